This is an optimization exercise on Yosys and OpenROAD, whose aim is small area, a short achievable clock period and few clock cycles, not a production implementation.
Function was checked by simulation only, so behaviour that the tests miss may differ from the original.
Order is by start time. A run may have started before the one above it ended, and the first run may already hold edits.
Some runs may be left out. An edit can pass the tests and still lose a function that they never use.

==> design.v <==
`default_nettype none
package vu_pkg;
	localparam int NUM_LANES   = 4;	 
	localparam int LANE_BITS   = 2;	 
	localparam int NUM_REGS    = 8;	 
	localparam int REG_BITS    = 3;	 
	localparam int DATA_W      = 32;	 
	localparam int ISSUE_W     = 4;	 
	localparam int TID_W       = 8;	 
	localparam int QUEUE_DEPTH = 4;	 
	typedef logic [DATA_W-1:0]    data_t;
	typedef logic [REG_BITS-1:0]  reg_idx_t;
	typedef logic [ISSUE_W-1:0]   issue_no_t;
	typedef logic [NUM_LANES-1:0] lane_mask_t;
	typedef logic [TID_W-1:0]     tid_t;
	typedef enum logic [2:0] {
		OP_ADD  = 3'd0,	 
		OP_SUB  = 3'd1,	 
		OP_AND  = 3'd2,
		OP_OR   = 3'd3,
		OP_XOR  = 3'd4,
		OP_MUL  = 3'd5,	 
		OP_ADDS = 3'd6,	 
		OP_TID  = 3'd7	 
	} opcode_e;
	typedef struct packed {
		logic       valid;
		opcode_e    op;
		reg_idx_t   rd;
		reg_idx_t   rs1;
		reg_idx_t   rs2;
		data_t      scalar;
		tid_t       thread_id;
		issue_no_t  issue_no;
		lane_mask_t lanes;	 
	} command_t;
	typedef struct packed {
		logic     valid;
		opcode_e  op;
		reg_idx_t rd;
		data_t    operand_a;
		data_t    operand_b;
		data_t    scalar;
		tid_t     thread_id;
	} exec_t;
	typedef struct packed {
		logic     valid;
		reg_idx_t rd;
		data_t    result;
	} wb_t;
endpackage
`default_nettype wire
`default_nettype none
module lane_regfile (
	input  wire                     clock,
	input  wire                     rst,
	input  wire  vu_pkg::reg_idx_t  rd_addr_a,	 
	input  wire  vu_pkg::reg_idx_t  rd_addr_b,	 
	input  wire  vu_pkg::reg_idx_t  rd_addr_s,	 
	output vu_pkg::data_t           rd_data_a,
	output vu_pkg::data_t           rd_data_b,
	output vu_pkg::data_t           rd_data_s,
	input  wire                     wr_en,
	input  wire  vu_pkg::reg_idx_t  wr_addr,
	input  wire  vu_pkg::data_t     wr_data
);
	vu_pkg::data_t regs [vu_pkg::NUM_REGS];
	always_ff @(posedge clock) begin
		if (rst) begin
			for (int i = 0; i < vu_pkg::NUM_REGS; i++) begin
				regs[i] <= '0;	 
			end
		end else if (wr_en) begin
			regs[wr_addr] <= wr_data;
		end
	end
	assign rd_data_a = regs[rd_addr_a];
	assign rd_data_b = regs[rd_addr_b];
	assign rd_data_s = regs[rd_addr_s];	 
endmodule
`default_nettype wire
`default_nettype none
module lane_alu #(
	parameter int LANE_ID = 0	 
) (
	input  wire                    clock,
	input  wire                    rst,
	input  wire  vu_pkg::exec_t    exec,
	output vu_pkg::wb_t            wb
);
	vu_pkg::data_t result;
	vu_pkg::data_t tid_index;
	assign tid_index = vu_pkg::data_t'(exec.thread_id) * vu_pkg::data_t'(vu_pkg::NUM_LANES)
		+ vu_pkg::data_t'(LANE_ID);
	always_comb begin
		case (exec.op)
			vu_pkg::OP_ADD:  result = exec.operand_a + exec.operand_b;
			vu_pkg::OP_SUB:  result = exec.operand_a - exec.operand_b;
			vu_pkg::OP_AND:  result = exec.operand_a & exec.operand_b;
			vu_pkg::OP_OR:   result = exec.operand_a | exec.operand_b;
			vu_pkg::OP_XOR:  result = exec.operand_a ^ exec.operand_b;
			vu_pkg::OP_MUL:  result = exec.operand_a * exec.operand_b;	 
			vu_pkg::OP_ADDS: result = exec.operand_a + exec.scalar;
			vu_pkg::OP_TID:  result = tid_index;
			default:         result = '0;
		endcase
	end
	always_ff @(posedge clock) begin
		if (rst) begin
			wb.valid <= 1'b0;
		end else begin
			wb.valid  <= exec.valid;
			wb.rd     <= exec.rd;
			wb.result <= result;
		end
	end
endmodule
`default_nettype wire
`default_nettype none
module lane_unit #(
	parameter int LANE_ID = 0
) (
	input  wire                       clock,
	input  wire                       rst,
	input  wire  vu_pkg::command_t    cmd,	 
	input  wire  vu_pkg::reg_idx_t    scalar_reg,
	output vu_pkg::data_t             scalar_data,
	output logic                      done	 
);
	vu_pkg::data_t rf_data_a;
	vu_pkg::data_t rf_data_b;
	vu_pkg::exec_t exec_d;
	vu_pkg::exec_t exec_q;
	vu_pkg::exec_t exec_alu;	 
	vu_pkg::wb_t   wb;
	logic          fwd_a_d;
	logic          fwd_b_d;
	logic          fwd_a_q;
	logic          fwd_b_q;
	lane_regfile regfile_i (
		.clock     (clock),
		.rst       (rst),
		.rd_addr_a (cmd.rs1),
		.rd_addr_b (cmd.rs2),
		.rd_addr_s (scalar_reg),
		.rd_data_a (rf_data_a),
		.rd_data_b (rf_data_b),
		.rd_data_s (scalar_data),
		.wr_en     (wb.valid),
		.wr_addr   (wb.rd),
		.wr_data   (wb.result)
	);
	always_comb begin
		fwd_a_d = exec_q.valid && (exec_q.rd == cmd.rs1);	 
		fwd_b_d = exec_q.valid && (exec_q.rd == cmd.rs2);
		exec_d.valid     = cmd.valid;
		exec_d.op        = cmd.op;
		exec_d.rd        = cmd.rd;
		exec_d.scalar    = cmd.scalar;
		exec_d.thread_id = cmd.thread_id;
		exec_d.operand_a = (wb.valid && wb.rd == cmd.rs1) ? wb.result : rf_data_a;
		exec_d.operand_b = (wb.valid && wb.rd == cmd.rs2) ? wb.result : rf_data_b;
	end
	always_ff @(posedge clock) begin
		if (rst) begin
			exec_q.valid <= 1'b0;
			fwd_a_q      <= 1'b0;
			fwd_b_q      <= 1'b0;
		end else begin
			exec_q  <= exec_d;
			fwd_a_q <= fwd_a_d;
			fwd_b_q <= fwd_b_d;
		end
	end
	always_comb begin
		exec_alu = exec_q;
		if (fwd_a_q) begin
			exec_alu.operand_a = wb.result;
		end
		if (fwd_b_q) begin
			exec_alu.operand_b = wb.result;
		end
	end
	lane_alu #(
		.LANE_ID (LANE_ID)
	) alu_i (
		.clock (clock),
		.rst   (rst),
		.exec  (exec_alu),
		.wb    (wb)
	);
	always_ff @(posedge clock) begin
		if (rst) begin
			done <= 1'b0;
		end else begin
			done <= wb.valid;
		end
	end
endmodule
`default_nettype wire
`default_nettype none
module commit_agg (
	input  wire                        clock,
	input  wire                        rst,
	input  wire                        accept,
	input  wire  vu_pkg::issue_no_t    issue_no,
	input  wire  vu_pkg::lane_mask_t   lanes,
	input  wire  vu_pkg::lane_mask_t   lane_done,	 
	output logic                       full,
	output logic                       commit_req,
	output vu_pkg::issue_no_t          commit_no,
	input  wire                        commit_grant
);
	typedef logic [$clog2(vu_pkg::QUEUE_DEPTH)-1:0]   qptr_t;
	typedef logic [$clog2(vu_pkg::QUEUE_DEPTH+1)-1:0] cnt_t;
	vu_pkg::issue_no_t  q_issue   [vu_pkg::QUEUE_DEPTH];
	vu_pkg::lane_mask_t q_mask    [vu_pkg::QUEUE_DEPTH];
	vu_pkg::lane_mask_t q_done    [vu_pkg::QUEUE_DEPTH];
	vu_pkg::lane_mask_t done_next [vu_pkg::QUEUE_DEPTH];
	logic [vu_pkg::QUEUE_DEPTH-1:0] occupied;
	logic [vu_pkg::QUEUE_DEPTH-1:0] complete;
	qptr_t head_ptr;
	qptr_t next_ptr;
	qptr_t wr_ptr;
	qptr_t cmp_ptr [vu_pkg::NUM_LANES];	 
	qptr_t cmp_hit [vu_pkg::NUM_LANES];	 
	cnt_t  count;
	logic  retire;
	assign full     = (count == cnt_t'(vu_pkg::QUEUE_DEPTH));
	assign retire   = commit_req && commit_grant;
	assign next_ptr = head_ptr + qptr_t'(1);
	always_comb begin
		for (int i = 0; i < vu_pkg::QUEUE_DEPTH; i++) begin
			occupied[i] = cnt_t'(qptr_t'(qptr_t'(i) - head_ptr)) < count;
		end
		for (int l = 0; l < vu_pkg::NUM_LANES; l++) begin
			logic  found;
			qptr_t slot;
			found      = 1'b0;
			cmp_hit[l] = cmp_ptr[l];
			for (int k = 0; k < vu_pkg::QUEUE_DEPTH; k++) begin
				slot = cmp_ptr[l] + qptr_t'(k);
				if (!found && occupied[slot] && q_mask[slot][l] && !q_done[slot][l]) begin
					cmp_hit[l] = slot;
					found      = 1'b1;
				end
			end
		end
		for (int i = 0; i < vu_pkg::QUEUE_DEPTH; i++) begin
			done_next[i] = q_done[i];
		end
		for (int l = 0; l < vu_pkg::NUM_LANES; l++) begin
			if (lane_done[l]) begin
				done_next[cmp_hit[l]][l] = 1'b1;
			end
		end
		for (int i = 0; i < vu_pkg::QUEUE_DEPTH; i++) begin
			complete[i] = &(done_next[i] | ~q_mask[i]);	 
		end
	end
	always_ff @(posedge clock) begin
		if (accept) begin
			q_issue[wr_ptr] <= issue_no;
			q_mask[wr_ptr]  <= lanes;
		end
	end
	always_ff @(posedge clock) begin
		if (rst) begin
			head_ptr   <= '0;
			wr_ptr     <= '0;
			count      <= '0;
			commit_req <= 1'b0;
			commit_no  <= '0;
			for (int i = 0; i < vu_pkg::QUEUE_DEPTH; i++) begin
				q_done[i] <= '0;
			end
			for (int l = 0; l < vu_pkg::NUM_LANES; l++) begin
				cmp_ptr[l] <= '0;
			end
		end else begin
			for (int i = 0; i < vu_pkg::QUEUE_DEPTH; i++) begin
				q_done[i] <= done_next[i];
			end
			for (int l = 0; l < vu_pkg::NUM_LANES; l++) begin
				if (lane_done[l]) begin
					cmp_ptr[l] <= cmp_hit[l] + qptr_t'(1);
				end else if (retire && cmp_ptr[l] == head_ptr) begin
					cmp_ptr[l] <= next_ptr;	 
				end
			end
			if (accept) begin
				q_done[wr_ptr] <= '0;	 
				wr_ptr         <= wr_ptr + qptr_t'(1);
			end
			if (retire) begin
				head_ptr <= next_ptr;
			end
			count <= count + cnt_t'(accept) - cnt_t'(retire);
			if (retire) begin
				if (occupied[next_ptr] && complete[next_ptr]) begin
					commit_no <= q_issue[next_ptr];	 
				end else begin
					commit_req <= 1'b0;
				end
			end else if (!commit_req && occupied[head_ptr] && complete[head_ptr]) begin
				commit_req <= 1'b1;
				commit_no  <= q_issue[head_ptr];
			end
		end
	end
endmodule
`default_nettype wire
`default_nettype none
module vector_unit (
	input  wire                                 clock,
	input  wire                                 rst,
	input  wire                                 cmd_valid,
	input  wire  [2:0]                          cmd_op,
	input  wire  [vu_pkg::REG_BITS-1:0]         cmd_rd,
	input  wire  [vu_pkg::REG_BITS-1:0]         cmd_rs1,
	input  wire  [vu_pkg::REG_BITS-1:0]         cmd_rs2,
	input  wire  [vu_pkg::DATA_W-1:0]           cmd_scalar,
	input  wire  [vu_pkg::TID_W-1:0]            cmd_thread_id,
	input  wire  [vu_pkg::ISSUE_W-1:0]          cmd_issue_no,
	input  wire  [vu_pkg::NUM_LANES-1:0]        cmd_lanes,
	output logic                                cmd_ready,
	input  wire  [vu_pkg::LANE_BITS-1:0]        scalar_lane,
	input  wire  [vu_pkg::REG_BITS-1:0]         scalar_reg,
	output logic [vu_pkg::DATA_W-1:0]           scalar_data,
	output logic                                commit_req,
	output logic [vu_pkg::ISSUE_W-1:0]          commit_no,
	input  wire                                 commit_grant
);
	vu_pkg::command_t   cmd;
	logic               accept;
	logic               full;
	vu_pkg::lane_mask_t lane_done;
	vu_pkg::data_t      lane_sdata [vu_pkg::NUM_LANES];
	always_comb begin
		cmd.valid     = cmd_valid;
		cmd.op        = vu_pkg::opcode_e'(cmd_op);
		cmd.rd        = cmd_rd;
		cmd.rs1       = cmd_rs1;
		cmd.rs2       = cmd_rs2;
		cmd.scalar    = cmd_scalar;
		cmd.thread_id = cmd_thread_id;
		cmd.issue_no  = cmd_issue_no;
		cmd.lanes     = cmd_lanes;
	end
	assign cmd_ready   = ~full;	 
	assign accept      = cmd.valid & ~full;
	assign scalar_data = lane_sdata[scalar_lane];
	for (genvar i = 0; i < vu_pkg::NUM_LANES; i++) begin : g_lane
		vu_pkg::command_t lane_cmd;
		always_comb begin
			lane_cmd       = cmd;
			lane_cmd.valid = accept & cmd.lanes[i];	 
		end
		lane_unit #(
			.LANE_ID (i)
		) lane_i (
			.clock       (clock),
			.rst         (rst),
			.cmd         (lane_cmd),
			.scalar_reg  (scalar_reg),
			.scalar_data (lane_sdata[i]),
			.done        (lane_done[i])
		);
	end
	commit_agg commit_agg_i (
		.clock        (clock),
		.rst          (rst),
		.accept       (accept),
		.issue_no     (cmd.issue_no),
		.lanes        (cmd.lanes),
		.lane_done    (lane_done),
		.full         (full),
		.commit_req   (commit_req),
		.commit_no    (commit_no),
		.commit_grant (commit_grant)
	);
endmodule
`default_nettype wire
==> run.sh <==
#!/bin/bash
# synth_recipe.tcl (not shown) runs the flow's synth.tcl, then flattens the netlist and writes it again
# the make line also repeats each setting of config.mk as NAME=value (left out here)
make -C /OpenROAD-flow-scripts/flow DESIGN_CONFIG=/design/flow/config.mk WORK_HOME=/design/flow/orfs CLKGATE_MAP_FILE= SYNTH_SCRIPT=/design/flow/synth_recipe.tcl finish
==> config.mk <==
export PLATFORM = sky130hd
export DESIGN_NAME = vector_unit
export DESIGN_NICKNAME = vector_unit
export VERILOG_FILES = /design/flow/design.v
export SDC_FILE = /design/flow/constraint.sdc
export NUM_CORES = 4
export LEC_CHECK = 0
export CAP_MARGIN = 20
export CORE_MARGIN = 2
export CORE_UTILIZATION = 40
export PLACE_DENSITY = 0.6
export SLEW_MARGIN = 20
==> constraint.sdc <==
create_clock -name core_clock -period 10.0 [get_ports {clock}]
set_input_delay 2.0000 -clock core_clock [delete_from_list [all_inputs] [get_ports {clock}]]
set_output_delay 2.0000 -clock core_clock [all_outputs]
set_load 0.01 [all_outputs]
==> impl_results.md, run 1 <==
- Cell area after synthesis: 162000 um2
- Share of layout cells above drive strength 1: around 14%
- CTS Buf Count: 186
- Hold_sp: g_lane[0].lane_i.alu_i.wb[35]
- CTS tree: built
- Skew final: roughly 0.09 ns
- Detailed-router iteration count before antenna repair: 10
- Reg-to-Reg End: g_lane[3].lane_i.alu_i.wb[31]
- FF-to-FF Start: g_lane[3].lane_i.alu_i.wb[9]
- Fin Hold WS: 0.434 ns
- Hold endpoint: g_lane[0].lane_i.done
- Area Growth Syn to Fin: 10.1%
- Max_cap viols: 0
- Global-route usage over all layers: between 30% and 40%
- Congestion Overflow GR: 0
- Io pins: 107
- Startpoint types: flip-flop
- Final Cycle Share: 94.2%
- Setup TNS: 0 ns
- Crit path capture type: flip-flop
- RSZ-0062 raised after global routing: no
- DR iter-0 viols: 17466
- # hold bufs at CTS: 0
- Final RePlAce weighted congestion: 1.04
- Worst skew pair latency: 0.92 ns
- Residual DRC: 0
- Width of the die: ~640 um
- Yosys warns: 15
- Min Clock Period, post-route: roughly 9.4 ns
- Most frequent cells in the layout: nor2_1, inv_1, fa_1
- Worst hold path class: flip-flop to flip-flop
- Post-Syn Nets: 17772
- Post-layout worst setup margin: 0.576 ns
- Slew @ Worst Pin: 1.20 ns
- Largest area contributor in the netlist: edfxtp_1
- Die Area: 410000 um2
- Crit path DAT: ~10 ns
- Hold path depth: 2
- Reg2Reg Setup Slack: 0.58 ns
- Post-cts resize count: 0
- Synth cell types: slightly below 100
- Synth top area cells: edfxtp_1, fa_1, mux4_2, ha_1, nor2_1
- Post-Syn Instances: roughly 15000
- CTS clk-pin slew, worst paths: 0.06 ns
- # rows: 233
- CTS root buffer: clkbuf_16
- Dpl hpwl: between 400000 and 500000 um
- Nets@finish: 17708
- Via density: 5.99
- # clock sinks: approximately 1600
- WL final: approximately 650000 um
- CTS Buffer Depth: 4
- Post-Place Worst Slack: 0.708 ns
- Setup CP Type: flip-flop to flip-flop
- Vias in the first global route: 122949
- H-tree levels: 4
- Pin count of the biggest net entering global routing: between 150 and 200
- Setup Viol. Count Final: 0
- Outcome: no timing/DRC/antenna violations
- Post-synth EDFFs: between 1000 and 1500
- Core area: 403000 um2
- First-pass GRT wire length: 918000 um
- Setup bufs post-CTS: 0
- Post-route ant nets: 0
- Final Hold Fails: 0
- DR vias: 124108
- Fmax: 0.106 GHz
- Post-synth top flop: edfxtp_1
- Critical path required time: 10.62 ns
- Share of flip-flops with an asynchronous set or reset: 0%
- Max-slew violations: 0
- Initial antenna violation count: 65
- Syn Area/Cell: 10.7 um2
- Rel. slew slack: 17.6%
- Sequential cell area fraction in the yosys report: 28.4%
- Port Buffers: 106
- Die Y: between 600 and 700 um
- Post-synth top area share: 27.6%
- Initial Utilization: 40.2%
- FF+latch count, synth: 1555
- Finished Core Util: 44.2%
- Most common cell after layout, fill and taps aside: nor2_1
- Worst-path fanout max: 15
- FF-to-FF path depth: 26
- Routed len/inst: 31.4 um
## registers in the layout, summed over array words and instances (netlist names), named ones only
signal	cells
commit_agg_i.cmp_ptr	8
commit_agg_i.commit_req	1
commit_agg_i.commit_no	4
commit_agg_i.head_ptr	2
commit_agg_i.count	3
g_lane.lane_i.regfile_i.regs	1024
g_lane.lane_i.alu_i.wb	135
g_lane.lane_i.fwd_a_q	4
commit_agg_i.wr_ptr	2
g_lane.lane_i.exec_q	306
commit_agg_i.q_mask	16
g_lane.lane_i.done	4
g_lane.lane_i.fwd_b_q	4
commit_agg_i.q_issue	16
commit_agg_i.q_done	16
## synthesized netlist by cell type (23+ instances only)
| cell | number |
|---|---|
| nor2_1 | 1816 |
| inv_1 | 1705 |
| fa_1 | 1637 |
| edfxtp_1 | 1489 |
| nand2_1 | 1234 |
| and2_1 | 1047 |
| ha_1 | 902 |
| mux4_2 | 850 |
| clkbuf_1 | 770 |
| a21oi_1 | 569 |
| o21ai_0 | 551 |
| mux2i_1 | 480 |
| xnor2_1 | 413 |
| buf_1 | 158 |
| a21o_1 | 110 |
| nor3_1 | 103 |
| o22ai_1 | 102 |
| xor2_1 | 93 |
| clkinv_1 | 83 |
| nand3_1 | 71 |
| a211oi_1 | 68 |
| dfxtp_1 | 66 |
| a221oi_1 | 61 |
| nand2b_1 | 58 |
| nor2b_1 | 51 |
| o21a_1 | 47 |
| mux2_2 | 40 |
| inv_2 | 36 |
| nand4_1 | 34 |
| and3_1 | 33 |
| a22oi_1 | 31 |
| a31oi_1 | 30 |
| mux2i_2 | 28 |
| or3_1 | 28 |
| o21bai_1 | 23 |
## cell families after synthesis
group | after synthesis | synth area share (%)
compound gates | 1776 | 6.58
simple gates | 4570 | 12.9
buf+inv | 2796 | 6.60
mux | 1419 | 15.6
flops | 1555 | 28.4
fa+ha+maj | 2539 | 27.2
xor+xnor | 509 | 2.77
## how the worst max path moves through the flow
stage	slack (ns)	start	end
final	0.58	g_lane[3].lane_i.alu_i.wb[9]	g_lane[3].lane_i.alu_i.wb[31]
after CTS	0.75	g_lane[1].lane_i.fwd_b_q	g_lane[1].lane_i.alu_i.wb[30]
after global placement	0.82	g_lane[1].lane_i.fwd_b_q	g_lane[1].lane_i.alu_i.wb[30]
after floorplan	0.62	rst	g_lane[0].lane_i.regfile_i.regs[0][0]
after global routing	0.27	g_lane[2].lane_i.alu_i.wb[3]	g_lane[2].lane_i.alu_i.wb[31]
after detailed placement	0.71	g_lane[1].lane_i.fwd_b_q	g_lane[1].lane_i.alu_i.wb[30]
## per-stage QoR
stage	instances	cell area, um2
3_3_place_gp	20316	172000
2_1_floorplan	15164	162000
3_5_place_dp	20316	172000
4_1_cts	20656	178000
6_report	20707	178000
5_1_grt	20680	178000
## final cells by class
type	count	area, um2
Timing Repair Buffer	720	5880
Inverter	1824	6860
Fill cell	37534	225000
Antenna cell	50	125
Clock inverter	110	1280
Multi-Input combinational cell	10813	106000
Sequential cell	1555	46000
Tap cell	5405	6760
Clock buffer	230	5000
## critical path, cell delays in order (launching register included)
cell and delay, ns:
edfxtp_1 0.89, mux2i_2 0.19, inv_1 0.79, ha_1 0.28, inv_1 0.10, fa_1 0.41, inv_1 0.08, fa_1 0.43
fa_1 0.51, inv_1 0.05, fa_1 0.48, inv_1 0.06, fa_1 0.48, fa_1 0.58, fa_1 0.46, fa_1 0.46
ha_1 0.34, a21oi_1 0.33, nor2b_1 0.08, o21ai_0 0.45, a21oi_1 0.24, o41ai_1 0.39, buf_4 0.18, o21ai_0 0.26
xnor2_1 0.36, o22a_1 0.19, a21oi_1 0.04
## metal layers
| layer | GRT usage, % | wire length (um) | vias to the layer above |
|---|---|---|---|
| li1 | - | - | 51292 |
| met1 | 42.2 | 248000 | 62653 |
| met2 | 43.9 | 264000 | 8620 |
| met3 | 12.4 | 99300 | 1517 |
| met4 | 16.0 | 38900 | 26 |
| met5 | 0 | 299 | - |
Testbench counts, summed over its fixed seeds: cycles 4,023.
Power of run 1 is not shown: default switching activity piles up to over one toggle a cycle in this logic, so the estimate is an artifact.
==> run 2: changes to the inputs <==
==> design.v (replaced) <==
`default_nettype none
package vu_pkg;
	localparam int NUM_LANES = 4;	 
	localparam int LANE_BITS = 2;	 
	localparam int NUM_REGS  = 8;	 
	localparam int REG_BITS  = 3;	 
	localparam int DATA_W    = 32;	 
	localparam int ISSUE_W   = 4;	 
	localparam int TID_W     = 8;	 
	typedef logic [DATA_W-1:0]    data_t;
	typedef logic [REG_BITS-1:0]  reg_idx_t;
	typedef logic [ISSUE_W-1:0]   issue_no_t;
	typedef logic [NUM_LANES-1:0] lane_mask_t;
	typedef logic [TID_W-1:0]     tid_t;
	typedef logic [NUM_REGS-1:0]  reg_sel_t;	 
	typedef enum logic [2:0] {
		OP_ADD  = 3'd0,	 
		OP_SUB  = 3'd1,	 
		OP_AND  = 3'd2,
		OP_OR   = 3'd3,
		OP_XOR  = 3'd4,
		OP_MUL  = 3'd5,	 
		OP_ADDS = 3'd6,	 
		OP_TID  = 3'd7	 
	} opcode_e;
	typedef struct packed {
		logic arith;	 
		logic sub;	 
		logic adds;	 
		logic land;
		logic lor;
		logic lxor;
		logic mul;
		logic tid;
	} ctrl_t;
endpackage
`default_nettype wire
`default_nettype none
module lane_regfile (
	input  wire                     clock,
	input  wire                     rst,
	input  wire  vu_pkg::reg_sel_t  rd_sel_a,	 
	input  wire  vu_pkg::reg_sel_t  rd_sel_b,	 
	input  wire  vu_pkg::reg_sel_t  rd_sel_s,	 
	output vu_pkg::data_t           rd_data_a,
	output vu_pkg::data_t           rd_data_b,
	output vu_pkg::data_t           rd_data_s,
	input  wire                     wr_en,
	input  wire  vu_pkg::reg_idx_t  wr_addr,
	input  wire  vu_pkg::data_t     wr_data
);
	vu_pkg::data_t regs [vu_pkg::NUM_REGS];
	vu_pkg::data_t wr_word;
	assign wr_word = wr_data & {vu_pkg::DATA_W{~rst}};	 
	always_ff @(posedge clock) begin
		for (int i = 0; i < vu_pkg::NUM_REGS; i++) begin
			if (rst || (wr_en && wr_addr == vu_pkg::reg_idx_t'(i))) begin
				regs[i] <= wr_word;
			end
		end
	end
	always_comb begin
		rd_data_a = '0;
		rd_data_b = '0;
		for (int i = 0; i < vu_pkg::NUM_REGS; i++) begin
			rd_data_a = rd_data_a | (regs[i] & {vu_pkg::DATA_W{rd_sel_a[i]}});
			rd_data_b = rd_data_b | (regs[i] & {vu_pkg::DATA_W{rd_sel_b[i]}});
		end
	end
	always_comb begin
		rd_data_s = '0;
		for (int i = 0; i < vu_pkg::NUM_REGS; i++) begin
			rd_data_s = rd_data_s | (regs[i] & {vu_pkg::DATA_W{rd_sel_s[i]}});
		end
	end
endmodule
`default_nettype wire
`default_nettype none
module lane_alu #(
	parameter int LANE_ID = 0	 
) (
	input  wire  vu_pkg::ctrl_t    ctrl,
	input  wire  vu_pkg::data_t    a,
	input  wire  vu_pkg::data_t    b,
	input  wire  vu_pkg::data_t    scalar,
	input  wire  vu_pkg::tid_t     thread_id,
	output vu_pkg::data_t          result
);
	vu_pkg::data_t                addend;	 
	vu_pkg::data_t                prop;
	vu_pkg::data_t                gen;
	logic [vu_pkg::DATA_W:0]      sum;	 
	assign addend = ctrl.adds ? scalar : (b ^ {vu_pkg::DATA_W{ctrl.sub}});
	assign prop   = a ^ addend;
	assign gen    = a & addend;
	assign sum    = {a, 1'b1} + {addend, ctrl.sub};	 
	assign result = ({vu_pkg::DATA_W{ctrl.arith}} & sum[vu_pkg::DATA_W:1])
		| ({vu_pkg::DATA_W{ctrl.land}} & gen)
		| ({vu_pkg::DATA_W{ctrl.lor}}  & (prop | gen))
		| ({vu_pkg::DATA_W{ctrl.lxor}} & prop)
		| ({vu_pkg::DATA_W{ctrl.tid}}  & vu_pkg::data_t'({thread_id, 2'(LANE_ID)}));
endmodule
module mul_stage_a (
	input  wire [31:0] a,
	input  wire [31:0] b,
	output logic [128:0] s
);
	logic one0;
	logic two0;
	logic neg0;
	logic pp0_0;
	logic pp0_1;
	logic pp0_2;
	logic pp0_3;
	logic pp0_4;
	logic pp0_5;
	logic pp0_6;
	logic pp0_7;
	logic pp0_8;
	logic pp0_9;
	logic pp0_10;
	logic pp0_11;
	logic pp0_12;
	logic pp0_13;
	logic pp0_14;
	logic pp0_15;
	logic pp0_16;
	logic pp0_17;
	logic pp0_18;
	logic pp0_19;
	logic pp0_20;
	logic pp0_21;
	logic pp0_22;
	logic pp0_23;
	logic pp0_24;
	logic pp0_25;
	logic pp0_26;
	logic pp0_27;
	logic pp0_28;
	logic pp0_29;
	logic pp0_30;
	logic pp0_31;
	logic one1;
	logic two1;
	logic neg1;
	logic pp1_0;
	logic pp1_1;
	logic pp1_2;
	logic pp1_3;
	logic pp1_4;
	logic pp1_5;
	logic pp1_6;
	logic pp1_7;
	logic pp1_8;
	logic pp1_9;
	logic pp1_10;
	logic pp1_11;
	logic pp1_12;
	logic pp1_13;
	logic pp1_14;
	logic pp1_15;
	logic pp1_16;
	logic pp1_17;
	logic pp1_18;
	logic pp1_19;
	logic pp1_20;
	logic pp1_21;
	logic pp1_22;
	logic pp1_23;
	logic pp1_24;
	logic pp1_25;
	logic pp1_26;
	logic pp1_27;
	logic pp1_28;
	logic pp1_29;
	logic one2;
	logic two2;
	logic neg2;
	logic pp2_0;
	logic pp2_1;
	logic pp2_2;
	logic pp2_3;
	logic pp2_4;
	logic pp2_5;
	logic pp2_6;
	logic pp2_7;
	logic pp2_8;
	logic pp2_9;
	logic pp2_10;
	logic pp2_11;
	logic pp2_12;
	logic pp2_13;
	logic pp2_14;
	logic pp2_15;
	logic pp2_16;
	logic pp2_17;
	logic pp2_18;
	logic pp2_19;
	logic pp2_20;
	logic pp2_21;
	logic pp2_22;
	logic pp2_23;
	logic pp2_24;
	logic pp2_25;
	logic pp2_26;
	logic pp2_27;
	logic one3;
	logic two3;
	logic neg3;
	logic pp3_0;
	logic pp3_1;
	logic pp3_2;
	logic pp3_3;
	logic pp3_4;
	logic pp3_5;
	logic pp3_6;
	logic pp3_7;
	logic pp3_8;
	logic pp3_9;
	logic pp3_10;
	logic pp3_11;
	logic pp3_12;
	logic pp3_13;
	logic pp3_14;
	logic pp3_15;
	logic pp3_16;
	logic pp3_17;
	logic pp3_18;
	logic pp3_19;
	logic pp3_20;
	logic pp3_21;
	logic pp3_22;
	logic pp3_23;
	logic pp3_24;
	logic pp3_25;
	logic one4;
	logic two4;
	logic neg4;
	logic pp4_0;
	logic pp4_1;
	logic pp4_2;
	logic pp4_3;
	logic pp4_4;
	logic pp4_5;
	logic pp4_6;
	logic pp4_7;
	logic pp4_8;
	logic pp4_9;
	logic pp4_10;
	logic pp4_11;
	logic pp4_12;
	logic pp4_13;
	logic pp4_14;
	logic pp4_15;
	logic pp4_16;
	logic pp4_17;
	logic pp4_18;
	logic pp4_19;
	logic pp4_20;
	logic pp4_21;
	logic pp4_22;
	logic pp4_23;
	logic one5;
	logic two5;
	logic neg5;
	logic pp5_0;
	logic pp5_1;
	logic pp5_2;
	logic pp5_3;
	logic pp5_4;
	logic pp5_5;
	logic pp5_6;
	logic pp5_7;
	logic pp5_8;
	logic pp5_9;
	logic pp5_10;
	logic pp5_11;
	logic pp5_12;
	logic pp5_13;
	logic pp5_14;
	logic pp5_15;
	logic pp5_16;
	logic pp5_17;
	logic pp5_18;
	logic pp5_19;
	logic pp5_20;
	logic pp5_21;
	logic one6;
	logic two6;
	logic neg6;
	logic pp6_0;
	logic pp6_1;
	logic pp6_2;
	logic pp6_3;
	logic pp6_4;
	logic pp6_5;
	logic pp6_6;
	logic pp6_7;
	logic pp6_8;
	logic pp6_9;
	logic pp6_10;
	logic pp6_11;
	logic pp6_12;
	logic pp6_13;
	logic pp6_14;
	logic pp6_15;
	logic pp6_16;
	logic pp6_17;
	logic pp6_18;
	logic pp6_19;
	logic one7;
	logic two7;
	logic neg7;
	logic pp7_0;
	logic pp7_1;
	logic pp7_2;
	logic pp7_3;
	logic pp7_4;
	logic pp7_5;
	logic pp7_6;
	logic pp7_7;
	logic pp7_8;
	logic pp7_9;
	logic pp7_10;
	logic pp7_11;
	logic pp7_12;
	logic pp7_13;
	logic pp7_14;
	logic pp7_15;
	logic pp7_16;
	logic pp7_17;
	logic one8;
	logic two8;
	logic neg8;
	logic pp8_0;
	logic pp8_1;
	logic pp8_2;
	logic pp8_3;
	logic pp8_4;
	logic pp8_5;
	logic pp8_6;
	logic pp8_7;
	logic pp8_8;
	logic pp8_9;
	logic pp8_10;
	logic pp8_11;
	logic pp8_12;
	logic pp8_13;
	logic pp8_14;
	logic pp8_15;
	logic one9;
	logic two9;
	logic neg9;
	logic pp9_0;
	logic pp9_1;
	logic pp9_2;
	logic pp9_3;
	logic pp9_4;
	logic pp9_5;
	logic pp9_6;
	logic pp9_7;
	logic pp9_8;
	logic pp9_9;
	logic pp9_10;
	logic pp9_11;
	logic pp9_12;
	logic pp9_13;
	logic one10;
	logic two10;
	logic neg10;
	logic pp10_0;
	logic pp10_1;
	logic pp10_2;
	logic pp10_3;
	logic pp10_4;
	logic pp10_5;
	logic pp10_6;
	logic pp10_7;
	logic pp10_8;
	logic pp10_9;
	logic pp10_10;
	logic pp10_11;
	logic one11;
	logic two11;
	logic neg11;
	logic pp11_0;
	logic pp11_1;
	logic pp11_2;
	logic pp11_3;
	logic pp11_4;
	logic pp11_5;
	logic pp11_6;
	logic pp11_7;
	logic pp11_8;
	logic pp11_9;
	logic one12;
	logic two12;
	logic neg12;
	logic pp12_0;
	logic pp12_1;
	logic pp12_2;
	logic pp12_3;
	logic pp12_4;
	logic pp12_5;
	logic pp12_6;
	logic pp12_7;
	logic one13;
	logic two13;
	logic neg13;
	logic pp13_0;
	logic pp13_1;
	logic pp13_2;
	logic pp13_3;
	logic pp13_4;
	logic pp13_5;
	logic one14;
	logic two14;
	logic neg14;
	logic pp14_0;
	logic pp14_1;
	logic pp14_2;
	logic pp14_3;
	logic one15;
	logic two15;
	logic neg15;
	logic pp15_0;
	logic pp15_1;
	logic xt0;
	logic xt1;
	logic xt2;
	logic xt3;
	logic xt4;
	logic xt5;
	logic xt6;
	logic xt7;
	logic xt8;
	logic xt9;
	logic xt10;
	logic xt11;
	logic xt12;
	logic xt13;
	logic xt14;
	logic hs15;
	logic hc15;
	logic hs16;
	logic hc16;
	logic fs17;
	logic fc17;
	logic hs18;
	logic hc18;
	logic fs19;
	logic fc19;
	logic hs20;
	logic hc20;
	logic fs21;
	logic fc21;
	logic fs22;
	logic fc22;
	logic hs23;
	logic hc23;
	logic fs24;
	logic fc24;
	logic fs25;
	logic fc25;
	logic hs26;
	logic hc26;
	logic fs27;
	logic fc27;
	logic fs28;
	logic fc28;
	logic fs29;
	logic fc29;
	logic hs30;
	logic hc30;
	logic hs31;
	logic hc31;
	logic hs32;
	logic hc32;
	logic fs33;
	logic fc33;
	logic hs34;
	logic hc34;
	logic fs35;
	logic fc35;
	logic hs36;
	logic hc36;
	logic fs37;
	logic fc37;
	logic fs38;
	logic fc38;
	logic hs39;
	logic hc39;
	logic fs40;
	logic fc40;
	logic fs41;
	logic fc41;
	logic hs42;
	logic hc42;
	logic fs43;
	logic fc43;
	logic fs44;
	logic fc44;
	logic fs45;
	logic fc45;
	logic hs46;
	logic hc46;
	logic fs47;
	logic fc47;
	logic fs48;
	logic fc48;
	logic fs49;
	logic fc49;
	logic hs50;
	logic hc50;
	logic fs51;
	logic fc51;
	logic fs52;
	logic fc52;
	logic fs53;
	logic fc53;
	logic fs54;
	logic fc54;
	logic fs55;
	logic fc55;
	logic fs56;
	logic fc56;
	logic fs57;
	logic fc57;
	logic fs58;
	logic fc58;
	logic fs59;
	logic fc59;
	logic fs60;
	logic fc60;
	logic fs61;
	logic fc61;
	logic fs62;
	logic fc62;
	logic fs63;
	logic fc63;
	logic fs64;
	logic fc64;
	logic fs65;
	logic fc65;
	logic fs66;
	logic fc66;
	logic fs67;
	logic fc67;
	logic fs68;
	logic fc68;
	logic fs69;
	logic fc69;
	logic fs70;
	logic fc70;
	logic fs71;
	logic fc71;
	logic fs72;
	logic fc72;
	logic fs73;
	logic fc73;
	logic fs74;
	logic fc74;
	logic fs75;
	logic fc75;
	logic fs76;
	logic fc76;
	logic fs77;
	logic fc77;
	logic fs78;
	logic fc78;
	logic hs79;
	logic hc79;
	logic hs80;
	logic hc80;
	logic fs81;
	logic fc81;
	logic hs82;
	logic hc82;
	logic fs83;
	logic fc83;
	logic hs84;
	logic hc84;
	logic fs85;
	logic fc85;
	logic fs86;
	logic fc86;
	logic hs87;
	logic hc87;
	logic fs88;
	logic fc88;
	logic fs89;
	logic fc89;
	logic hs90;
	logic hc90;
	logic fs91;
	logic fc91;
	logic fs92;
	logic fc92;
	logic fs93;
	logic fc93;
	logic fs94;
	logic fc94;
	logic fs95;
	logic fc95;
	logic fs96;
	logic fc96;
	logic fs97;
	logic fc97;
	logic fs98;
	logic fc98;
	logic fs99;
	logic fc99;
	logic fs100;
	logic fc100;
	logic fs101;
	logic fc101;
	logic fs102;
	logic fc102;
	logic fs103;
	logic fc103;
	logic fs104;
	logic fc104;
	logic fs105;
	logic fc105;
	logic fs106;
	logic fc106;
	logic fs107;
	logic fc107;
	logic fs108;
	logic fc108;
	logic fs109;
	logic fc109;
	logic fs110;
	logic fc110;
	logic fs111;
	logic fc111;
	logic fs112;
	logic fc112;
	logic fs113;
	logic fc113;
	logic fs114;
	logic fc114;
	logic fs115;
	logic fc115;
	logic fs116;
	logic fc116;
	logic fs117;
	logic fc117;
	logic fs118;
	logic fc118;
	logic fs119;
	logic fc119;
	logic fs120;
	logic fc120;
	logic fs121;
	logic fc121;
	logic fs122;
	logic fc122;
	logic fs123;
	logic fc123;
	logic fs124;
	logic fc124;
	logic fs125;
	logic fc125;
	logic fs126;
	logic fc126;
	logic fs127;
	logic fc127;
	logic fs128;
	logic fc128;
	logic fs129;
	logic fc129;
	logic fs130;
	logic fc130;
	logic fs131;
	logic fc131;
	logic fs132;
	logic fc132;
	logic fs133;
	logic fc133;
	logic fs134;
	logic fc134;
	logic fs135;
	logic fc135;
	logic hs136;
	logic hc136;
	logic hs137;
	logic hc137;
	logic fs138;
	logic fc138;
	logic hs139;
	logic hc139;
	logic fs140;
	logic fc140;
	logic hs141;
	logic hc141;
	logic fs142;
	logic fc142;
	logic fs143;
	logic fc143;
	logic fs144;
	logic fc144;
	logic fs145;
	logic fc145;
	logic fs146;
	logic fc146;
	logic fs147;
	logic fc147;
	logic fs148;
	logic fc148;
	logic fs149;
	logic fc149;
	logic fs150;
	logic fc150;
	logic fs151;
	logic fc151;
	logic fs152;
	logic fc152;
	logic fs153;
	logic fc153;
	logic fs154;
	logic fc154;
	logic fs155;
	logic fc155;
	logic fs156;
	logic fc156;
	logic fs157;
	logic fc157;
	logic fs158;
	logic fc158;
	logic fs159;
	logic fc159;
	logic fs160;
	logic fc160;
	logic fs161;
	logic fc161;
	logic fs162;
	logic fc162;
	logic fs163;
	logic fc163;
	logic fs164;
	logic fc164;
	logic fs165;
	logic fc165;
	logic fs166;
	logic fc166;
	logic fs167;
	logic fc167;
	logic fs168;
	logic fc168;
	logic fs169;
	logic fc169;
	logic fs170;
	logic fc170;
	logic fs171;
	logic fc171;
	logic fs172;
	logic fc172;
	logic fs173;
	logic fc173;
	logic fs174;
	logic fc174;
	logic fs175;
	logic fc175;
	logic fs176;
	logic fc176;
	logic fs177;
	logic fc177;
	logic fs178;
	logic fc178;
	logic fs179;
	logic fc179;
	logic fs180;
	logic fc180;
	logic fs181;
	logic fc181;
	logic fs182;
	logic fc182;
	logic fs183;
	logic fc183;
	assign one0 = b[0] ^ 1'b0;
	assign two0 = (b[1] & ~b[0] & ~1'b0) | (~b[1] & b[0] & 1'b0);
	assign neg0 = b[1];
	assign pp0_0 = ((one0 & a[0]) | (two0 & 1'b0)) ^ neg0;
	assign pp0_1 = ((one0 & a[1]) | (two0 & a[0])) ^ neg0;
	assign pp0_2 = ((one0 & a[2]) | (two0 & a[1])) ^ neg0;
	assign pp0_3 = ((one0 & a[3]) | (two0 & a[2])) ^ neg0;
	assign pp0_4 = ((one0 & a[4]) | (two0 & a[3])) ^ neg0;
	assign pp0_5 = ((one0 & a[5]) | (two0 & a[4])) ^ neg0;
	assign pp0_6 = ((one0 & a[6]) | (two0 & a[5])) ^ neg0;
	assign pp0_7 = ((one0 & a[7]) | (two0 & a[6])) ^ neg0;
	assign pp0_8 = ((one0 & a[8]) | (two0 & a[7])) ^ neg0;
	assign pp0_9 = ((one0 & a[9]) | (two0 & a[8])) ^ neg0;
	assign pp0_10 = ((one0 & a[10]) | (two0 & a[9])) ^ neg0;
	assign pp0_11 = ((one0 & a[11]) | (two0 & a[10])) ^ neg0;
	assign pp0_12 = ((one0 & a[12]) | (two0 & a[11])) ^ neg0;
	assign pp0_13 = ((one0 & a[13]) | (two0 & a[12])) ^ neg0;
	assign pp0_14 = ((one0 & a[14]) | (two0 & a[13])) ^ neg0;
	assign pp0_15 = ((one0 & a[15]) | (two0 & a[14])) ^ neg0;
	assign pp0_16 = ((one0 & a[16]) | (two0 & a[15])) ^ neg0;
	assign pp0_17 = ((one0 & a[17]) | (two0 & a[16])) ^ neg0;
	assign pp0_18 = ((one0 & a[18]) | (two0 & a[17])) ^ neg0;
	assign pp0_19 = ((one0 & a[19]) | (two0 & a[18])) ^ neg0;
	assign pp0_20 = ((one0 & a[20]) | (two0 & a[19])) ^ neg0;
	assign pp0_21 = ((one0 & a[21]) | (two0 & a[20])) ^ neg0;
	assign pp0_22 = ((one0 & a[22]) | (two0 & a[21])) ^ neg0;
	assign pp0_23 = ((one0 & a[23]) | (two0 & a[22])) ^ neg0;
	assign pp0_24 = ((one0 & a[24]) | (two0 & a[23])) ^ neg0;
	assign pp0_25 = ((one0 & a[25]) | (two0 & a[24])) ^ neg0;
	assign pp0_26 = ((one0 & a[26]) | (two0 & a[25])) ^ neg0;
	assign pp0_27 = ((one0 & a[27]) | (two0 & a[26])) ^ neg0;
	assign pp0_28 = ((one0 & a[28]) | (two0 & a[27])) ^ neg0;
	assign pp0_29 = ((one0 & a[29]) | (two0 & a[28])) ^ neg0;
	assign pp0_30 = ((one0 & a[30]) | (two0 & a[29])) ^ neg0;
	assign pp0_31 = ((one0 & a[31]) | (two0 & a[30])) ^ neg0;
	assign one1 = b[2] ^ b[1];
	assign two1 = (b[3] & ~b[2] & ~b[1]) | (~b[3] & b[2] & b[1]);
	assign neg1 = b[3];
	assign pp1_0 = ((one1 & a[0]) | (two1 & 1'b0)) ^ neg1;
	assign pp1_1 = ((one1 & a[1]) | (two1 & a[0])) ^ neg1;
	assign pp1_2 = ((one1 & a[2]) | (two1 & a[1])) ^ neg1;
	assign pp1_3 = ((one1 & a[3]) | (two1 & a[2])) ^ neg1;
	assign pp1_4 = ((one1 & a[4]) | (two1 & a[3])) ^ neg1;
	assign pp1_5 = ((one1 & a[5]) | (two1 & a[4])) ^ neg1;
	assign pp1_6 = ((one1 & a[6]) | (two1 & a[5])) ^ neg1;
	assign pp1_7 = ((one1 & a[7]) | (two1 & a[6])) ^ neg1;
	assign pp1_8 = ((one1 & a[8]) | (two1 & a[7])) ^ neg1;
	assign pp1_9 = ((one1 & a[9]) | (two1 & a[8])) ^ neg1;
	assign pp1_10 = ((one1 & a[10]) | (two1 & a[9])) ^ neg1;
	assign pp1_11 = ((one1 & a[11]) | (two1 & a[10])) ^ neg1;
	assign pp1_12 = ((one1 & a[12]) | (two1 & a[11])) ^ neg1;
	assign pp1_13 = ((one1 & a[13]) | (two1 & a[12])) ^ neg1;
	assign pp1_14 = ((one1 & a[14]) | (two1 & a[13])) ^ neg1;
	assign pp1_15 = ((one1 & a[15]) | (two1 & a[14])) ^ neg1;
	assign pp1_16 = ((one1 & a[16]) | (two1 & a[15])) ^ neg1;
	assign pp1_17 = ((one1 & a[17]) | (two1 & a[16])) ^ neg1;
	assign pp1_18 = ((one1 & a[18]) | (two1 & a[17])) ^ neg1;
	assign pp1_19 = ((one1 & a[19]) | (two1 & a[18])) ^ neg1;
	assign pp1_20 = ((one1 & a[20]) | (two1 & a[19])) ^ neg1;
	assign pp1_21 = ((one1 & a[21]) | (two1 & a[20])) ^ neg1;
	assign pp1_22 = ((one1 & a[22]) | (two1 & a[21])) ^ neg1;
	assign pp1_23 = ((one1 & a[23]) | (two1 & a[22])) ^ neg1;
	assign pp1_24 = ((one1 & a[24]) | (two1 & a[23])) ^ neg1;
	assign pp1_25 = ((one1 & a[25]) | (two1 & a[24])) ^ neg1;
	assign pp1_26 = ((one1 & a[26]) | (two1 & a[25])) ^ neg1;
	assign pp1_27 = ((one1 & a[27]) | (two1 & a[26])) ^ neg1;
	assign pp1_28 = ((one1 & a[28]) | (two1 & a[27])) ^ neg1;
	assign pp1_29 = ((one1 & a[29]) | (two1 & a[28])) ^ neg1;
	assign one2 = b[4] ^ b[3];
	assign two2 = (b[5] & ~b[4] & ~b[3]) | (~b[5] & b[4] & b[3]);
	assign neg2 = b[5];
	assign pp2_0 = ((one2 & a[0]) | (two2 & 1'b0)) ^ neg2;
	assign pp2_1 = ((one2 & a[1]) | (two2 & a[0])) ^ neg2;
	assign pp2_2 = ((one2 & a[2]) | (two2 & a[1])) ^ neg2;
	assign pp2_3 = ((one2 & a[3]) | (two2 & a[2])) ^ neg2;
	assign pp2_4 = ((one2 & a[4]) | (two2 & a[3])) ^ neg2;
	assign pp2_5 = ((one2 & a[5]) | (two2 & a[4])) ^ neg2;
	assign pp2_6 = ((one2 & a[6]) | (two2 & a[5])) ^ neg2;
	assign pp2_7 = ((one2 & a[7]) | (two2 & a[6])) ^ neg2;
	assign pp2_8 = ((one2 & a[8]) | (two2 & a[7])) ^ neg2;
	assign pp2_9 = ((one2 & a[9]) | (two2 & a[8])) ^ neg2;
	assign pp2_10 = ((one2 & a[10]) | (two2 & a[9])) ^ neg2;
	assign pp2_11 = ((one2 & a[11]) | (two2 & a[10])) ^ neg2;
	assign pp2_12 = ((one2 & a[12]) | (two2 & a[11])) ^ neg2;
	assign pp2_13 = ((one2 & a[13]) | (two2 & a[12])) ^ neg2;
	assign pp2_14 = ((one2 & a[14]) | (two2 & a[13])) ^ neg2;
	assign pp2_15 = ((one2 & a[15]) | (two2 & a[14])) ^ neg2;
	assign pp2_16 = ((one2 & a[16]) | (two2 & a[15])) ^ neg2;
	assign pp2_17 = ((one2 & a[17]) | (two2 & a[16])) ^ neg2;
	assign pp2_18 = ((one2 & a[18]) | (two2 & a[17])) ^ neg2;
	assign pp2_19 = ((one2 & a[19]) | (two2 & a[18])) ^ neg2;
	assign pp2_20 = ((one2 & a[20]) | (two2 & a[19])) ^ neg2;
	assign pp2_21 = ((one2 & a[21]) | (two2 & a[20])) ^ neg2;
	assign pp2_22 = ((one2 & a[22]) | (two2 & a[21])) ^ neg2;
	assign pp2_23 = ((one2 & a[23]) | (two2 & a[22])) ^ neg2;
	assign pp2_24 = ((one2 & a[24]) | (two2 & a[23])) ^ neg2;
	assign pp2_25 = ((one2 & a[25]) | (two2 & a[24])) ^ neg2;
	assign pp2_26 = ((one2 & a[26]) | (two2 & a[25])) ^ neg2;
	assign pp2_27 = ((one2 & a[27]) | (two2 & a[26])) ^ neg2;
	assign one3 = b[6] ^ b[5];
	assign two3 = (b[7] & ~b[6] & ~b[5]) | (~b[7] & b[6] & b[5]);
	assign neg3 = b[7];
	assign pp3_0 = ((one3 & a[0]) | (two3 & 1'b0)) ^ neg3;
	assign pp3_1 = ((one3 & a[1]) | (two3 & a[0])) ^ neg3;
	assign pp3_2 = ((one3 & a[2]) | (two3 & a[1])) ^ neg3;
	assign pp3_3 = ((one3 & a[3]) | (two3 & a[2])) ^ neg3;
	assign pp3_4 = ((one3 & a[4]) | (two3 & a[3])) ^ neg3;
	assign pp3_5 = ((one3 & a[5]) | (two3 & a[4])) ^ neg3;
	assign pp3_6 = ((one3 & a[6]) | (two3 & a[5])) ^ neg3;
	assign pp3_7 = ((one3 & a[7]) | (two3 & a[6])) ^ neg3;
	assign pp3_8 = ((one3 & a[8]) | (two3 & a[7])) ^ neg3;
	assign pp3_9 = ((one3 & a[9]) | (two3 & a[8])) ^ neg3;
	assign pp3_10 = ((one3 & a[10]) | (two3 & a[9])) ^ neg3;
	assign pp3_11 = ((one3 & a[11]) | (two3 & a[10])) ^ neg3;
	assign pp3_12 = ((one3 & a[12]) | (two3 & a[11])) ^ neg3;
	assign pp3_13 = ((one3 & a[13]) | (two3 & a[12])) ^ neg3;
	assign pp3_14 = ((one3 & a[14]) | (two3 & a[13])) ^ neg3;
	assign pp3_15 = ((one3 & a[15]) | (two3 & a[14])) ^ neg3;
	assign pp3_16 = ((one3 & a[16]) | (two3 & a[15])) ^ neg3;
	assign pp3_17 = ((one3 & a[17]) | (two3 & a[16])) ^ neg3;
	assign pp3_18 = ((one3 & a[18]) | (two3 & a[17])) ^ neg3;
	assign pp3_19 = ((one3 & a[19]) | (two3 & a[18])) ^ neg3;
	assign pp3_20 = ((one3 & a[20]) | (two3 & a[19])) ^ neg3;
	assign pp3_21 = ((one3 & a[21]) | (two3 & a[20])) ^ neg3;
	assign pp3_22 = ((one3 & a[22]) | (two3 & a[21])) ^ neg3;
	assign pp3_23 = ((one3 & a[23]) | (two3 & a[22])) ^ neg3;
	assign pp3_24 = ((one3 & a[24]) | (two3 & a[23])) ^ neg3;
	assign pp3_25 = ((one3 & a[25]) | (two3 & a[24])) ^ neg3;
	assign one4 = b[8] ^ b[7];
	assign two4 = (b[9] & ~b[8] & ~b[7]) | (~b[9] & b[8] & b[7]);
	assign neg4 = b[9];
	assign pp4_0 = ((one4 & a[0]) | (two4 & 1'b0)) ^ neg4;
	assign pp4_1 = ((one4 & a[1]) | (two4 & a[0])) ^ neg4;
	assign pp4_2 = ((one4 & a[2]) | (two4 & a[1])) ^ neg4;
	assign pp4_3 = ((one4 & a[3]) | (two4 & a[2])) ^ neg4;
	assign pp4_4 = ((one4 & a[4]) | (two4 & a[3])) ^ neg4;
	assign pp4_5 = ((one4 & a[5]) | (two4 & a[4])) ^ neg4;
	assign pp4_6 = ((one4 & a[6]) | (two4 & a[5])) ^ neg4;
	assign pp4_7 = ((one4 & a[7]) | (two4 & a[6])) ^ neg4;
	assign pp4_8 = ((one4 & a[8]) | (two4 & a[7])) ^ neg4;
	assign pp4_9 = ((one4 & a[9]) | (two4 & a[8])) ^ neg4;
	assign pp4_10 = ((one4 & a[10]) | (two4 & a[9])) ^ neg4;
	assign pp4_11 = ((one4 & a[11]) | (two4 & a[10])) ^ neg4;
	assign pp4_12 = ((one4 & a[12]) | (two4 & a[11])) ^ neg4;
	assign pp4_13 = ((one4 & a[13]) | (two4 & a[12])) ^ neg4;
	assign pp4_14 = ((one4 & a[14]) | (two4 & a[13])) ^ neg4;
	assign pp4_15 = ((one4 & a[15]) | (two4 & a[14])) ^ neg4;
	assign pp4_16 = ((one4 & a[16]) | (two4 & a[15])) ^ neg4;
	assign pp4_17 = ((one4 & a[17]) | (two4 & a[16])) ^ neg4;
	assign pp4_18 = ((one4 & a[18]) | (two4 & a[17])) ^ neg4;
	assign pp4_19 = ((one4 & a[19]) | (two4 & a[18])) ^ neg4;
	assign pp4_20 = ((one4 & a[20]) | (two4 & a[19])) ^ neg4;
	assign pp4_21 = ((one4 & a[21]) | (two4 & a[20])) ^ neg4;
	assign pp4_22 = ((one4 & a[22]) | (two4 & a[21])) ^ neg4;
	assign pp4_23 = ((one4 & a[23]) | (two4 & a[22])) ^ neg4;
	assign one5 = b[10] ^ b[9];
	assign two5 = (b[11] & ~b[10] & ~b[9]) | (~b[11] & b[10] & b[9]);
	assign neg5 = b[11];
	assign pp5_0 = ((one5 & a[0]) | (two5 & 1'b0)) ^ neg5;
	assign pp5_1 = ((one5 & a[1]) | (two5 & a[0])) ^ neg5;
	assign pp5_2 = ((one5 & a[2]) | (two5 & a[1])) ^ neg5;
	assign pp5_3 = ((one5 & a[3]) | (two5 & a[2])) ^ neg5;
	assign pp5_4 = ((one5 & a[4]) | (two5 & a[3])) ^ neg5;
	assign pp5_5 = ((one5 & a[5]) | (two5 & a[4])) ^ neg5;
	assign pp5_6 = ((one5 & a[6]) | (two5 & a[5])) ^ neg5;
	assign pp5_7 = ((one5 & a[7]) | (two5 & a[6])) ^ neg5;
	assign pp5_8 = ((one5 & a[8]) | (two5 & a[7])) ^ neg5;
	assign pp5_9 = ((one5 & a[9]) | (two5 & a[8])) ^ neg5;
	assign pp5_10 = ((one5 & a[10]) | (two5 & a[9])) ^ neg5;
	assign pp5_11 = ((one5 & a[11]) | (two5 & a[10])) ^ neg5;
	assign pp5_12 = ((one5 & a[12]) | (two5 & a[11])) ^ neg5;
	assign pp5_13 = ((one5 & a[13]) | (two5 & a[12])) ^ neg5;
	assign pp5_14 = ((one5 & a[14]) | (two5 & a[13])) ^ neg5;
	assign pp5_15 = ((one5 & a[15]) | (two5 & a[14])) ^ neg5;
	assign pp5_16 = ((one5 & a[16]) | (two5 & a[15])) ^ neg5;
	assign pp5_17 = ((one5 & a[17]) | (two5 & a[16])) ^ neg5;
	assign pp5_18 = ((one5 & a[18]) | (two5 & a[17])) ^ neg5;
	assign pp5_19 = ((one5 & a[19]) | (two5 & a[18])) ^ neg5;
	assign pp5_20 = ((one5 & a[20]) | (two5 & a[19])) ^ neg5;
	assign pp5_21 = ((one5 & a[21]) | (two5 & a[20])) ^ neg5;
	assign one6 = b[12] ^ b[11];
	assign two6 = (b[13] & ~b[12] & ~b[11]) | (~b[13] & b[12] & b[11]);
	assign neg6 = b[13];
	assign pp6_0 = ((one6 & a[0]) | (two6 & 1'b0)) ^ neg6;
	assign pp6_1 = ((one6 & a[1]) | (two6 & a[0])) ^ neg6;
	assign pp6_2 = ((one6 & a[2]) | (two6 & a[1])) ^ neg6;
	assign pp6_3 = ((one6 & a[3]) | (two6 & a[2])) ^ neg6;
	assign pp6_4 = ((one6 & a[4]) | (two6 & a[3])) ^ neg6;
	assign pp6_5 = ((one6 & a[5]) | (two6 & a[4])) ^ neg6;
	assign pp6_6 = ((one6 & a[6]) | (two6 & a[5])) ^ neg6;
	assign pp6_7 = ((one6 & a[7]) | (two6 & a[6])) ^ neg6;
	assign pp6_8 = ((one6 & a[8]) | (two6 & a[7])) ^ neg6;
	assign pp6_9 = ((one6 & a[9]) | (two6 & a[8])) ^ neg6;
	assign pp6_10 = ((one6 & a[10]) | (two6 & a[9])) ^ neg6;
	assign pp6_11 = ((one6 & a[11]) | (two6 & a[10])) ^ neg6;
	assign pp6_12 = ((one6 & a[12]) | (two6 & a[11])) ^ neg6;
	assign pp6_13 = ((one6 & a[13]) | (two6 & a[12])) ^ neg6;
	assign pp6_14 = ((one6 & a[14]) | (two6 & a[13])) ^ neg6;
	assign pp6_15 = ((one6 & a[15]) | (two6 & a[14])) ^ neg6;
	assign pp6_16 = ((one6 & a[16]) | (two6 & a[15])) ^ neg6;
	assign pp6_17 = ((one6 & a[17]) | (two6 & a[16])) ^ neg6;
	assign pp6_18 = ((one6 & a[18]) | (two6 & a[17])) ^ neg6;
	assign pp6_19 = ((one6 & a[19]) | (two6 & a[18])) ^ neg6;
	assign one7 = b[14] ^ b[13];
	assign two7 = (b[15] & ~b[14] & ~b[13]) | (~b[15] & b[14] & b[13]);
	assign neg7 = b[15];
	assign pp7_0 = ((one7 & a[0]) | (two7 & 1'b0)) ^ neg7;
	assign pp7_1 = ((one7 & a[1]) | (two7 & a[0])) ^ neg7;
	assign pp7_2 = ((one7 & a[2]) | (two7 & a[1])) ^ neg7;
	assign pp7_3 = ((one7 & a[3]) | (two7 & a[2])) ^ neg7;
	assign pp7_4 = ((one7 & a[4]) | (two7 & a[3])) ^ neg7;
	assign pp7_5 = ((one7 & a[5]) | (two7 & a[4])) ^ neg7;
	assign pp7_6 = ((one7 & a[6]) | (two7 & a[5])) ^ neg7;
	assign pp7_7 = ((one7 & a[7]) | (two7 & a[6])) ^ neg7;
	assign pp7_8 = ((one7 & a[8]) | (two7 & a[7])) ^ neg7;
	assign pp7_9 = ((one7 & a[9]) | (two7 & a[8])) ^ neg7;
	assign pp7_10 = ((one7 & a[10]) | (two7 & a[9])) ^ neg7;
	assign pp7_11 = ((one7 & a[11]) | (two7 & a[10])) ^ neg7;
	assign pp7_12 = ((one7 & a[12]) | (two7 & a[11])) ^ neg7;
	assign pp7_13 = ((one7 & a[13]) | (two7 & a[12])) ^ neg7;
	assign pp7_14 = ((one7 & a[14]) | (two7 & a[13])) ^ neg7;
	assign pp7_15 = ((one7 & a[15]) | (two7 & a[14])) ^ neg7;
	assign pp7_16 = ((one7 & a[16]) | (two7 & a[15])) ^ neg7;
	assign pp7_17 = ((one7 & a[17]) | (two7 & a[16])) ^ neg7;
	assign one8 = b[16] ^ b[15];
	assign two8 = (b[17] & ~b[16] & ~b[15]) | (~b[17] & b[16] & b[15]);
	assign neg8 = b[17];
	assign pp8_0 = ((one8 & a[0]) | (two8 & 1'b0)) ^ neg8;
	assign pp8_1 = ((one8 & a[1]) | (two8 & a[0])) ^ neg8;
	assign pp8_2 = ((one8 & a[2]) | (two8 & a[1])) ^ neg8;
	assign pp8_3 = ((one8 & a[3]) | (two8 & a[2])) ^ neg8;
	assign pp8_4 = ((one8 & a[4]) | (two8 & a[3])) ^ neg8;
	assign pp8_5 = ((one8 & a[5]) | (two8 & a[4])) ^ neg8;
	assign pp8_6 = ((one8 & a[6]) | (two8 & a[5])) ^ neg8;
	assign pp8_7 = ((one8 & a[7]) | (two8 & a[6])) ^ neg8;
	assign pp8_8 = ((one8 & a[8]) | (two8 & a[7])) ^ neg8;
	assign pp8_9 = ((one8 & a[9]) | (two8 & a[8])) ^ neg8;
	assign pp8_10 = ((one8 & a[10]) | (two8 & a[9])) ^ neg8;
	assign pp8_11 = ((one8 & a[11]) | (two8 & a[10])) ^ neg8;
	assign pp8_12 = ((one8 & a[12]) | (two8 & a[11])) ^ neg8;
	assign pp8_13 = ((one8 & a[13]) | (two8 & a[12])) ^ neg8;
	assign pp8_14 = ((one8 & a[14]) | (two8 & a[13])) ^ neg8;
	assign pp8_15 = ((one8 & a[15]) | (two8 & a[14])) ^ neg8;
	assign one9 = b[18] ^ b[17];
	assign two9 = (b[19] & ~b[18] & ~b[17]) | (~b[19] & b[18] & b[17]);
	assign neg9 = b[19];
	assign pp9_0 = ((one9 & a[0]) | (two9 & 1'b0)) ^ neg9;
	assign pp9_1 = ((one9 & a[1]) | (two9 & a[0])) ^ neg9;
	assign pp9_2 = ((one9 & a[2]) | (two9 & a[1])) ^ neg9;
	assign pp9_3 = ((one9 & a[3]) | (two9 & a[2])) ^ neg9;
	assign pp9_4 = ((one9 & a[4]) | (two9 & a[3])) ^ neg9;
	assign pp9_5 = ((one9 & a[5]) | (two9 & a[4])) ^ neg9;
	assign pp9_6 = ((one9 & a[6]) | (two9 & a[5])) ^ neg9;
	assign pp9_7 = ((one9 & a[7]) | (two9 & a[6])) ^ neg9;
	assign pp9_8 = ((one9 & a[8]) | (two9 & a[7])) ^ neg9;
	assign pp9_9 = ((one9 & a[9]) | (two9 & a[8])) ^ neg9;
	assign pp9_10 = ((one9 & a[10]) | (two9 & a[9])) ^ neg9;
	assign pp9_11 = ((one9 & a[11]) | (two9 & a[10])) ^ neg9;
	assign pp9_12 = ((one9 & a[12]) | (two9 & a[11])) ^ neg9;
	assign pp9_13 = ((one9 & a[13]) | (two9 & a[12])) ^ neg9;
	assign one10 = b[20] ^ b[19];
	assign two10 = (b[21] & ~b[20] & ~b[19]) | (~b[21] & b[20] & b[19]);
	assign neg10 = b[21];
	assign pp10_0 = ((one10 & a[0]) | (two10 & 1'b0)) ^ neg10;
	assign pp10_1 = ((one10 & a[1]) | (two10 & a[0])) ^ neg10;
	assign pp10_2 = ((one10 & a[2]) | (two10 & a[1])) ^ neg10;
	assign pp10_3 = ((one10 & a[3]) | (two10 & a[2])) ^ neg10;
	assign pp10_4 = ((one10 & a[4]) | (two10 & a[3])) ^ neg10;
	assign pp10_5 = ((one10 & a[5]) | (two10 & a[4])) ^ neg10;
	assign pp10_6 = ((one10 & a[6]) | (two10 & a[5])) ^ neg10;
	assign pp10_7 = ((one10 & a[7]) | (two10 & a[6])) ^ neg10;
	assign pp10_8 = ((one10 & a[8]) | (two10 & a[7])) ^ neg10;
	assign pp10_9 = ((one10 & a[9]) | (two10 & a[8])) ^ neg10;
	assign pp10_10 = ((one10 & a[10]) | (two10 & a[9])) ^ neg10;
	assign pp10_11 = ((one10 & a[11]) | (two10 & a[10])) ^ neg10;
	assign one11 = b[22] ^ b[21];
	assign two11 = (b[23] & ~b[22] & ~b[21]) | (~b[23] & b[22] & b[21]);
	assign neg11 = b[23];
	assign pp11_0 = ((one11 & a[0]) | (two11 & 1'b0)) ^ neg11;
	assign pp11_1 = ((one11 & a[1]) | (two11 & a[0])) ^ neg11;
	assign pp11_2 = ((one11 & a[2]) | (two11 & a[1])) ^ neg11;
	assign pp11_3 = ((one11 & a[3]) | (two11 & a[2])) ^ neg11;
	assign pp11_4 = ((one11 & a[4]) | (two11 & a[3])) ^ neg11;
	assign pp11_5 = ((one11 & a[5]) | (two11 & a[4])) ^ neg11;
	assign pp11_6 = ((one11 & a[6]) | (two11 & a[5])) ^ neg11;
	assign pp11_7 = ((one11 & a[7]) | (two11 & a[6])) ^ neg11;
	assign pp11_8 = ((one11 & a[8]) | (two11 & a[7])) ^ neg11;
	assign pp11_9 = ((one11 & a[9]) | (two11 & a[8])) ^ neg11;
	assign one12 = b[24] ^ b[23];
	assign two12 = (b[25] & ~b[24] & ~b[23]) | (~b[25] & b[24] & b[23]);
	assign neg12 = b[25];
	assign pp12_0 = ((one12 & a[0]) | (two12 & 1'b0)) ^ neg12;
	assign pp12_1 = ((one12 & a[1]) | (two12 & a[0])) ^ neg12;
	assign pp12_2 = ((one12 & a[2]) | (two12 & a[1])) ^ neg12;
	assign pp12_3 = ((one12 & a[3]) | (two12 & a[2])) ^ neg12;
	assign pp12_4 = ((one12 & a[4]) | (two12 & a[3])) ^ neg12;
	assign pp12_5 = ((one12 & a[5]) | (two12 & a[4])) ^ neg12;
	assign pp12_6 = ((one12 & a[6]) | (two12 & a[5])) ^ neg12;
	assign pp12_7 = ((one12 & a[7]) | (two12 & a[6])) ^ neg12;
	assign one13 = b[26] ^ b[25];
	assign two13 = (b[27] & ~b[26] & ~b[25]) | (~b[27] & b[26] & b[25]);
	assign neg13 = b[27];
	assign pp13_0 = ((one13 & a[0]) | (two13 & 1'b0)) ^ neg13;
	assign pp13_1 = ((one13 & a[1]) | (two13 & a[0])) ^ neg13;
	assign pp13_2 = ((one13 & a[2]) | (two13 & a[1])) ^ neg13;
	assign pp13_3 = ((one13 & a[3]) | (two13 & a[2])) ^ neg13;
	assign pp13_4 = ((one13 & a[4]) | (two13 & a[3])) ^ neg13;
	assign pp13_5 = ((one13 & a[5]) | (two13 & a[4])) ^ neg13;
	assign one14 = b[28] ^ b[27];
	assign two14 = (b[29] & ~b[28] & ~b[27]) | (~b[29] & b[28] & b[27]);
	assign neg14 = b[29];
	assign pp14_0 = ((one14 & a[0]) | (two14 & 1'b0)) ^ neg14;
	assign pp14_1 = ((one14 & a[1]) | (two14 & a[0])) ^ neg14;
	assign pp14_2 = ((one14 & a[2]) | (two14 & a[1])) ^ neg14;
	assign pp14_3 = ((one14 & a[3]) | (two14 & a[2])) ^ neg14;
	assign one15 = b[30] ^ b[29];
	assign two15 = (b[31] & ~b[30] & ~b[29]) | (~b[31] & b[30] & b[29]);
	assign neg15 = b[31];
	assign pp15_0 = ((one15 & a[0]) | (two15 & 1'b0)) ^ neg15;
	assign pp15_1 = ((one15 & a[1]) | (two15 & a[0])) ^ neg15;
	assign xt0 = pp0_31 ^ pp1_29;
	assign xt1 = pp2_27 ^ pp3_25;
	assign xt2 = pp4_23 ^ pp5_21;
	assign xt3 = pp6_19 ^ pp7_17;
	assign xt4 = pp8_15 ^ pp9_13;
	assign xt5 = pp10_11 ^ pp11_9;
	assign xt6 = pp12_7 ^ pp13_5;
	assign xt7 = pp14_3 ^ pp15_1;
	assign xt8 = xt0 ^ xt1;
	assign xt9 = xt2 ^ xt3;
	assign xt10 = xt4 ^ xt5;
	assign xt11 = xt6 ^ xt7;
	assign xt12 = xt8 ^ xt9;
	assign xt13 = xt10 ^ xt11;
	assign xt14 = xt12 ^ xt13;
	assign hs15 = neg12 ^ pp0_24;
	assign hc15 = neg12 & pp0_24;
	assign hs16 = pp0_25 ^ pp10_5;
	assign hc16 = pp0_25 & pp10_5;
	assign fs17 = neg13 ^ pp0_26 ^ pp10_6;
	assign fc17 = (neg13 & pp0_26) | (neg13 & pp10_6) | (pp0_26 & pp10_6);
	assign hs18 = pp11_4 ^ pp12_2;
	assign hc18 = pp11_4 & pp12_2;
	assign fs19 = pp0_27 ^ pp10_7 ^ pp11_5;
	assign fc19 = (pp0_27 & pp10_7) | (pp0_27 & pp11_5) | (pp10_7 & pp11_5);
	assign hs20 = pp12_3 ^ pp13_1;
	assign hc20 = pp12_3 & pp13_1;
	assign fs21 = neg14 ^ pp0_28 ^ pp10_8;
	assign fc21 = (neg14 & pp0_28) | (neg14 & pp10_8) | (pp0_28 & pp10_8);
	assign fs22 = pp11_6 ^ pp12_4 ^ pp13_2;
	assign fc22 = (pp11_6 & pp12_4) | (pp11_6 & pp13_2) | (pp12_4 & pp13_2);
	assign hs23 = pp14_0 ^ pp1_26;
	assign hc23 = pp14_0 & pp1_26;
	assign fs24 = pp0_29 ^ pp10_9 ^ pp11_7;
	assign fc24 = (pp0_29 & pp10_9) | (pp0_29 & pp11_7) | (pp10_9 & pp11_7);
	assign fs25 = pp12_5 ^ pp13_3 ^ pp14_1;
	assign fc25 = (pp12_5 & pp13_3) | (pp12_5 & pp14_1) | (pp13_3 & pp14_1);
	assign hs26 = pp1_27 ^ pp2_25;
	assign hc26 = pp1_27 & pp2_25;
	assign fs27 = neg15 ^ pp0_30 ^ pp10_10;
	assign fc27 = (neg15 & pp0_30) | (neg15 & pp10_10) | (pp0_30 & pp10_10);
	assign fs28 = pp11_8 ^ pp12_6 ^ pp13_4;
	assign fc28 = (pp11_8 & pp12_6) | (pp11_8 & pp13_4) | (pp12_6 & pp13_4);
	assign fs29 = pp14_2 ^ pp15_0 ^ pp1_28;
	assign fc29 = (pp14_2 & pp15_0) | (pp14_2 & pp1_28) | (pp15_0 & pp1_28);
	assign hs30 = pp2_26 ^ pp3_24;
	assign hc30 = pp2_26 & pp3_24;
	assign hs31 = neg8 ^ pp0_16;
	assign hc31 = neg8 & pp0_16;
	assign hs32 = pp0_17 ^ pp1_15;
	assign hc32 = pp0_17 & pp1_15;
	assign fs33 = neg9 ^ pp0_18 ^ pp1_16;
	assign fc33 = (neg9 & pp0_18) | (neg9 & pp1_16) | (pp0_18 & pp1_16);
	assign hs34 = pp2_14 ^ pp3_12;
	assign hc34 = pp2_14 & pp3_12;
	assign fs35 = pp0_19 ^ pp1_17 ^ pp2_15;
	assign fc35 = (pp0_19 & pp1_17) | (pp0_19 & pp2_15) | (pp1_17 & pp2_15);
	assign hs36 = pp3_13 ^ pp4_11;
	assign hc36 = pp3_13 & pp4_11;
	assign fs37 = neg10 ^ pp0_20 ^ pp10_0;
	assign fc37 = (neg10 & pp0_20) | (neg10 & pp10_0) | (pp0_20 & pp10_0);
	assign fs38 = pp1_18 ^ pp2_16 ^ pp3_14;
	assign fc38 = (pp1_18 & pp2_16) | (pp1_18 & pp3_14) | (pp2_16 & pp3_14);
	assign hs39 = pp4_12 ^ pp5_10;
	assign hc39 = pp4_12 & pp5_10;
	assign fs40 = pp0_21 ^ pp10_1 ^ pp1_19;
	assign fc40 = (pp0_21 & pp10_1) | (pp0_21 & pp1_19) | (pp10_1 & pp1_19);
	assign fs41 = pp2_17 ^ pp3_15 ^ pp4_13;
	assign fc41 = (pp2_17 & pp3_15) | (pp2_17 & pp4_13) | (pp3_15 & pp4_13);
	assign hs42 = pp5_11 ^ pp6_9;
	assign hc42 = pp5_11 & pp6_9;
	assign fs43 = neg11 ^ pp0_22 ^ pp10_2;
	assign fc43 = (neg11 & pp0_22) | (neg11 & pp10_2) | (pp0_22 & pp10_2);
	assign fs44 = pp11_0 ^ pp1_20 ^ pp2_18;
	assign fc44 = (pp11_0 & pp1_20) | (pp11_0 & pp2_18) | (pp1_20 & pp2_18);
	assign fs45 = pp3_16 ^ pp4_14 ^ pp5_12;
	assign fc45 = (pp3_16 & pp4_14) | (pp3_16 & pp5_12) | (pp4_14 & pp5_12);
	assign hs46 = pp6_10 ^ pp7_8;
	assign hc46 = pp6_10 & pp7_8;
	assign fs47 = pp0_23 ^ pp10_3 ^ pp11_1;
	assign fc47 = (pp0_23 & pp10_3) | (pp0_23 & pp11_1) | (pp10_3 & pp11_1);
	assign fs48 = pp1_21 ^ pp2_19 ^ pp3_17;
	assign fc48 = (pp1_21 & pp2_19) | (pp1_21 & pp3_17) | (pp2_19 & pp3_17);
	assign fs49 = pp4_15 ^ pp5_13 ^ pp6_11;
	assign fc49 = (pp4_15 & pp5_13) | (pp4_15 & pp6_11) | (pp5_13 & pp6_11);
	assign hs50 = pp7_9 ^ pp8_7;
	assign hc50 = pp7_9 & pp8_7;
	assign fs51 = pp10_4 ^ pp11_2 ^ pp12_0;
	assign fc51 = (pp10_4 & pp11_2) | (pp10_4 & pp12_0) | (pp11_2 & pp12_0);
	assign fs52 = pp1_22 ^ pp2_20 ^ pp3_18;
	assign fc52 = (pp1_22 & pp2_20) | (pp1_22 & pp3_18) | (pp2_20 & pp3_18);
	assign fs53 = pp4_16 ^ pp5_14 ^ pp6_12;
	assign fc53 = (pp4_16 & pp5_14) | (pp4_16 & pp6_12) | (pp5_14 & pp6_12);
	assign fs54 = pp7_10 ^ pp8_8 ^ pp9_6;
	assign fc54 = (pp7_10 & pp8_8) | (pp7_10 & pp9_6) | (pp8_8 & pp9_6);
	assign fs55 = pp11_3 ^ pp12_1 ^ pp1_23;
	assign fc55 = (pp11_3 & pp12_1) | (pp11_3 & pp1_23) | (pp12_1 & pp1_23);
	assign fs56 = pp2_21 ^ pp3_19 ^ pp4_17;
	assign fc56 = (pp2_21 & pp3_19) | (pp2_21 & pp4_17) | (pp3_19 & pp4_17);
	assign fs57 = pp5_15 ^ pp6_13 ^ pp7_11;
	assign fc57 = (pp5_15 & pp6_13) | (pp5_15 & pp7_11) | (pp6_13 & pp7_11);
	assign fs58 = pp8_9 ^ pp9_7 ^ hc15;
	assign fc58 = (pp8_9 & pp9_7) | (pp8_9 & hc15) | (pp9_7 & hc15);
	assign fs59 = pp13_0 ^ pp1_24 ^ pp2_22;
	assign fc59 = (pp13_0 & pp1_24) | (pp13_0 & pp2_22) | (pp1_24 & pp2_22);
	assign fs60 = pp3_20 ^ pp4_18 ^ pp5_16;
	assign fc60 = (pp3_20 & pp4_18) | (pp3_20 & pp5_16) | (pp4_18 & pp5_16);
	assign fs61 = pp6_14 ^ pp7_12 ^ pp8_10;
	assign fc61 = (pp6_14 & pp7_12) | (pp6_14 & pp8_10) | (pp7_12 & pp8_10);
	assign fs62 = pp9_8 ^ hc16 ^ hs18;
	assign fc62 = (pp9_8 & hc16) | (pp9_8 & hs18) | (hc16 & hs18);
	assign fs63 = pp1_25 ^ pp2_23 ^ pp3_21;
	assign fc63 = (pp1_25 & pp2_23) | (pp1_25 & pp3_21) | (pp2_23 & pp3_21);
	assign fs64 = pp4_19 ^ pp5_17 ^ pp6_15;
	assign fc64 = (pp4_19 & pp5_17) | (pp4_19 & pp6_15) | (pp5_17 & pp6_15);
	assign fs65 = pp7_13 ^ pp8_11 ^ pp9_9;
	assign fc65 = (pp7_13 & pp8_11) | (pp7_13 & pp9_9) | (pp8_11 & pp9_9);
	assign fs66 = hc18 ^ hs20 ^ fc17;
	assign fc66 = (hc18 & hs20) | (hc18 & fc17) | (hs20 & fc17);
	assign fs67 = pp2_24 ^ pp3_22 ^ pp4_20;
	assign fc67 = (pp2_24 & pp3_22) | (pp2_24 & pp4_20) | (pp3_22 & pp4_20);
	assign fs68 = pp5_18 ^ pp6_16 ^ pp7_14;
	assign fc68 = (pp5_18 & pp6_16) | (pp5_18 & pp7_14) | (pp6_16 & pp7_14);
	assign fs69 = pp8_12 ^ pp9_10 ^ hc20;
	assign fc69 = (pp8_12 & pp9_10) | (pp8_12 & hc20) | (pp9_10 & hc20);
	assign fs70 = hs23 ^ fc19 ^ fs21;
	assign fc70 = (hs23 & fc19) | (hs23 & fs21) | (fc19 & fs21);
	assign fs71 = pp3_23 ^ pp4_21 ^ pp5_19;
	assign fc71 = (pp3_23 & pp4_21) | (pp3_23 & pp5_19) | (pp4_21 & pp5_19);
	assign fs72 = pp6_17 ^ pp7_15 ^ pp8_13;
	assign fc72 = (pp6_17 & pp7_15) | (pp6_17 & pp8_13) | (pp7_15 & pp8_13);
	assign fs73 = pp9_11 ^ hc23 ^ hs26;
	assign fc73 = (pp9_11 & hc23) | (pp9_11 & hs26) | (hc23 & hs26);
	assign fs74 = fc21 ^ fc22 ^ fs24;
	assign fc74 = (fc21 & fc22) | (fc21 & fs24) | (fc22 & fs24);
	assign fs75 = pp4_22 ^ pp5_20 ^ pp6_18;
	assign fc75 = (pp4_22 & pp5_20) | (pp4_22 & pp6_18) | (pp5_20 & pp6_18);
	assign fs76 = pp7_16 ^ pp8_14 ^ pp9_12;
	assign fc76 = (pp7_16 & pp8_14) | (pp7_16 & pp9_12) | (pp8_14 & pp9_12);
	assign fs77 = hc26 ^ hs30 ^ fc24;
	assign fc77 = (hc26 & hs30) | (hc26 & fc24) | (hs30 & fc24);
	assign fs78 = fc25 ^ fs27 ^ fs28;
	assign fc78 = (fc25 & fs27) | (fc25 & fs28) | (fs27 & fs28);
	assign hs79 = neg5 ^ pp0_10;
	assign hc79 = neg5 & pp0_10;
	assign hs80 = pp0_11 ^ pp1_9;
	assign hc80 = pp0_11 & pp1_9;
	assign fs81 = neg6 ^ pp0_12 ^ pp1_10;
	assign fc81 = (neg6 & pp0_12) | (neg6 & pp1_10) | (pp0_12 & pp1_10);
	assign hs82 = pp2_8 ^ pp3_6;
	assign hc82 = pp2_8 & pp3_6;
	assign fs83 = pp0_13 ^ pp1_11 ^ pp2_9;
	assign fc83 = (pp0_13 & pp1_11) | (pp0_13 & pp2_9) | (pp1_11 & pp2_9);
	assign hs84 = pp3_7 ^ pp4_5;
	assign hc84 = pp3_7 & pp4_5;
	assign fs85 = neg7 ^ pp0_14 ^ pp1_12;
	assign fc85 = (neg7 & pp0_14) | (neg7 & pp1_12) | (pp0_14 & pp1_12);
	assign fs86 = pp2_10 ^ pp3_8 ^ pp4_6;
	assign fc86 = (pp2_10 & pp3_8) | (pp2_10 & pp4_6) | (pp3_8 & pp4_6);
	assign hs87 = pp5_4 ^ pp6_2;
	assign hc87 = pp5_4 & pp6_2;
	assign fs88 = pp0_15 ^ pp1_13 ^ pp2_11;
	assign fc88 = (pp0_15 & pp1_13) | (pp0_15 & pp2_11) | (pp1_13 & pp2_11);
	assign fs89 = pp3_9 ^ pp4_7 ^ pp5_5;
	assign fc89 = (pp3_9 & pp4_7) | (pp3_9 & pp5_5) | (pp4_7 & pp5_5);
	assign hs90 = pp6_3 ^ pp7_1;
	assign hc90 = pp6_3 & pp7_1;
	assign fs91 = pp1_14 ^ pp2_12 ^ pp3_10;
	assign fc91 = (pp1_14 & pp2_12) | (pp1_14 & pp3_10) | (pp2_12 & pp3_10);
	assign fs92 = pp4_8 ^ pp5_6 ^ pp6_4;
	assign fc92 = (pp4_8 & pp5_6) | (pp4_8 & pp6_4) | (pp5_6 & pp6_4);
	assign fs93 = pp7_2 ^ pp8_0 ^ hs31;
	assign fc93 = (pp7_2 & pp8_0) | (pp7_2 & hs31) | (pp8_0 & hs31);
	assign fs94 = pp2_13 ^ pp3_11 ^ pp4_9;
	assign fc94 = (pp2_13 & pp3_11) | (pp2_13 & pp4_9) | (pp3_11 & pp4_9);
	assign fs95 = pp5_7 ^ pp6_5 ^ pp7_3;
	assign fc95 = (pp5_7 & pp6_5) | (pp5_7 & pp7_3) | (pp6_5 & pp7_3);
	assign fs96 = pp8_1 ^ hc31 ^ hs32;
	assign fc96 = (pp8_1 & hc31) | (pp8_1 & hs32) | (hc31 & hs32);
	assign fs97 = pp4_10 ^ pp5_8 ^ pp6_6;
	assign fc97 = (pp4_10 & pp5_8) | (pp4_10 & pp6_6) | (pp5_8 & pp6_6);
	assign fs98 = pp7_4 ^ pp8_2 ^ pp9_0;
	assign fc98 = (pp7_4 & pp8_2) | (pp7_4 & pp9_0) | (pp8_2 & pp9_0);
	assign fs99 = hc32 ^ hs34 ^ fs33;
	assign fc99 = (hc32 & hs34) | (hc32 & fs33) | (hs34 & fs33);
	assign fs100 = pp5_9 ^ pp6_7 ^ pp7_5;
	assign fc100 = (pp5_9 & pp6_7) | (pp5_9 & pp7_5) | (pp6_7 & pp7_5);
	assign fs101 = pp8_3 ^ pp9_1 ^ hc34;
	assign fc101 = (pp8_3 & pp9_1) | (pp8_3 & hc34) | (pp9_1 & hc34);
	assign fs102 = hs36 ^ fc33 ^ fs35;
	assign fc102 = (hs36 & fc33) | (hs36 & fs35) | (fc33 & fs35);
	assign fs103 = pp6_8 ^ pp7_6 ^ pp8_4;
	assign fc103 = (pp6_8 & pp7_6) | (pp6_8 & pp8_4) | (pp7_6 & pp8_4);
	assign fs104 = pp9_2 ^ hc36 ^ hs39;
	assign fc104 = (pp9_2 & hc36) | (pp9_2 & hs39) | (hc36 & hs39);
	assign fs105 = fc35 ^ fs37 ^ fs38;
	assign fc105 = (fc35 & fs37) | (fc35 & fs38) | (fs37 & fs38);
	assign fs106 = pp7_7 ^ pp8_5 ^ pp9_3;
	assign fc106 = (pp7_7 & pp8_5) | (pp7_7 & pp9_3) | (pp8_5 & pp9_3);
	assign fs107 = hc39 ^ hs42 ^ fc37;
	assign fc107 = (hc39 & hs42) | (hc39 & fc37) | (hs42 & fc37);
	assign fs108 = fc38 ^ fs40 ^ fs41;
	assign fc108 = (fc38 & fs40) | (fc38 & fs41) | (fs40 & fs41);
	assign fs109 = pp8_6 ^ pp9_4 ^ hc42;
	assign fc109 = (pp8_6 & pp9_4) | (pp8_6 & hc42) | (pp9_4 & hc42);
	assign fs110 = hs46 ^ fc40 ^ fc41;
	assign fc110 = (hs46 & fc40) | (hs46 & fc41) | (fc40 & fc41);
	assign fs111 = fs43 ^ fs44 ^ fs45;
	assign fc111 = (fs43 & fs44) | (fs43 & fs45) | (fs44 & fs45);
	assign fs112 = pp9_5 ^ hc46 ^ hs50;
	assign fc112 = (pp9_5 & hc46) | (pp9_5 & hs50) | (hc46 & hs50);
	assign fs113 = fc43 ^ fc44 ^ fc45;
	assign fc113 = (fc43 & fc44) | (fc43 & fc45) | (fc44 & fc45);
	assign fs114 = fs47 ^ fs48 ^ fs49;
	assign fc114 = (fs47 & fs48) | (fs47 & fs49) | (fs48 & fs49);
	assign fs115 = hc50 ^ hs15 ^ fc47;
	assign fc115 = (hc50 & hs15) | (hc50 & fc47) | (hs15 & fc47);
	assign fs116 = fc48 ^ fc49 ^ fs51;
	assign fc116 = (fc48 & fc49) | (fc48 & fs51) | (fc49 & fs51);
	assign fs117 = fs52 ^ fs53 ^ fs54;
	assign fc117 = (fs52 & fs53) | (fs52 & fs54) | (fs53 & fs54);
	assign fs118 = hs16 ^ fc51 ^ fc52;
	assign fc118 = (hs16 & fc51) | (hs16 & fc52) | (fc51 & fc52);
	assign fs119 = fc53 ^ fc54 ^ fs55;
	assign fc119 = (fc53 & fc54) | (fc53 & fs55) | (fc54 & fs55);
	assign fs120 = fs56 ^ fs57 ^ fs58;
	assign fc120 = (fs56 & fs57) | (fs56 & fs58) | (fs57 & fs58);
	assign fs121 = fc55 ^ fc56 ^ fc57;
	assign fc121 = (fc55 & fc56) | (fc55 & fc57) | (fc56 & fc57);
	assign fs122 = fs17 ^ fs59 ^ fs60;
	assign fc122 = (fs17 & fs59) | (fs17 & fs60) | (fs59 & fs60);
	assign fs123 = fs61 ^ fc58 ^ fs62;
	assign fc123 = (fs61 & fc58) | (fs61 & fs62) | (fc58 & fs62);
	assign fs124 = fc59 ^ fc60 ^ fc61;
	assign fc124 = (fc59 & fc60) | (fc59 & fc61) | (fc60 & fc61);
	assign fs125 = fs19 ^ fs63 ^ fs64;
	assign fc125 = (fs19 & fs63) | (fs19 & fs64) | (fs63 & fs64);
	assign fs126 = fs65 ^ fc62 ^ fs66;
	assign fc126 = (fs65 & fc62) | (fs65 & fs66) | (fc62 & fs66);
	assign fs127 = fc63 ^ fc64 ^ fc65;
	assign fc127 = (fc63 & fc64) | (fc63 & fc65) | (fc64 & fc65);
	assign fs128 = fs22 ^ fs67 ^ fs68;
	assign fc128 = (fs22 & fs67) | (fs22 & fs68) | (fs67 & fs68);
	assign fs129 = fs69 ^ fc66 ^ fs70;
	assign fc129 = (fs69 & fc66) | (fs69 & fs70) | (fc66 & fs70);
	assign fs130 = fc67 ^ fc68 ^ fs25;
	assign fc130 = (fc67 & fc68) | (fc67 & fs25) | (fc68 & fs25);
	assign fs131 = fs71 ^ fs72 ^ fc69;
	assign fc131 = (fs71 & fs72) | (fs71 & fc69) | (fs72 & fc69);
	assign fs132 = fs73 ^ fc70 ^ fs74;
	assign fc132 = (fs73 & fc70) | (fs73 & fs74) | (fc70 & fs74);
	assign fs133 = fc71 ^ fc72 ^ fs29;
	assign fc133 = (fc71 & fc72) | (fc71 & fs29) | (fc72 & fs29);
	assign fs134 = fs75 ^ fs76 ^ fc73;
	assign fc134 = (fs75 & fs76) | (fs75 & fc73) | (fs76 & fc73);
	assign fs135 = fc74 ^ fs77 ^ fs78;
	assign fc135 = (fc74 & fs77) | (fc74 & fs78) | (fs77 & fs78);
	assign hs136 = neg3 ^ pp0_6;
	assign hc136 = neg3 & pp0_6;
	assign hs137 = pp0_7 ^ pp1_5;
	assign hc137 = pp0_7 & pp1_5;
	assign fs138 = neg4 ^ pp0_8 ^ pp1_6;
	assign fc138 = (neg4 & pp0_8) | (neg4 & pp1_6) | (pp0_8 & pp1_6);
	assign hs139 = pp2_4 ^ pp3_2;
	assign hc139 = pp2_4 & pp3_2;
	assign fs140 = pp0_9 ^ pp1_7 ^ pp2_5;
	assign fc140 = (pp0_9 & pp1_7) | (pp0_9 & pp2_5) | (pp1_7 & pp2_5);
	assign hs141 = pp3_3 ^ pp4_1;
	assign hc141 = pp3_3 & pp4_1;
	assign fs142 = pp1_8 ^ pp2_6 ^ pp3_4;
	assign fc142 = (pp1_8 & pp2_6) | (pp1_8 & pp3_4) | (pp2_6 & pp3_4);
	assign fs143 = pp4_2 ^ pp5_0 ^ hs79;
	assign fc143 = (pp4_2 & pp5_0) | (pp4_2 & hs79) | (pp5_0 & hs79);
	assign fs144 = pp2_7 ^ pp3_5 ^ pp4_3;
	assign fc144 = (pp2_7 & pp3_5) | (pp2_7 & pp4_3) | (pp3_5 & pp4_3);
	assign fs145 = pp5_1 ^ hc79 ^ hs80;
	assign fc145 = (pp5_1 & hc79) | (pp5_1 & hs80) | (hc79 & hs80);
	assign fs146 = pp4_4 ^ pp5_2 ^ pp6_0;
	assign fc146 = (pp4_4 & pp5_2) | (pp4_4 & pp6_0) | (pp5_2 & pp6_0);
	assign fs147 = hc80 ^ hs82 ^ fs81;
	assign fc147 = (hc80 & hs82) | (hc80 & fs81) | (hs82 & fs81);
	assign fs148 = pp5_3 ^ pp6_1 ^ hc82;
	assign fc148 = (pp5_3 & pp6_1) | (pp5_3 & hc82) | (pp6_1 & hc82);
	assign fs149 = hs84 ^ fc81 ^ fs83;
	assign fc149 = (hs84 & fc81) | (hs84 & fs83) | (fc81 & fs83);
	assign fs150 = pp7_0 ^ hc84 ^ hs87;
	assign fc150 = (pp7_0 & hc84) | (pp7_0 & hs87) | (hc84 & hs87);
	assign fs151 = fc83 ^ fs85 ^ fs86;
	assign fc151 = (fc83 & fs85) | (fc83 & fs86) | (fs85 & fs86);
	assign fs152 = hc87 ^ hs90 ^ fc85;
	assign fc152 = (hc87 & hs90) | (hc87 & fc85) | (hs90 & fc85);
	assign fs153 = fc86 ^ fs88 ^ fs89;
	assign fc153 = (fc86 & fs88) | (fc86 & fs89) | (fs88 & fs89);
	assign fs154 = hc90 ^ fc88 ^ fc89;
	assign fc154 = (hc90 & fc88) | (hc90 & fc89) | (fc88 & fc89);
	assign fs155 = fs91 ^ fs92 ^ fs93;
	assign fc155 = (fs91 & fs92) | (fs91 & fs93) | (fs92 & fs93);
	assign fs156 = fc91 ^ fc92 ^ fs94;
	assign fc156 = (fc91 & fc92) | (fc91 & fs94) | (fc92 & fs94);
	assign fs157 = fs95 ^ fc93 ^ fs96;
	assign fc157 = (fs95 & fc93) | (fs95 & fs96) | (fc93 & fs96);
	assign fs158 = fc94 ^ fc95 ^ fs97;
	assign fc158 = (fc94 & fc95) | (fc94 & fs97) | (fc95 & fs97);
	assign fs159 = fs98 ^ fc96 ^ fs99;
	assign fc159 = (fs98 & fc96) | (fs98 & fs99) | (fc96 & fs99);
	assign fs160 = fc97 ^ fc98 ^ fs100;
	assign fc160 = (fc97 & fc98) | (fc97 & fs100) | (fc98 & fs100);
	assign fs161 = fs101 ^ fc99 ^ fs102;
	assign fc161 = (fs101 & fc99) | (fs101 & fs102) | (fc99 & fs102);
	assign fs162 = fc100 ^ fs103 ^ fc101;
	assign fc162 = (fc100 & fs103) | (fc100 & fc101) | (fs103 & fc101);
	assign fs163 = fs104 ^ fc102 ^ fs105;
	assign fc163 = (fs104 & fc102) | (fs104 & fs105) | (fc102 & fs105);
	assign fs164 = fc103 ^ fs106 ^ fc104;
	assign fc164 = (fc103 & fs106) | (fc103 & fc104) | (fs106 & fc104);
	assign fs165 = fc105 ^ fs107 ^ fs108;
	assign fc165 = (fc105 & fs107) | (fc105 & fs108) | (fs107 & fs108);
	assign fs166 = fc106 ^ fs109 ^ fc107;
	assign fc166 = (fc106 & fs109) | (fc106 & fc107) | (fs109 & fc107);
	assign fs167 = fc108 ^ fs110 ^ fs111;
	assign fc167 = (fc108 & fs110) | (fc108 & fs111) | (fs110 & fs111);
	assign fs168 = fc109 ^ fs112 ^ fc110;
	assign fc168 = (fc109 & fs112) | (fc109 & fc110) | (fs112 & fc110);
	assign fs169 = fc111 ^ fs113 ^ fs114;
	assign fc169 = (fc111 & fs113) | (fc111 & fs114) | (fs113 & fs114);
	assign fs170 = fc112 ^ fc113 ^ fc114;
	assign fc170 = (fc112 & fc113) | (fc112 & fc114) | (fc113 & fc114);
	assign fs171 = fs115 ^ fs116 ^ fs117;
	assign fc171 = (fs115 & fs116) | (fs115 & fs117) | (fs116 & fs117);
	assign fs172 = fc115 ^ fc116 ^ fc117;
	assign fc172 = (fc115 & fc116) | (fc115 & fc117) | (fc116 & fc117);
	assign fs173 = fs118 ^ fs119 ^ fs120;
	assign fc173 = (fs118 & fs119) | (fs118 & fs120) | (fs119 & fs120);
	assign fs174 = fc118 ^ fc119 ^ fs121;
	assign fc174 = (fc118 & fc119) | (fc118 & fs121) | (fc119 & fs121);
	assign fs175 = fs122 ^ fc120 ^ fs123;
	assign fc175 = (fs122 & fc120) | (fs122 & fs123) | (fc120 & fs123);
	assign fs176 = fc121 ^ fc122 ^ fs124;
	assign fc176 = (fc121 & fc122) | (fc121 & fs124) | (fc122 & fs124);
	assign fs177 = fs125 ^ fc123 ^ fs126;
	assign fc177 = (fs125 & fc123) | (fs125 & fs126) | (fc123 & fs126);
	assign fs178 = fc124 ^ fc125 ^ fs127;
	assign fc178 = (fc124 & fc125) | (fc124 & fs127) | (fc125 & fs127);
	assign fs179 = fs128 ^ fc126 ^ fs129;
	assign fc179 = (fs128 & fc126) | (fs128 & fs129) | (fc126 & fs129);
	assign fs180 = fc127 ^ fc128 ^ fs130;
	assign fc180 = (fc127 & fc128) | (fc127 & fs130) | (fc128 & fs130);
	assign fs181 = fs131 ^ fc129 ^ fs132;
	assign fc181 = (fs131 & fc129) | (fs131 & fs132) | (fc129 & fs132);
	assign fs182 = fc130 ^ fs133 ^ fc131;
	assign fc182 = (fc130 & fs133) | (fc130 & fc131) | (fs133 & fc131);
	assign fs183 = fs134 ^ fc132 ^ fs135;
	assign fc183 = (fs134 & fc132) | (fs134 & fs135) | (fc132 & fs135);
	assign s = {fc135, fc134, fc78, fc133, fc77, xt14, fc76, fc75, fc29, fc28, fc27, hc30, fc183, fc182, fs183, fs182, fc181, fc180, fs181, fs180, fc179, fc178, fs179, fs178, fc177, fc176, fs177, fs176, fc175, fc174, fs175, fs174, fc173, fc172, fs173, fs172, fc171, fc170, fs171, fs170, fc169, fc168, fs169, fs168, fc167, fc166, fs167, fs166, fc165, fc164, fs165, fs164, fc163, fc162, fs163, fs162, fc161, fc160, fs161, fs160, fc159, fc158, fs159, fs158, fc157, fc156, fs157, fs156, fc155, fc154, fs155, fs154, fc153, fc152, fs153, fs152, fc151, fc150, fs151, fs150, fc149, fc148, fs149, fs148, fc147, fc146, fs147, fs146, fc145, fc144, fs145, fs144, fc143, fc142, fs143, fs142, hc141, fc140, hs141, fs140, hc139, fc138, pp4_0, hs139, fs138, hc137, pp3_1, pp2_3, hs137, hc136, pp3_0, pp2_2, pp1_4, hs136, pp2_1, pp1_3, pp0_5, pp2_0, pp1_2, pp0_4, neg2, pp1_1, pp0_3, pp1_0, pp0_2, neg1, pp0_1, pp0_0, neg0};
endmodule
module mul_stage_b (
	input  wire [128:0] s,
	output logic [31:0] p
);
	logic xs0;
	logic xs1;
	logic xs2;
	logic xs3;
	logic xs4;
	logic xs5;
	logic hs6;
	logic hc6;
	logic hs7;
	logic hc7;
	logic fs8;
	logic fc8;
	logic fs9;
	logic fc9;
	logic fs10;
	logic fc10;
	logic fs11;
	logic fc11;
	logic fs12;
	logic fc12;
	logic fs13;
	logic fc13;
	logic fs14;
	logic fc14;
	logic fs15;
	logic fc15;
	logic fs16;
	logic fc16;
	logic fs17;
	logic fc17;
	logic fs18;
	logic fc18;
	logic fs19;
	logic fc19;
	logic fs20;
	logic fc20;
	logic fs21;
	logic fc21;
	logic fs22;
	logic fc22;
	logic fs23;
	logic fc23;
	logic fs24;
	logic fc24;
	logic fs25;
	logic fc25;
	logic fs26;
	logic fc26;
	logic fs27;
	logic fc27;
	logic fs28;
	logic fc28;
	logic fs29;
	logic fc29;
	logic fs30;
	logic fc30;
	logic fs31;
	logic fc31;
	logic fs32;
	logic fc32;
	logic xs33;
	logic hs34;
	logic hc34;
	logic hs35;
	logic hc35;
	logic fs36;
	logic fc36;
	logic fs37;
	logic fc37;
	logic fs38;
	logic fc38;
	logic fs39;
	logic fc39;
	logic fs40;
	logic fc40;
	logic fs41;
	logic fc41;
	logic fs42;
	logic fc42;
	logic fs43;
	logic fc43;
	logic fs44;
	logic fc44;
	logic fs45;
	logic fc45;
	logic fs46;
	logic fc46;
	logic fs47;
	logic fc47;
	logic fs48;
	logic fc48;
	logic fs49;
	logic fc49;
	logic fs50;
	logic fc50;
	logic fs51;
	logic fc51;
	logic fs52;
	logic fc52;
	logic fs53;
	logic fc53;
	logic fs54;
	logic fc54;
	logic fs55;
	logic fc55;
	logic fs56;
	logic fc56;
	logic fs57;
	logic fc57;
	logic fs58;
	logic fc58;
	logic fs59;
	logic fc59;
	logic fs60;
	logic fc60;
	logic fs61;
	logic fc61;
	logic fs62;
	logic fc62;
	logic xs63;
	assign xs0 = s[115] ^ s[116];
	assign xs1 = s[117] ^ s[118] ^ s[119];
	assign xs2 = s[120] ^ s[121] ^ s[122];
	assign xs3 = s[123] ^ s[124] ^ s[125];
	assign xs4 = s[126] ^ s[127];
	assign xs5 = s[128] ^ xs0 ^ xs4;
	assign hs6 = s[10] ^ s[11];
	assign hc6 = s[10] & s[11];
	assign hs7 = s[12] ^ s[13];
	assign hc7 = s[12] & s[13];
	assign fs8 = s[15] ^ s[16] ^ s[17];
	assign fc8 = (s[15] & s[16]) | (s[15] & s[17]) | (s[16] & s[17]);
	assign fs9 = s[19] ^ s[20] ^ s[21];
	assign fc9 = (s[19] & s[20]) | (s[19] & s[21]) | (s[20] & s[21]);
	assign fs10 = s[23] ^ s[24] ^ s[25];
	assign fc10 = (s[23] & s[24]) | (s[23] & s[25]) | (s[24] & s[25]);
	assign fs11 = s[27] ^ s[28] ^ s[29];
	assign fc11 = (s[27] & s[28]) | (s[27] & s[29]) | (s[28] & s[29]);
	assign fs12 = s[31] ^ s[32] ^ s[33];
	assign fc12 = (s[31] & s[32]) | (s[31] & s[33]) | (s[32] & s[33]);
	assign fs13 = s[35] ^ s[36] ^ s[37];
	assign fc13 = (s[35] & s[36]) | (s[35] & s[37]) | (s[36] & s[37]);
	assign fs14 = s[39] ^ s[40] ^ s[41];
	assign fc14 = (s[39] & s[40]) | (s[39] & s[41]) | (s[40] & s[41]);
	assign fs15 = s[43] ^ s[44] ^ s[45];
	assign fc15 = (s[43] & s[44]) | (s[43] & s[45]) | (s[44] & s[45]);
	assign fs16 = s[47] ^ s[48] ^ s[49];
	assign fc16 = (s[47] & s[48]) | (s[47] & s[49]) | (s[48] & s[49]);
	assign fs17 = s[51] ^ s[52] ^ s[53];
	assign fc17 = (s[51] & s[52]) | (s[51] & s[53]) | (s[52] & s[53]);
	assign fs18 = s[55] ^ s[56] ^ s[57];
	assign fc18 = (s[55] & s[56]) | (s[55] & s[57]) | (s[56] & s[57]);
	assign fs19 = s[59] ^ s[60] ^ s[61];
	assign fc19 = (s[59] & s[60]) | (s[59] & s[61]) | (s[60] & s[61]);
	assign fs20 = s[63] ^ s[64] ^ s[65];
	assign fc20 = (s[63] & s[64]) | (s[63] & s[65]) | (s[64] & s[65]);
	assign fs21 = s[67] ^ s[68] ^ s[69];
	assign fc21 = (s[67] & s[68]) | (s[67] & s[69]) | (s[68] & s[69]);
	assign fs22 = s[71] ^ s[72] ^ s[73];
	assign fc22 = (s[71] & s[72]) | (s[71] & s[73]) | (s[72] & s[73]);
	assign fs23 = s[75] ^ s[76] ^ s[77];
	assign fc23 = (s[75] & s[76]) | (s[75] & s[77]) | (s[76] & s[77]);
	assign fs24 = s[79] ^ s[80] ^ s[81];
	assign fc24 = (s[79] & s[80]) | (s[79] & s[81]) | (s[80] & s[81]);
	assign fs25 = s[83] ^ s[84] ^ s[85];
	assign fc25 = (s[83] & s[84]) | (s[83] & s[85]) | (s[84] & s[85]);
	assign fs26 = s[87] ^ s[88] ^ s[89];
	assign fc26 = (s[87] & s[88]) | (s[87] & s[89]) | (s[88] & s[89]);
	assign fs27 = s[91] ^ s[92] ^ s[93];
	assign fc27 = (s[91] & s[92]) | (s[91] & s[93]) | (s[92] & s[93]);
	assign fs28 = s[95] ^ s[96] ^ s[97];
	assign fc28 = (s[95] & s[96]) | (s[95] & s[97]) | (s[96] & s[97]);
	assign fs29 = s[100] ^ s[101] ^ s[102];
	assign fc29 = (s[100] & s[101]) | (s[100] & s[102]) | (s[101] & s[102]);
	assign fs30 = s[103] ^ s[104] ^ s[105];
	assign fc30 = (s[103] & s[104]) | (s[103] & s[105]) | (s[104] & s[105]);
	assign fs31 = s[107] ^ s[108] ^ s[109];
	assign fc31 = (s[107] & s[108]) | (s[107] & s[109]) | (s[108] & s[109]);
	assign fs32 = s[111] ^ s[112] ^ s[113];
	assign fc32 = (s[111] & s[112]) | (s[111] & s[113]) | (s[112] & s[113]);
	assign xs33 = xs1 ^ xs2 ^ xs3;
	assign hs34 = s[3] ^ s[4];
	assign hc34 = s[3] & s[4];
	assign hs35 = s[6] ^ s[7];
	assign hc35 = s[6] & s[7];
	assign fs36 = s[8] ^ s[9] ^ hs6;
	assign fc36 = (s[8] & s[9]) | (s[8] & hs6) | (s[9] & hs6);
	assign fs37 = s[14] ^ hc6 ^ hs7;
	assign fc37 = (s[14] & hc6) | (s[14] & hs7) | (hc6 & hs7);
	assign fs38 = s[18] ^ hc7 ^ fs8;
	assign fc38 = (s[18] & hc7) | (s[18] & fs8) | (hc7 & fs8);
	assign fs39 = s[22] ^ fc8 ^ fs9;
	assign fc39 = (s[22] & fc8) | (s[22] & fs9) | (fc8 & fs9);
	assign fs40 = s[26] ^ fc9 ^ fs10;
	assign fc40 = (s[26] & fc9) | (s[26] & fs10) | (fc9 & fs10);
	assign fs41 = s[30] ^ fc10 ^ fs11;
	assign fc41 = (s[30] & fc10) | (s[30] & fs11) | (fc10 & fs11);
	assign fs42 = s[34] ^ fc11 ^ fs12;
	assign fc42 = (s[34] & fc11) | (s[34] & fs12) | (fc11 & fs12);
	assign fs43 = s[38] ^ fc12 ^ fs13;
	assign fc43 = (s[38] & fc12) | (s[38] & fs13) | (fc12 & fs13);
	assign fs44 = s[42] ^ fc13 ^ fs14;
	assign fc44 = (s[42] & fc13) | (s[42] & fs14) | (fc13 & fs14);
	assign fs45 = s[46] ^ fc14 ^ fs15;
	assign fc45 = (s[46] & fc14) | (s[46] & fs15) | (fc14 & fs15);
	assign fs46 = s[50] ^ fc15 ^ fs16;
	assign fc46 = (s[50] & fc15) | (s[50] & fs16) | (fc15 & fs16);
	assign fs47 = s[54] ^ fc16 ^ fs17;
	assign fc47 = (s[54] & fc16) | (s[54] & fs17) | (fc16 & fs17);
	assign fs48 = s[58] ^ fc17 ^ fs18;
	assign fc48 = (s[58] & fc17) | (s[58] & fs18) | (fc17 & fs18);
	assign fs49 = s[62] ^ fc18 ^ fs19;
	assign fc49 = (s[62] & fc18) | (s[62] & fs19) | (fc18 & fs19);
	assign fs50 = s[66] ^ fc19 ^ fs20;
	assign fc50 = (s[66] & fc19) | (s[66] & fs20) | (fc19 & fs20);
	assign fs51 = s[70] ^ fc20 ^ fs21;
	assign fc51 = (s[70] & fc20) | (s[70] & fs21) | (fc20 & fs21);
	assign fs52 = s[74] ^ fc21 ^ fs22;
	assign fc52 = (s[74] & fc21) | (s[74] & fs22) | (fc21 & fs22);
	assign fs53 = s[78] ^ fc22 ^ fs23;
	assign fc53 = (s[78] & fc22) | (s[78] & fs23) | (fc22 & fs23);
	assign fs54 = s[82] ^ fc23 ^ fs24;
	assign fc54 = (s[82] & fc23) | (s[82] & fs24) | (fc23 & fs24);
	assign fs55 = s[86] ^ fc24 ^ fs25;
	assign fc55 = (s[86] & fc24) | (s[86] & fs25) | (fc24 & fs25);
	assign fs56 = s[90] ^ fc25 ^ fs26;
	assign fc56 = (s[90] & fc25) | (s[90] & fs26) | (fc25 & fs26);
	assign fs57 = s[94] ^ fc26 ^ fs27;
	assign fc57 = (s[94] & fc26) | (s[94] & fs27) | (fc26 & fs27);
	assign fs58 = s[98] ^ fc27 ^ fs28;
	assign fc58 = (s[98] & fc27) | (s[98] & fs28) | (fc27 & fs28);
	assign fs59 = s[99] ^ fc28 ^ fs29;
	assign fc59 = (s[99] & fc28) | (s[99] & fs29) | (fc28 & fs29);
	assign fs60 = s[106] ^ fc29 ^ fs30;
	assign fc60 = (s[106] & fc29) | (s[106] & fs30) | (fc29 & fs30);
	assign fs61 = s[110] ^ fc30 ^ fs31;
	assign fc61 = (s[110] & fc30) | (s[110] & fs31) | (fc30 & fs31);
	assign fs62 = s[114] ^ fc31 ^ fs32;
	assign fc62 = (s[114] & fc31) | (s[114] & fs32) | (fc31 & fs32);
	assign xs63 = fc32 ^ xs5 ^ xs33;
	assign p = {fc62, fc61, fc60, fc59, fc58, fc57, fc56, fc55, fc54, fc53, fc52, fc51, fc50, fc49, fc48, fc47, fc46, fc45, fc44, fc43, fc42, fc41, fc40, fc39, fc38, fc37, fc36, hc35, hc34, hs34, s[2], s[0]}
	          + {xs63, fs62, fs61, fs60, fs59, fs58, fs57, fs56, fs55, fs54, fs53, fs52, fs51, fs50, fs49, fs48, fs47, fs46, fs45, fs44, fs43, fs42, fs41, fs40, fs39, fs38, fs37, fs36, hs35, s[5], 1'b0, s[1]};
endmodule
module mul_unit (
	input  wire        clock,
	input  wire [31:0] a,
	input  wire [31:0] b,
	output logic [31:0] result	 
);
	logic [128:0] s;
	logic [128:0] s_q;	 
	mul_stage_a stage_a_i (.a(a), .b(b), .s(s));
	always_ff @(posedge clock) begin
		s_q <= s;
	end
	mul_stage_b stage_b_i (.s(s_q), .p(result));
endmodule
`default_nettype wire
`default_nettype none
module lane_unit #(
	parameter int LANE_ID = 0
) (
	input  wire                       clock,
	input  wire                       rst,
	input  wire                       wr_en,	 
	input  wire  vu_pkg::ctrl_t       ex_ctrl,
	input  wire  vu_pkg::reg_idx_t    ex_rd,
	input  wire  vu_pkg::reg_sel_t    ex_sel1,	 
	input  wire  vu_pkg::reg_sel_t    ex_sel2,	 
	input  wire  vu_pkg::data_t       ex_scalar,
	input  wire  vu_pkg::tid_t        ex_thread_id,
	input  wire  vu_pkg::data_t       mul_result,
	output vu_pkg::data_t             operand_a,
	output vu_pkg::data_t             operand_b,
	input  wire  vu_pkg::reg_sel_t    scalar_sel,	 
	output vu_pkg::data_t             scalar_data	 
);
	vu_pkg::data_t alu_result;
	lane_regfile regfile_i (
		.clock     (clock),
		.rst       (rst),
		.rd_sel_a  (ex_sel1),
		.rd_sel_b  (ex_sel2),
		.rd_sel_s  (scalar_sel),
		.rd_data_a (operand_a),
		.rd_data_b (operand_b),
		.rd_data_s (scalar_data),
		.wr_en     (wr_en),
		.wr_addr   (ex_rd),
		.wr_data   (ex_ctrl.mul ? mul_result : alu_result)
	);
	lane_alu #(
		.LANE_ID (LANE_ID)
	) alu_i (
		.ctrl      (ex_ctrl),
		.a         (operand_a),
		.b         (operand_b),
		.scalar    (ex_scalar),
		.thread_id (ex_thread_id),
		.result    (alu_result)
	);
endmodule
`default_nettype wire
`default_nettype none
module commit_agg (
	input  wire                        clock,
	input  wire                        rst,
	input  wire                        hold,	 
	input  wire                        cmd_valid,
	input  wire  vu_pkg::issue_no_t    issue_no,
	output logic                       ready,
	output logic                       accept,
	output logic                       commit_req,
	output vu_pkg::issue_no_t          commit_no,
	input  wire                        commit_grant
);
	logic pending;
	assign ready      = ~hold & (~pending | commit_grant);
	assign accept     = cmd_valid & ready;
	assign commit_req = pending & ~hold;
	always_ff @(posedge clock) begin
		if (rst) begin
			pending <= 1'b0;
		end else if (accept) begin
			pending <= 1'b1;
		end else if (commit_req && commit_grant) begin
			pending <= 1'b0;
		end
	end
	always_ff @(posedge clock) begin
		if (accept) begin
			commit_no <= issue_no;
		end
	end
endmodule
`default_nettype wire
`default_nettype none
module vector_unit (
	input  wire                                 clock,
	input  wire                                 rst,
	input  wire                                 cmd_valid,
	input  wire  [2:0]                          cmd_op,
	input  wire  [vu_pkg::REG_BITS-1:0]         cmd_rd,
	input  wire  [vu_pkg::REG_BITS-1:0]         cmd_rs1,
	input  wire  [vu_pkg::REG_BITS-1:0]         cmd_rs2,
	input  wire  [vu_pkg::DATA_W-1:0]           cmd_scalar,
	input  wire  [vu_pkg::TID_W-1:0]            cmd_thread_id,
	input  wire  [vu_pkg::ISSUE_W-1:0]          cmd_issue_no,
	input  wire  [vu_pkg::NUM_LANES-1:0]        cmd_lanes,
	output logic                                cmd_ready,
	input  wire  [vu_pkg::LANE_BITS-1:0]        scalar_lane,
	input  wire  [vu_pkg::REG_BITS-1:0]         scalar_reg,
	output logic [vu_pkg::DATA_W-1:0]           scalar_data,
	output logic                                commit_req,
	output logic [vu_pkg::ISSUE_W-1:0]          commit_no,
	input  wire                                 commit_grant
);
	logic               accept;
	logic               ex_valid;
	logic [1:0]         ex_step;	 
	logic               ex_hold;	 
	logic               ex_mul;
	logic               ex_two;	 
	vu_pkg::lane_mask_t ex_lanes;
	vu_pkg::ctrl_t      ex_ctrl;	 
	vu_pkg::reg_idx_t   ex_rd;
	vu_pkg::reg_sel_t   ex_sel1;	 
	vu_pkg::reg_sel_t   ex_sel2;	 
	vu_pkg::data_t      ex_scalar;
	vu_pkg::tid_t       ex_thread_id;
	vu_pkg::lane_mask_t wr_en;
	vu_pkg::data_t      operand_a  [vu_pkg::NUM_LANES];
	vu_pkg::data_t      operand_b  [vu_pkg::NUM_LANES];
	vu_pkg::data_t      lane_sdata [vu_pkg::NUM_LANES];	 
	logic [vu_pkg::NUM_LANES*vu_pkg::NUM_REGS-1:0] scalar_sel;	 
	vu_pkg::data_t      mul_result [2];
	assign scalar_sel  = (vu_pkg::NUM_LANES*vu_pkg::NUM_REGS)'(1) << {scalar_lane, scalar_reg};
	assign scalar_data = lane_sdata[0] | lane_sdata[1] | lane_sdata[2] | lane_sdata[3];
	assign ex_mul  = ex_ctrl.mul;
	assign ex_two  = (ex_lanes[0] & ex_lanes[1]) | (ex_lanes[2] & ex_lanes[3]);
	assign ex_hold = ex_valid & ex_mul & (ex_step != (ex_two ? 2'd2 : 2'd1));
	always_ff @(posedge clock) begin
		if (rst) begin
			ex_valid <= 1'b0;
			ex_step  <= '0;
			ex_lanes <= '0;
		end else if (ex_hold) begin
			ex_step <= ex_step + 2'd1;
		end else begin
			ex_valid <= accept;
			ex_step  <= '0;
			ex_lanes <= cmd_lanes & {vu_pkg::NUM_LANES{accept}};
		end
	end
	always_ff @(posedge clock) begin
		if (!ex_hold) begin
			ex_ctrl.arith <= (cmd_op == vu_pkg::OP_ADD) || (cmd_op == vu_pkg::OP_SUB)
				|| (cmd_op == vu_pkg::OP_ADDS);
			ex_ctrl.sub   <= (cmd_op == vu_pkg::OP_SUB);
			ex_ctrl.adds  <= (cmd_op == vu_pkg::OP_ADDS);
			ex_ctrl.land  <= (cmd_op == vu_pkg::OP_AND);
			ex_ctrl.lor   <= (cmd_op == vu_pkg::OP_OR);
			ex_ctrl.lxor  <= (cmd_op == vu_pkg::OP_XOR);
			ex_ctrl.mul   <= (cmd_op == vu_pkg::OP_MUL);
			ex_ctrl.tid   <= (cmd_op == vu_pkg::OP_TID);
			ex_rd        <= cmd_rd;
			ex_sel1      <= vu_pkg::reg_sel_t'(1) << cmd_rs1;
			ex_sel2      <= vu_pkg::reg_sel_t'(1) << cmd_rs2;
		end
	end
	always_ff @(posedge clock) begin
		ex_scalar    <= cmd_scalar;
		ex_thread_id <= cmd_thread_id;
	end
	for (genvar p = 0; p < 2; p++) begin : g_mul
		logic second;	 
		assign second = (ex_step != 2'd0) | ~ex_lanes[2*p];
		mul_unit mul_i (
			.clock  (clock),
			.a      (second ? operand_a[2*p+1] : operand_a[2*p]),
			.b      (second ? operand_b[2*p+1] : operand_b[2*p]),
			.result (mul_result[p])
		);
		always_comb begin
			if (!ex_mul) begin
				wr_en[2*p]   = ex_lanes[2*p];
				wr_en[2*p+1] = ex_lanes[2*p+1];
			end else if (ex_step == 2'd1) begin
				wr_en[2*p]   = ex_lanes[2*p];
				wr_en[2*p+1] = ex_lanes[2*p+1] & ~ex_lanes[2*p];
			end else if (ex_step == 2'd2) begin
				wr_en[2*p]   = 1'b0;
				wr_en[2*p+1] = ex_lanes[2*p+1] & ex_lanes[2*p];
			end else begin
				wr_en[2*p]   = 1'b0;
				wr_en[2*p+1] = 1'b0;
			end
		end
	end
	for (genvar i = 0; i < vu_pkg::NUM_LANES; i++) begin : g_lane
		lane_unit #(
			.LANE_ID (i)
		) lane_i (
			.clock        (clock),
			.rst          (rst),
			.wr_en        (wr_en[i]),
			.ex_ctrl      (ex_ctrl),
			.ex_rd        (ex_rd),
			.ex_sel1      (ex_sel1),
			.ex_sel2      (ex_sel2),
			.ex_scalar    (ex_scalar),
			.ex_thread_id (ex_thread_id),
			.mul_result   (mul_result[i/2]),
			.operand_a    (operand_a[i]),
			.operand_b    (operand_b[i]),
			.scalar_sel   (scalar_sel[i*vu_pkg::NUM_REGS +: vu_pkg::NUM_REGS]),
			.scalar_data  (lane_sdata[i])
		);
	end
	commit_agg commit_agg_i (
		.clock        (clock),
		.rst          (rst),
		.hold         (ex_hold),
		.cmd_valid    (cmd_valid),
		.issue_no     (cmd_issue_no),
		.ready        (cmd_ready),
		.accept       (accept),
		.commit_req   (commit_req),
		.commit_no    (commit_no),
		.commit_grant (commit_grant)
	);
endmodule
`default_nettype wire
--- a/config.mk
+++ b/config.mk
@@ -5,8 +5,10 @@
 export SDC_FILE = /design/flow/constraint.sdc
 export NUM_CORES = 4
 export LEC_CHECK = 0
+export ABC_CLOCK_PERIOD_IN_PS = 3000
 export CAP_MARGIN = 20
 export CORE_MARGIN = 2
 export CORE_UTILIZATION = 40
 export PLACE_DENSITY = 0.6
+export SETUP_SLACK_MARGIN = 3.9
 export SLEW_MARGIN = 20
==> impl_results.md, run 2 <==
- CTS tree: built
- Skew final: 0.0827 ns (-0.00685 ns)
- Min Clock Period, post-route: 6.30 ns (-3.12 ns)
- Post-Syn Nets: 11237 (-37%)
- DR iter-0 viols: 19617 (+12%)
- First-pass GRT wire length: 790000 um (-14%)
- Most common cell after layout, fill and taps aside: a22oi_1
- Nets@finish: 11139 (-37%)
- Synth top area cells: edfxtp_1, a22oi_1, fa_1, dfxtp_1, ha_1
- Vias in the first global route: 93642 (-24%)
- Syn Area/Cell: 9.78 um2 (-8.5%)
- Worst hold path class: flip-flop to flip-flop
- Post-Syn Instances: 10395 (-31%)
- Worst skew pair latency: 0.87 ns (-0.05 ns)
- Port Buffers: 106 (unchanged)
- Final RePlAce weighted congestion: 1.05 (+1.2%)
- Width of the die: 508 um (-21%)
- Max_cap viols: 0 (unchanged)
- RSZ-0062 raised after global routing: yes
- Post-route ant nets: 0 (unchanged)
- Routed len/inst: 42.6 um (+36%)
- Largest reg by FF count: g_lane.lane_i.regfile_i.regs
- Die Y: 508 um (-21%)
- Sequential cell area fraction in the yosys report: 37.2% (+8.8 points)
- GR Layer Usage met3: 19.3% (+6.9 points)
- # clock sinks: 1361 (-12%)
- Post-synth top cells: a22oi_1, edfxtp_1, o21ai_0
- Max reg flops: 1024 (unchanged)
- Post-synth EDFFs: 1055 (-29%)
- Setup TNS: 0 ns (unchanged)
- Max-slew violations: 0 (unchanged)
- Share of flip-flops with an asynchronous set or reset: 0% (unchanged)
- Pin count of the biggest net entering global routing: 99 (-35%)
- Via density: 7.44 (+24%)
- Die Area: 258000 um2 (-37%)
- Core area: 253000 um2 (-37%)
- # hold bufs at CTS: 0 (unchanged)
- Crit path capture type: flip-flop
- Congestion Overflow GR: 0 (unchanged)
- Startpoint types: flip-flop
- Final Hold Fails: 0 (unchanged)
- Residual DRC: 0 (unchanged)
- Slew @ Worst Pin: 1.32 ns (+0.115 ns)
- # rows: 185 (-21%)
- Fmax: 0.159 GHz (+50%)
- Cell with the most instances after synthesis: a22oi_1
- CTS root buffer: clkbuf_16
- Dpl hpwl: 403000 um (-15%)
- H-tree levels: 4 (unchanged)
- Area Growth Syn to Fin: 14.1%
- Share of layout cells above drive strength 1: 13.0% (-0.91 points)
- Rel. slew slack: 12.3% (-5.4 points)
- Initial Utilization: 40.1% (-0.076 points)
- Cell area after synthesis: 102000 um2 (-37%)
- Outcome: no timing/DRC/antenna violations
- FF+latch count, synth: 1361 (-12%)
- Largest area contributor in the netlist: edfxtp_1
- Critical path required time: 10.73 ns (+0.11 ns)
- GR Util met2: 59.4% (+16 points)
- Synth cell types: 115 (+19%)
- Largest registers: g_lane.lane_i.regfile_i.regs: 1024 flops, g_mul.mul_i.s_q: 258 flops, ex_scalar: 32 flops
- Most frequent cells in the layout: a22oi_1, edfxtp_1, o21ai_0
- Worst-path fanout max: 49 (+34)
- Yosys warns: 9 (-6)
- Fillers: 23616 (-37%)
- Initial antenna violation count: 38 (-42%)
- Global-route usage over all layers: 43.7% (+12 points)
- CTS clk-pin slew, worst paths: 0.06 ns (about the same)
- Setup CP Type: flip-flop to flip-flop
- WL final: 589000 um (-9.4%)
- Post-synth top flop: edfxtp_1
- Setup Viol. Count Final: 0 (unchanged)
- DR vias: 102797 (-17%)
- Detailed-router iteration count before antenna repair: 13 (+3)
- Io pins: 107 (unchanged)
- Met1 Usage GRT: 56.1% (+14 points)
- Post-synth top area share: 31.2% (+3.6 points)
- Crit path DAT: 7.03 ns (-3.02 ns)
- Final Cycle Share: 63.0% (-31 points)
- Busiest grt layer: met2
- CTS Buf Count: 162 (-13%)
- CTS Buffer Depth: 3 (-1)
-- run 2: logic make-up after synthesis --
group / after synthesis / share of synthesized area (%)
mux: 49 / 0.649
buf+inv: 1579 / 6.66
xor+xnor: 511 / 4.45
flops: 1361 / 37.2
compound gates: 4463 / 30.1
simple gates: 1628 / 8.24
fa+ha+maj: 804 / 12.7
-- run 2: final cells by class --
type	instances	area (um2)	share of cell area, %
clock buffer	198	4290	3.70
tap	3366	4210	3.63
timing repair buffer	715	7260	6.25
sequential	1361	37800	32.6
antenna	16	40.0	0.0345
inverter	602	2270	1.96
clock inverter	99	951	0.820
multi-input combinational	7455	59200	51.0
-- run 2: repair_timing --
action,in CTS,in global routing
pin swaps,78,84
resized for setup,307,192
cloned,3,9
setup buffers,121,64
setup endpoints to repair,530,357
-- run 2: final timing paths --
path         cells after the start       start                      end  slack, ns
max                             11  ex_sel1[3]  g_mul[0].mul_i.s_q[102]       3.70
min                              1  ex_step[0]               ex_step[0]       0.46
max reg2reg                     11  ex_sel1[3]  g_mul[0].mul_i.s_q[102]       3.70
min reg2reg                      1  ex_step[0]               ex_step[0]       0.46
-- run 2: worst max-delay path: stages, from the launching register on --
cell	delay, ns
edfxtp_1	0.65
buf_4	0.42
buf_12	0.26
a22oi_1	0.38
nand4_1	0.65
o21ai_1	1.19
o22ai_1	0.21
nor2_1	0.66
fa_1	0.57
inv_1	0.10
fa_1	0.47
fa_1	0.44
-- run 2: through the flow --
step                setup WS, ns  utilization (%)  std cells  instance area, um2  hold WS (ns)
detailed placement          1.89             42.2      13301              107000         0.457
global placement            1.92             42.2      13300              107000         0.451
CTS                         3.61             45.1      13722              114000         0.465
global route                3.75             45.8      13798              116000         0.485
floorplan                   4.33                -      10395              102000         0.432
finish                      3.70             45.8      13812              116000         0.463
-- run 2: layer usage --
metal	vias up	share of wire (%)
met2	10093	39
met4	28	8.0
met3	2211	17
met5	-	0.035
li1	39962	-
met1	50503	36
Testbench counts for the RTL of run 2, summed over its fixed seeds: cycles 3,985.
Power of run 2 is not shown: the default activity estimate is doubtful for this run.
==> run 3: changes to the inputs <==
==> flow/run.sh (new file) <==
#!/bin/bash
# The standard layout (standard.sh, all steps), except that the port
# buffers placed at global placement are plain buffers (buf_6) rather than
# the delay-type buffer the flow picks by default. Every port still gets
# its buffer. The flow's output goes to standard.log.
set -e
line='export BUFFER_PORTS_ARGS = -buffer_cell sky130_fd_sc_hd__buf_6'
for cfg in "$FLOW_CONFIG" config.mk; do
	if [ -n "$cfg" ] && [ -f "$cfg" ] && ! grep -q BUFFER_PORTS_ARGS "$cfg"; then
		echo "$line" >> "$cfg"
	fi
done
bash standard.sh > standard.log 2>&1
==> standard.sh (new file) <==
#!/bin/bash
# synth_recipe.tcl (not shown) runs the flow's synth.tcl, then flattens the netlist and writes it again
# the make line also repeats each setting of config.mk as NAME=value (left out here)
make -C /OpenROAD-flow-scripts/flow DESIGN_CONFIG=/design/flow/config.mk WORK_HOME=/design/flow/orfs CLKGATE_MAP_FILE= SYNTH_SCRIPT=/design/flow/synth_recipe.tcl "${@:-finish}"
--- a/config.mk
+++ b/config.mk
@@ -12,3 +12,4 @@
 export PLACE_DENSITY = 0.6
 export SETUP_SLACK_MARGIN = 3.9
 export SLEW_MARGIN = 20
+export BUFFER_PORTS_ARGS = -buffer_cell sky130_fd_sc_hd__buf_6
removed: run.sh
==> impl_results.md, run 3 <==
- GR Layer Usage met3: 17.7% (-1.6 points)
- Post-synth EDFFs: 1055 (unchanged)
- Fillers: 23466 (-0.64%)
- Startpoint types: input pin
- Synth cell types: 115 (unchanged)
- Final Hold Fails: 0 (unchanged)
- Final Cycle Share: 62.2% (-0.84 points)
- Post-synth top flop: edfxtp_1
- Post-route ant nets: 0 (unchanged)
- Largest registers: g_lane.lane_i.regfile_i.regs: 1024 flops, g_mul.mul_i.s_q: 258 flops, ex_scalar: 32 flops
- Hold_sp: ex_step[0]
- FF-to-FF path depth: 17 (+6)
- Die Y: 508 um (unchanged)
- Crit-path cells: buf_12 -> or3b_4 -> buf_4 -> nor2_4 -> buf_6 -> buf_4 -> a22o_1 -> a221oi_1 -> nand4_1 -> or3_4 -> buf_6
- Slew @ Worst Pin: 1.23 ns (-0.0884 ns)
- Crit-path max cell delay: 0.44 ns (-0.75 ns)
- Rel. slew slack: 17.8% (+5.5 points)
- Congestion Overflow GR: 0 (unchanged)
- Port Buffers: 106 (unchanged)
- H-tree levels: 4 (unchanged)
- Max reg flops: 1024 (unchanged)
- Sequential cell area fraction in the yosys report: 37.2% (unchanged)
- Multi-input combinational cell area: 59000 um2 (-0.34%)
- Setup Viol. Count Final: 0 (unchanged)
- Largest area contributor in the netlist: edfxtp_1
- Fin Hold WS: 0.463 ns (-0.000647 ns)
- Io pins: 107 (unchanged)
- Storage cell area: 37800 um2 (about the same)
- Initial Utilization: 40.1% (unchanged)
- Setup TNS: 0 ns (unchanged)
- Largest reg by FF count: g_lane.lane_i.regfile_i.regs
- Busiest grt layer: met2
- Share of layout cells above drive strength 1: 12.5% (-0.56 points)
- First-pass GRT wire length: 742000 um (-6.0%)
- Max_cap viols: 0 (unchanged)
- Skew final: 0.0571 ns (-0.0256 ns)
- Dpl hpwl: 362000 um (-10%)
- Post-synthesis adder-cell area fraction: 12.7% (unchanged)
- Worst skew pair latency: 0.88 ns (about the same)
- Crit path capture type: output pin
- WL final: 544000 um (-7.7%)
- Setup CP Type: input pin to output pin
- Post-Syn Instances: 10395 (unchanged)
- Initial antenna violation count: 28 (-26%)
- RSZ-0062 raised after global routing: yes
- Yosys warns: 9 (unchanged)
- Syn Area/Cell: 9.78 um2 (unchanged)
- Cell area after synthesis: 102000 um2 (unchanged)
- Area Growth Syn to Fin: 12.9%
- Post-synth top cells: a22oi_1, edfxtp_1, o21ai_0
- Main combinational cell family by area after synthesis: compound AO/OA/AOI/OAI gates
- Vias in the first global route: 94116 (+0.51%)
- # clock sinks: 1361 (unchanged)
- Met1 Usage GRT: 51.5% (-4.6 points)
- Share of flip-flops with an asynchronous set or reset: 0% (unchanged)
- Critical path required time: 8.00 ns (-2.73 ns)
- Post-Syn Nets: 11237 (unchanged)
- GR Util met2: 54.7% (-4.7 points)
- Cell with the most instances after synthesis: a22oi_1
- Core area: 253000 um2 (unchanged)
- Via density: 7.41 (-0.38%)
- DR vias: 101588 (-1.2%)
- Crit path DAT: 4.22 ns (-2.81 ns)
- Min Clock Period, post-route: 6.22 ns (-0.0840 ns)
- Die Area: 258000 um2 (unchanged)
- Max-slew violations: 0 (unchanged)
- Detailed-router iteration count before antenna repair: 14 (+1)
- FF-to-FF Start: ex_sel2[1]
- FF+latch count, synth: 1361 (unchanged)
- Residual DRC: 0 (unchanged)
- Post-synth top area share: 31.2% (unchanged)
- # hold bufs at CTS: 0 (unchanged)
- Hold path depth: 1 (unchanged)
- Synth top area cells: edfxtp_1, a22oi_1, fa_1, dfxtp_1, ha_1
- Width of the die: 508 um (unchanged)
- CTS Buf Count: 157 (-3.1%)
- Pin count of the biggest net entering global routing: 89 (-10%)
- Simple-gate share of the synthesized area: 8.24% (unchanged)
- Global-route usage over all layers: 40.3% (-3.3 points)
- Hold endpoint: ex_step[0]
- CTS tree: built
- Outcome: no timing/DRC/antenna violations
- Crit-path slowest cell: or3_4
- Reg2Reg Setup Slack: 3.85 ns (+0.15 ns)
- Xor/xnor share of the synthesized area: 4.45% (unchanged)
- Mux share of post-synthesis cell area: 0.649% (unchanged)
- Routed len/inst: 39.7 um (-6.9%)
- CTS clk-pin slew, worst paths: 0.06 ns (about the same)
- Worst-path fanout max: 14 (-71%)
- Fmax: 0.161 GHz (+1.4%)
- Final RePlAce weighted congestion: 1.08 (+2.6%)
- Most common cell after layout, fill and taps aside: a22oi_1
- Most frequent cells in the layout: a22oi_1, edfxtp_1, o21ai_0
- Reg-to-Reg End: g_lane[1].lane_i.regfile_i.regs[7][16]
- CTS root buffer: clkbuf_16
- Nets@finish: 11019 (-1.1%)
- Worst hold path class: flip-flop to flip-flop
- DR iter-0 viols: 20967 (+6.9%)
- CTS Buffer Depth: 3 (unchanged)
- # rows: 185 (unchanged)
- Compound-Gate Fraction of Synth Area: 30.1% (unchanged)
-- run 3: cell counts after synthesis --
Identical to the previous run, type by type.
-- run 3: logic make-up (layout without fill, tap and decap cells) --
kind of cell               after synthesis  count (layout)
muxes                                   49              50
adders and majority gates              804             804
AOI/OAI and AO/OA                     4463            4463
and+or+nand+nor                       1628            1629
other                                    0              26
xor gates and xnor gates               511             511
buffers and inverters                 1579            1491
DFF                                   1361            1361
-- run 3: worst max path at each step --
stage	start	endpoint	slack (ns)	depth (start not counted)
2_1_floorplan	scalar_lane[0]	scalar_data[0]	4.33	7
3_3_place_gp	scalar_reg[0]	scalar_data[3]	2.88	9
3_5_place_dp	scalar_reg[0]	scalar_data[3]	2.88	9
4_1_cts	scalar_lane[0]	scalar_data[13]	3.82	10
5_1_grt	scalar_reg[2]	scalar_data[7]	3.79	10
6_report	scalar_lane[0]	scalar_data[24]	3.78	11
-- run 3: metal layers --
metal / wire length (um) / up-vias / part of all wire (%)
met5: 748 / - / 0.14
met4: 47200 / 25 / 8.7
li1: - / 39745 / -
met2: 211000 / 10097 / 39
met1: 190000 / 49151 / 35
met3: 95100 / 2570 / 17
-- run 3: final cells by class --
| cell class | count | share of cell area [%] |
|---|---|---|
| Inverter | 602 | 1.98 |
| Multi-Input combinational cell | 7457 | 51.4 |
| Tap cell | 3366 | 3.67 |
| Clock inverter | 104 | 0.969 |
| Timing Repair Buffer | 598 | 5.36 |
| Antenna cell | 26 | 0.0567 |
| Clock buffer | 187 | 3.64 |
| Sequential cell | 1361 | 32.9 |
-- run 3: worst max-delay path: cells and delay by family --
| kind | cells | cell delay, ns |
|---|---|---|
| simple gates | 4 | 0.94 |
| compound gates | 2 | 0.46 |
| buf+inv | 5 | 0.80 |
-- run 3: metrics by stage --
stage          utilization [%]  area [um2]  setup slack, ns  instances
2_1_floorplan                -      102000             4.33      10395
3_3_place_gp              42.0      106000             2.88      13245
3_5_place_dp              42.0      107000             2.88      13246
4_1_cts                   44.7      113000             3.82      13617
5_1_grt                   45.3      115000             3.79      13689
6_report                  45.3      115000             3.78      13701
-- run 3: repair_timing --
action                     CTS  global route
pin swaps                   48            59
setup buffers               77            47
resized for setup          141           144
setup endpoints to repair  302           429
hold endpoints to repair     0             0
gates cloned                 3             9
Power of run 3 is not shown: the default activity estimate is doubtful for this run.

re-timing with driven ports:
In the flow no input, the clock included, has a driving cell. The finished layouts below were timed again as built, in two steps. Step 1 (the two cells are an assumption about what drives the block):
set clk [get_ports {clock}]
set_driving_cell -lib_cell sky130_fd_sc_hd__clkbuf_16 $clk
set_driving_cell -lib_cell sky130_fd_sc_hd__buf_2 [delete_from_list [all_inputs] $clk]
Step 2 moves the port delays by t, midway between the first and last clock arrival at a register: inputs arrive t later, outputs are due t later. That takes back most of the time a late clock gives input paths. a / b / c = ideal / step 1 / step 2; a / b = the first two.
run	t (ns)	slack for setup (ns)	worst register clock-pin slew, ns	worst data-port slew with drivers (ns)	cell pins on the clock port's net
run 1	0.988	0.576 / 0.576 / 0.576	0.09 / 0.09	0.10	1
run 2	0.942	3.699 / 3.656 / 3.656	0.07 / 0.07	0.18	1
run 3	0.958	3.783 / 3.717 / 3.717	0.07 / 0.07	0.22	1
After both steps setup and hold are still met in every run listed. The setup slack of run 3, which loses most, moves by -0.066 ns with the drivers and by -0.066 ns with both steps.
